What follows belongs to an exercise in optimizing a design on an open flow for a short achievable clock period and few clock cycles; a production flow would make more cautious choices.
Where RTL was checked, it was by simulation tests only, not by an equivalence proof against the original.
The runs stand in the order in which they began. Some may have run side by side, so a run need not build on the results above it, and the first need not be the original design.
Some runs may be left out. An edit can pass the tests and still lose a function that they never use.
For runs 1 and 2, only the layout was checked, not whether the RTL still works.
Power is estimated from default activity; no workload was simulated.

**design/flow/config.mk**
```make
export PLATFORM = sky130hd
export DESIGN_NAME = cpu_top
export DESIGN_NICKNAME = cpu_top
export VERILOG_FILES = /design/flow/design.v
export SDC_FILE = /design/flow/constraint.sdc
export NUM_CORES = 4
export LEC_CHECK = 0
export ABC_CLOCK_PERIOD_IN_PS = 2500
export CAP_MARGIN = 20
export CORE_MARGIN = 2
export CORE_UTILIZATION = 40
export PLACE_DENSITY = 0.6
export SETUP_SLACK_MARGIN = 5
export SLEW_MARGIN = 20
```
**design/flow/constraint.sdc**
```tcl
create_clock -name core_clock -period 10.0 [get_ports {clk}]
set_input_delay 2.0000 -clock core_clock [delete_from_list [all_inputs] [get_ports {clk}]]
set_output_delay 2.0000 -clock core_clock [all_outputs]
set_load 0.01 [all_outputs]
```
**design/flow/design.v**
```verilog
package cpu_pkg;
    typedef logic signed [16-1:0] word_t;
    typedef logic [12-1:0] pc_t;
    typedef logic [16-1:0] instr_t;
    typedef logic [4-1:0] reg_addr_t;
    typedef logic [12-1:0] data_addr_t;
endpackage
`timescale 1ns/10ps
module cpu_top (
    input  logic                clk,
    input  logic                rst_n,
    output logic                fetch_req,
    output cpu_pkg::pc_t        fetch_addr,
    input  logic                fetch_valid,
    input  cpu_pkg::instr_t     fetch_instr,
    output logic                mem_rd_req,
    output logic                mem_wr_req,
    output cpu_pkg::data_addr_t mem_addr,
    output cpu_pkg::word_t      mem_wdata,
    input  logic                mem_rvalid,
    input  cpu_pkg::word_t      mem_rdata,
    input  logic                mem_wack,
    output logic                retire,
    output logic                halted
);
    localparam int QN = 4;               
    localparam int QW = $clog2(QN);
    logic        freq_q;                 
    logic [11:0] fpc_q;                  
    logic        fpend_q;                
    logic        fbr_q;                  
    logic        fdone_q;                
    logic [15:0] q_mem [QN];
    logic [QW-1:0] q_head_q;
    logic [QW-1:0] q_tail_q;
    logic [QW:0]   q_cnt_q;
    logic        d_v_q;                  
    logic [15:0] ir_q;
    logic        e1_v_q;                 
    logic        e1_mul_q;
    logic [1:0]  e1_fn_q;
    logic [3:0]  e1_rd_q;
    logic [15:0] a_q;
    logic [15:0] b_q;
    logic        e2_v_q;                 
    logic [3:0]  e2_rd_q;
    logic [15:0] m0_q;
    logic [15:0] m1_q;
    logic [15:0] m2_q;
    logic        m_st_q;                 
    logic        m_ld_q;
    logic [3:0]  m_rd_q;
    logic        rdreq_q;
    logic        wrreq_q;
    logic [11:0] maddr_q;
    logic [15:0] mwdata_q;
    logic        dbusy_q;                
    logic        lo_v_q;                 
    logic [3:0]  lo_rd_q;
    logic        retire_q;
    logic        halted_q;
    logic [15:0] regs [16];
    assign fetch_req  = freq_q;
    assign fetch_addr = fpc_q;
    assign mem_rd_req = rdreq_q;
    assign mem_wr_req = wrreq_q;
    assign mem_addr   = maddr_q;
    assign mem_wdata  = mwdata_q;
    assign retire     = retire_q;
    assign halted     = halted_q;
    logic [3:0]  d_rs, d_rt, d_rd;
    logic        d_beq, d_mem, d_ld, d_st, d_alu;
    logic        rd_rs, rd_rt;
    logic [15:0] rs_val, rt_val;
    logic [11:0] d_imm;
    assign d_rs  = ir_q[12:9];
    assign d_rt  = ir_q[8:5];
    assign d_rd  = ir_q[4:1];
    assign d_beq = ir_q[15] & ir_q[13];
    assign d_mem = !ir_q[15] & ir_q[14];
    assign d_ld  = d_mem & ir_q[13];
    assign d_st  = d_mem & !ir_q[13];
    assign d_alu = !ir_q[15] & !ir_q[14];
    assign rd_rs = d_alu | d_mem | d_beq;
    assign rd_rt = d_alu | d_st | d_beq;
    assign d_imm = {{7{ir_q[4]}}, ir_q[4:0]};
    assign rs_val = regs[d_rs];
    assign rt_val = regs[d_rt];
    logic hz_e1, hz_e2, hz_ld, hz_mst, hz_lo, stall, d_issue;
    assign hz_e1  = e1_v_q && ((rd_rs && e1_rd_q == d_rs) || (rd_rt && e1_rd_q == d_rt)
                              || (e1_mul_q && d_alu));
    assign hz_e2  = e2_v_q && ((rd_rs && e2_rd_q == d_rs) || (rd_rt && e2_rd_q == d_rt));
    assign hz_mst = m_st_q && (d_mem || (m_ld_q && ((rd_rs && m_rd_q == d_rs)
                              || (rd_rt && m_rd_q == d_rt) || (d_alu && m_rd_q == d_rd))));
    assign hz_lo  = lo_v_q && ((rd_rs && lo_rd_q == d_rs) || (rd_rt && lo_rd_q == d_rt)
                              || (d_alu && lo_rd_q == d_rd));
    assign stall   = hz_e1 || hz_e2 || hz_mst || hz_lo;
    assign d_issue = d_v_q && !stall;
    logic [11:0] fpc_inc, br_tgt, br_next;
    logic        br_taken, br_res;
    assign fpc_inc  = fpc_q + 12'd1;
    assign br_tgt   = fpc_inc + d_imm;
    assign br_taken = (rs_val == rt_val);
    assign br_next  = br_taken ? br_tgt : fpc_inc;
    assign br_res   = d_issue && d_beq;
    logic        f_seq, f_jmp, f_beq;
    logic [11:0] f_next;
    logic        f_over;
    logic        room_arr, room_pend;
    assign f_beq  = fetch_instr[15] & fetch_instr[13];
    assign f_jmp  = fetch_instr[15] & !fetch_instr[13];
    assign f_next = fetch_instr[15] ? fetch_instr[12:1] : fpc_inc;
    assign f_over = fetch_instr[15] ? fetch_instr[12] : fpc_inc[11];
    assign room_arr  = (q_cnt_q <= (QW+1)'(QN - 2));
    assign room_pend = (q_cnt_q <= (QW+1)'(QN - 1));
    always_ff @(posedge clk or negedge rst_n) begin
        if (!rst_n) begin
            freq_q  <= 1'b1;
            fpc_q   <= '0;
            fpend_q <= 1'b0;
            fbr_q   <= 1'b0;
            fdone_q <= 1'b0;
        end else begin
            freq_q <= 1'b0;
            if (fetch_valid) begin
                if (f_beq) begin
                    fbr_q <= 1'b1;
                end else begin
                    fpc_q <= f_next;
                    if (f_over) begin
                        fdone_q <= 1'b1;
                    end else if (room_arr) begin
                        freq_q <= 1'b1;
                    end else begin
                        fpend_q <= 1'b1;
                    end
                end
            end else if (fpend_q && room_pend) begin
                freq_q  <= 1'b1;
                fpend_q <= 1'b0;
            end else if (fbr_q && br_res) begin
                fbr_q <= 1'b0;
                fpc_q <= br_next;
                if (br_next[11]) begin
                    fdone_q <= 1'b1;
                end else begin
                    freq_q <= 1'b1;
                end
            end
        end
    end
    logic q_empty, d_take, q_push, q_pop;
    assign q_empty = (q_cnt_q == '0);
    assign d_take  = !d_v_q || d_issue;
    assign q_pop   = d_take && !q_empty;
    assign q_push  = fetch_valid && !(d_take && q_empty);
    always_ff @(posedge clk or negedge rst_n) begin
        if (!rst_n) begin
            q_head_q <= '0;
            q_tail_q <= '0;
            q_cnt_q  <= '0;
            d_v_q    <= 1'b0;
        end else begin
            if (q_push) q_tail_q <= q_tail_q + 1'b1;
            if (q_pop)  q_head_q <= q_head_q + 1'b1;
            q_cnt_q <= q_cnt_q + (QW+1)'(q_push) - (QW+1)'(q_pop);
            if (d_take) d_v_q <= !q_empty || fetch_valid;
        end
    end
    always_ff @(posedge clk) begin
        if (q_push) q_mem[q_tail_q] <= fetch_instr;
        if (d_take) ir_q <= q_empty ? fetch_instr : q_mem[q_head_q];
    end
    logic [15:0] alu_res, mul_res, diff;
    logic        slt;
    assign diff = a_q - b_q;
    assign slt  = (a_q[15] ^ b_q[15]) ? a_q[15] : diff[15];
    always_comb begin
        case (e1_fn_q)
            2'b00:   alu_res = diff;
            2'b01:   alu_res = a_q + b_q;
            default: alu_res = {15'd0, slt};
        endcase
    end
    function automatic [15:0] fa_s(input [15:0] x, input [15:0] y, input [15:0] z);
        fa_s = x ^ y ^ z;
    endfunction
    function automatic [15:0] fa_c(input [15:0] x, input [15:0] y, input [15:0] z);
        fa_c = {((x[14:0] & y[14:0]) | (x[14:0] & z[14:0]) | (y[14:0] & z[14:0])), 1'b0};
    endfunction
    logic [15:0] pp [16];
    logic [15:0] l1 [11];
    logic [15:0] l2 [8];
    logic [15:0] l3 [6];
    logic [15:0] l4 [4];
    logic [15:0] l5 [3];
    always_comb begin
        for (int k = 0; k < 16; k++) pp[k] = b_q[k] ? (a_q << k) : 16'd0;
        for (int k = 0; k < 5; k++) begin
            l1[2*k]   = fa_s(pp[3*k], pp[3*k+1], pp[3*k+2]);
            l1[2*k+1] = fa_c(pp[3*k], pp[3*k+1], pp[3*k+2]);
        end
        l1[10] = pp[15];
        for (int k = 0; k < 3; k++) begin
            l2[2*k]   = fa_s(l1[3*k], l1[3*k+1], l1[3*k+2]);
            l2[2*k+1] = fa_c(l1[3*k], l1[3*k+1], l1[3*k+2]);
        end
        l2[6] = l1[9];
        l2[7] = l1[10];
        for (int k = 0; k < 2; k++) begin
            l3[2*k]   = fa_s(l2[3*k], l2[3*k+1], l2[3*k+2]);
            l3[2*k+1] = fa_c(l2[3*k], l2[3*k+1], l2[3*k+2]);
        end
        l3[4] = l2[6];
        l3[5] = l2[7];
        for (int k = 0; k < 2; k++) begin
            l4[2*k]   = fa_s(l3[3*k], l3[3*k+1], l3[3*k+2]);
            l4[2*k+1] = fa_c(l3[3*k], l3[3*k+1], l3[3*k+2]);
        end
        l5[0] = fa_s(l4[0], l4[1], l4[2]);
        l5[1] = fa_c(l4[0], l4[1], l4[2]);
        l5[2] = l4[3];
    end
    assign mul_res = fa_s(m0_q, m1_q, m2_q) + fa_c(m0_q, m1_q, m2_q);
    always_ff @(posedge clk or negedge rst_n) begin
        if (!rst_n) begin
            e1_v_q <= 1'b0;
            e2_v_q <= 1'b0;
        end else begin
            e1_v_q <= d_issue && d_alu;
            e2_v_q <= e1_v_q && e1_mul_q;
        end
    end
    always_ff @(posedge clk) begin
        if (d_issue && d_alu) begin
            a_q      <= rs_val;
            b_q      <= rt_val;
            e1_fn_q  <= {ir_q[13], ir_q[0]};
            e1_mul_q <= (ir_q[13] && !ir_q[0]);
            e1_rd_q  <= d_rd;
        end
        e2_rd_q <= e1_rd_q;
        m0_q    <= l5[0];
        m1_q    <= l5[1];
        m2_q    <= l5[2];
    end
    logic        ans, port_free, launch, l_ld;
    logic [3:0]  l_rd;
    logic [11:0] d_addr;
    assign d_addr    = rs_val[11:0] + d_imm;
    assign ans       = mem_rvalid || mem_wack;
    assign port_free = !dbusy_q || ans;
    assign launch    = (m_st_q || (d_issue && d_mem)) && port_free;
    assign l_ld      = m_st_q ? m_ld_q : d_ld;
    assign l_rd      = m_st_q ? m_rd_q : d_rt;
    always_ff @(posedge clk or negedge rst_n) begin
        if (!rst_n) begin
            m_st_q  <= 1'b0;
            rdreq_q <= 1'b0;
            wrreq_q <= 1'b0;
            dbusy_q <= 1'b0;
            lo_v_q  <= 1'b0;
        end else begin
            m_st_q  <= (m_st_q || (d_issue && d_mem)) && !port_free;
            rdreq_q <= launch && l_ld;
            wrreq_q <= launch && !l_ld;
            dbusy_q <= launch || (dbusy_q && !ans);
            lo_v_q  <= (launch && l_ld) || (lo_v_q && !mem_rvalid);
        end
    end
    always_ff @(posedge clk) begin
        if (d_issue && d_mem) begin
            maddr_q  <= d_addr;
            mwdata_q <= rt_val;
            m_ld_q   <= d_ld;
            m_rd_q   <= d_rt;
        end
        if (launch && l_ld) lo_rd_q <= l_rd;
    end
    logic        e_we;
    logic [3:0]  e_wrd;
    logic [15:0] e_res;
    assign e_we  = e2_v_q || (e1_v_q && !e1_mul_q);
    assign e_wrd = e2_v_q ? e2_rd_q : e1_rd_q;
    assign e_res = e2_v_q ? mul_res : alu_res;
    always_ff @(posedge clk or negedge rst_n) begin
        if (!rst_n) begin
            for (int i = 0; i < 16; i++) regs[i] <= '0;
        end else begin
            for (int i = 0; i < 16; i++) begin
                if (mem_rvalid && lo_rd_q == 4'(i)) begin
                    regs[i] <= mem_rdata;
                end else if (e_we && e_wrd == 4'(i)) begin
                    regs[i] <= e_res;
                end
            end
        end
    end
    always_ff @(posedge clk or negedge rst_n) begin
        if (!rst_n) begin
            retire_q <= 1'b0;
            halted_q <= 1'b0;
        end else begin
            retire_q <= d_issue;
            halted_q <= halted_q || (fdone_q && q_empty && !d_v_q && !e1_v_q && !e2_v_q
                                     && !m_st_q && !(dbusy_q && !ans));
        end
    end
endmodule
```
**design/flow/run.sh**
```bash
#!/bin/bash
# synth_recipe.tcl (not shown) runs the flow's synth.tcl, then flattens the netlist and writes it again
# the make line also repeats each setting of config.mk as NAME=value (left out here)
make -C /OpenROAD-flow-scripts/flow DESIGN_CONFIG=/design/flow/config.mk WORK_HOME=/design/flow/orfs CLKGATE_MAP_FILE= SYNTH_SCRIPT=/design/flow/synth_recipe.tcl finish
```
==> results of run 1 <==
## layout make-up
type / instances / area, um^2 / area share, %
antenna: 1 / 2.50 / 0.00705
clock buffer: 73 / 1480 / 4.17
clock inverter: 24 / 328 / 0.924
sequential: 476 / 12500 / 35.3
inverter: 159 / 601 / 1.69
timing repair buffer: 158 / 1430 / 4.02
tap: 1050 / 1310 / 3.70
multi-input combinational: 2483 / 17800 / 50.1
## path summary, 6_finish.rpt
path                         start  slack (ns)  cells past startpoint      endpoint
min                        fdone_q        0.46                      1       fdone_q
min in group asynchronous    rst_n        1.31                      1   regs[4][10]
max                        ir_q[6]        5.07                     12      fpc_q[1]
max in group asynchronous    rst_n        7.35                      2  regs[14][13]
max reg2reg                ir_q[6]        5.07                     12      fpc_q[1]
min reg2reg                fdone_q        0.46                      1       fdone_q
## kinds of logic after synthesis
group,after synthesis,synth area share [%]
AOI/OAI and AO/OA,930,19.2
buffers and inverters,411,5.64
muxes,193,7.04
and+or+nand+nor,1032,15.4
xor gates and xnor gates,137,3.76
adders and majority gates,191,9.60
DFF,476,39.3
## per-layer routing
layer	vias to the layer above	routed length, um	global-route usage, %
met2	1518	54600	45.4
met3	297	11900	5.93
li1	12006	-	-
met5	-	13	0
met4	2	5880	13.0
met1	13602	52200	42.0
## sequential cells by signal (all words and copies together), names as in the netlist, 2 cells and up
signal and flops:
e2_rd_q 4, a_q 16, q_tail_q 2, q_head_q 2
e1_fn_q 2, ir_q 16, lo_rd_q 4, m_rd_q 4
m0_q 16, maddr_q 12, q_mem 64, m1_q 10
e1_rd_q 4, b_q 16, regs 256, mwdata_q 16
q_cnt_q 3, fpc_q 12
## cell usage in the layout, fill, tap and decap left out, drive strengths merged, types with 64 or more instances in the layout
master and instances:
nor2 195, clkbuf 73, edfxtp 156, mux2 64, a21oi 95, fa 90
dfrtp 288, nand2 439, o21ai 321, inv 160, clkdlybuf4s50 80, buf 78
mux2i 111, and2 98, xnor2 93, ha 101
## through the flow
stage	util (%)	cell area [um^2]
floorplan	-	31900
global placement	42.5	33600
detailed placement	42.5	33600
CTS	44.9	35400
global route	44.9	35500
finish	44.9	35500
==> results by group, run 1 <==
Drt
  – Pre-antenna DRT Iters: 6
  – DRT iter0 DRCs: 3575
  – Vias: ~27000
  – Drt total wl: between 100000 and 150000 um
  – Mean routed wirelength per cell: roughly 28 um
  – Drt drc: 0
  – DRT antenna net count: 0
  – Vias per cell: about 6.2

STA
  – Part of the cycle the worst path needs: slightly below 50%
  – Clock skew: between 0.04 and 0.05 ns
  – Setup tns final: 0 ns
  – Slew Limit Fails: 0
  – Hold slack: between 0.4 and 0.5 ns
  – Least-Margin Pin Slew: between 1 and 1.5 ns
  – Final Hold Fails: 0
  – Final Setup Violations: 0
  – Worst setup margin: 5.07 ns
  – Max frequency: approximately 200 MHz
  – Slew margin rel.: ~24%
  – Min Clock Period, post-route: 4.93 ns
  – RSZ-0062 raised after global routing: yes

Setup path
  – CP peak stage delay: 0.67 ns
  – Critical path's top delay family: simple AND/OR/NAND/NOR gates
  – Largest fanout on the critical path: 52
  – Startpoint types: flop
  – Worst-path cell chain: buf_4, buf_4, and2_1, o2bb2ai_1, a22oi_1, a21oi_1, xnor2_1, nand4_1, nor4_4, nand2_4, mux2_4, o211a_1
  – Worst path most repeated cell: buf_4
  – CP max-delay cell: and2_1
  – CP Buf/Inv Count: 2
  – WS Path Type: reg -> reg
  – Data required, critical path: roughly 11 ns
  – CP Data Arrival Time: roughly 5.5 ns
  – Worst setup EP type: flop

Yosys
  – Cells after Synth: roughly 3400
  – Synth cell count leaders: nand2_1 (438), o21ai_0 (320), dfrtp_1 (288)
  – Synth Warn #: 8
  – Most frequent cell after synthesis: nand2_1
  – Seq/Total Area, Yosys: about two fifths
  – Yosys cell types: 92
  – Synth area leader: dfrtp_1
  – Synth top area cells: dfrtp_1 (23%), edfxtp_1 (15%), fa_1 (5.6%), nand2_1 (5.1%), o21ai_0 (5.0%)
  – Top-area cell type share of the netlist area: 22.6%
  – Fraction of registers with async set/reset: between 60 and 70%
  – Ys flop type: dfrtp_1
  – Mapped Nets: ~3600
  – Synth Cell Area: approximately 32000 um^2
  – #FFs+latches synth: ~480
  – Avg Cell Area, Syn: between 9 and 10 um^2
  – Number of enable flip-flop cells after synthesis: between 150 and 200

CTS
  – Hold_buf cts: 0
  – CTS tree: done
  – Max clock buf depth: 3
  – Clock Tree Root: clkbuf_16
  – # Post-CTS Setup Buffers: 0
  – Num CTS Buffers: 52
  – Post-cts repair resize count: 5
  – CTS clk-pin slew, worst paths: around 0.06 ns
  – Htree depth: 2
  – Clock Latency Late Sink: roughly 0.65 ns
  – Clk sinks: 476

Floorplan
  – IO Count: just over 80
  – Initial Util: between 40 and 50%
  – Die Wd: 287 um
  – Die Y: roughly 290 um
  – Die area: between 80000 and 90000 um^2
  – Core Box Area: about 79000 um^2
  – Rows: 103

Global route
  – GRT Total Usage: between 30% and 40%
  – First-pass GRT wire length: around 180000 um
  – Initial antenna violation count: 3
  – Largest net degree at the start of global routing: ~160
  – Vias in the first global route: ~26000
  – Grt total ovfl: 0

Cells and area
  – Non-filler cells, final: between 4000 and 5000
  – Filler cells: around 7400
  – Fin nets: approximately 3600
  – Area growth, synth to finish: 11.2%
  – Share of layout cells above drive strength 1: a little under a tenth

Placement
  – Routability cong.: 1.03
  – Setup WS pre-CTS: about 4.6 ns
  – PortBufs: a little over 80
  – Final HPWL DP: 87500 um
  – Placed cell count: around 4300

Flow run
  – Max-cap violations: 0

Run status
  – Status: complete, no violations

Worst hold path
  – HP Class: reg -> reg
Power of run 1 is not shown: the default activity estimate is doubtful for this run.
==> run 2: changes to the inputs <==
==> design/flow/flow/run.sh (new file) <==
#!/bin/bash
set -euo pipefail
bash standard.sh SETUP_SLACK_MARGIN=7.5 finish > flow_make.log 2>&1
==> design/flow/standard.sh (new file) <==
#!/bin/bash
# synth_recipe.tcl (not shown) runs the flow's synth.tcl, then flattens the netlist and writes it again
# the make line also repeats each setting of config.mk as NAME=value (left out here)
make -C /OpenROAD-flow-scripts/flow DESIGN_CONFIG=/design/flow/config.mk WORK_HOME=/design/flow/orfs CLKGATE_MAP_FILE= SYNTH_SCRIPT=/design/flow/synth_recipe.tcl "${@:-finish}"
--- a/design/flow/config.mk
+++ b/design/flow/config.mk
@@ -10,5 +10,4 @@
 export CORE_MARGIN = 2
 export CORE_UTILIZATION = 40
 export PLACE_DENSITY = 0.6
-export SETUP_SLACK_MARGIN = 5
 export SLEW_MARGIN = 20
removed: design/flow/run.sh
==> run 2 against run 1 <==
Net effect:
- register-to-register slack improved by 1.0 ns
- clock skew decreased by 0.0097 ns
- utilization increased by 12 points
- final cell count increased by 11%
- critical endpoint is now maddr_q[10]
- largest cell class unchanged
- final area increased by 27%
- flip-flop and latch count unchanged
==> results by group, run 2 <==
Yosys
  – Synth top area cells: dfrtp_1 (23%), edfxtp_1 (15%), fa_1 (5.6%), nand2_1 (5.1%), o21ai_0 (5.0%)
  – Synth area leader: dfrtp_1
  – Synth Cell Area: 31900 um^2 (unchanged)
  – Yosys cell types: 92 (unchanged)
  – Synth Warn #: 8 (unchanged)
  – Mapped Nets: 3598 (unchanged)
  – Top-area cell type share of the netlist area: 22.6% (unchanged)
  – Number of enable flip-flop cells after synthesis: 156 (unchanged)
  – Cells after Synth: 3370 (unchanged)
  – Fraction of registers with async set/reset: 60.7% (unchanged)
  – Seq/Total Area, Yosys: 39.3% (unchanged)
  – Most frequent cell after synthesis: nand2_1
  – Ys flop type: dfrtp_1
  – Synth cell count leaders: nand2_1 (438), o21ai_0 (320), dfrtp_1 (288)
  – #FFs+latches synth: 476 (unchanged)
  – Avg Cell Area, Syn: 9.47 um^2 (unchanged)

Setup path
  – Largest fanout on the critical path: 6 (-88%)
  – Data required, critical path: 10.41 ns (-0.13 ns)
  – R2R Path End: maddr_q[10]
  – Worst R2R Start: ir_q[11]
  – Startpoint types: flop
  – R2R cell count: 21 (+9)
  – WS Path Type: reg -> reg
  – Worst R2R Setup Slack: 6.09 ns (+1.02 ns)
  – CP Data Arrival Time: 4.33 ns (-1.14 ns)
  – Worst setup EP type: flop

STA
  – Final Setup Violations: 0 (unchanged)
  – Slew margin rel.: 21.0% (-3.3 points)
  – Setup tns final: 0 ns (unchanged)
  – Slew Limit Fails: 0 (unchanged)
  – Min Clock Period, post-route: 3.91 ns (-1.02 ns)
  – Least-Margin Pin Slew: 1.18 ns (+0.0476 ns)
  – Final Hold Fails: 0 (unchanged)
  – Part of the cycle the worst path needs: 39.1% (-10 points)
  – Clock skew: 0.0380 ns (-0.00972 ns)
  – Hold slack: 0.488 ns (+0.0272 ns)
  – Max frequency: 256 MHz (+26%)
  – RSZ-0062 raised after global routing: yes

Cells and area
  – Most frequent cells in the layout: nand2_1 (386), dfrtp_1 (281), buf_4 (235)
  – Area occupied by multi-input gates: 21300 um^2 (+20%)
  – Most common cell after layout, fill and taps aside: nand2_1
  – Area growth, synth to finish: 41.0%
  – Filler cells: 6459 (-13%)
  – Cell area after layout: 45000 um^2 (+27%)
  – Fin nets: 4015 (+13%)
  – Top flop regs: regs: 256 flops, q_mem: 64 flops
  – Largest register by flop count: regs
  – Non-filler cells, final: 4890 (+11%)
  – Sequential Area: 12500 um^2 (about the same)
  – Largest register FFs: 256 (unchanged)
  – Share of layout cells above drive strength 1: 35.9% (+27 points)

Run status
  – Status: complete, no violations

CTS
  – Clock Latency Late Sink: 0.66 ns (about the same)
  – CTS clk-pin slew, worst paths: 0.07 ns (about the same)
  – Max clock buf depth: 3 (unchanged)
  – Num CTS Buffers: 53 (+1.9%)
  – Htree depth: 2 (unchanged)
  – CTS tree: done
  – Clk sinks: 476 (unchanged)
  – Clock Tree Root: clkbuf_16

Global route
  – Initial antenna violation count: 8 (+5)
  – GRT Total Usage: 36.7% (+6.7 points)
  – Largest net degree at the start of global routing: 89 (-45%)
  – Grt total ovfl: 0 (unchanged)
  – Vias in the first global route: 29329 (+12%)
  – First-pass GRT wire length: 217000 um (+18%)

Drt
  – Vias: 32034 (+17%)
  – DRT antenna net count: 0 (unchanged)
  – Mean routed wirelength per cell: 33.0 um (+17%)
  – Drt total wl: 161000 um (+29%)
  – Pre-antenna DRT Iters: 9 (+3)
  – Drt drc: 0 (unchanged)
  – DRT iter0 DRCs: 4981 (+39%)
  – Vias per cell: 6.55 (+5.7%)

Floorplan
  – Die area: 82100 um^2 (unchanged)
  – Die Wd: 287 um (unchanged)
  – Initial Util: 40.4% (unchanged)
  – Core Box Area: 79000 um^2 (unchanged)
  – Die Y: 287 um (unchanged)
  – IO Count: 82 (unchanged)
  – Rows: 103 (unchanged)

Worst hold path
  – HP Class: reg -> reg
  – Hold Crit Depth: 1 (unchanged)
  – Hold path start: fdone_q
  – WHS Endpoint: fdone_q

Flow run
  – Max-cap violations: 0 (unchanged)

Placement
  – Final HPWL DP: 88800 um (+1.5%)
  – Placed cell count: 4324 (-0.046%)
  – PortBufs: 81 (unchanged)
  – Routability cong.: 1.04 (+1.3%)
  – Placed cell area: 34300 um^2 (+2.2%)
-- run 2: changes by cell type in the layout (fill, tap and decap cells not counted), sizes merged, moves of 8 or more --
| cell | before | now |
|---|---|---|
| dlygate4sd2 | 0 | 12 |
| clkdlybuf4s50 | 80 | 17 |
| bufbuf | 0 | 20 |
| buf | 78 | 530 |
| clkbuf | 73 | 81 |
| nor2 | 195 | 208 |
| diode | 1 | 11 |
-- run 2: timing repair --
action / CTS / global route
hold buffers: 0 / 0
setup buffers: 264 / 121
resized for setup: 773 / 444
setup endpoints to repair: 791 / 686
gates cloned: 58 / 15
pin swaps: 198 / 206
-- run 2: cell families after synthesis --
family                   Yosys count  share of synthesized area [%]
buffers and inverters            411                           5.64
multiplexers                     193                           7.04
flip-flops                       476                           39.3
AND/OR/NAND/NOR                 1032                           15.4
adder cells (fa/ha/maj)          191                           9.60
AO/OA/AOI/OAI                    930                           19.2
XOR/XNOR                         137                           3.76
-- run 2: through the flow --
stage / setup slack, ns / utilization [%]
after global routing: 6.00 / 57.0
final: 6.09 / 57.0
after CTS: 6.30 / 53.1
after floorplan: 6.50 / -
after global placement: 4.92 / 43.4
after detailed placement: 4.86 / 43.5
-- run 2: cell type report --
class                           count  area share, %
Timing Repair Buffer              595           16.4
Sequential cell                   476           27.9
Multi-Input combinational cell   2502           47.3
Clock inverter                     27          0.814
Clock buffer                       70           3.18
Tap cell                         1050           2.92
Antenna cell                       11         0.0611
Inverter                          159           1.45
-- run 2: worst max-delay path by stage --
stage / end / startpoint / cells past startpoint / slack, ns
after floorplan: a_q[0] / ir_q[10] / 11 / 6.50
after global placement: maddr_q[10] / ir_q[9] / 19 / 4.92
after detailed placement: maddr_q[10] / ir_q[9] / 19 / 4.86
after CTS: maddr_q[10] / ir_q[11] / 14 / 6.30
after global routing: maddr_q[10] / ir_q[11] / 21 / 6.00
final: maddr_q[10] / ir_q[11] / 21 / 6.09
-- run 2: critical path, stage by stage (launching register included) --
cell,delay (ns)
edfxtp_1,0.44
buf_12,0.19
buf_12,0.13
buf_16,0.14
nor2_4,0.22
a21oi_2,0.08
o22ai_2,0.23
o21ai_2,0.13
a21oi_4,0.26
ha_2,0.25
inv_2,0.04
fa_2,0.37
nor2b_2,0.15
o21ai_2,0.07
a21boi_2,0.20
o21ai_2,0.10
a21boi_2,0.20
o21ai_2,0.07
nand2b_1,0.09
a21o_1,0.13
a21oi_2,0.05
xnor2_1,0.13
-- run 2: metal layers --
layer / track usage, % / vias to the layer above / wire length [um]
met5: 0 / - / 106
met4: 23.3 / 2 / 13500
met3: 13.1 / 761 / 21900
met2: 52.3 / 2510 / 66000
met1: 47.2 / 15774 / 59600
li1: - / 12987 / -
Power of run 2 is left out: the tool's default activity adds up to more than one toggle a clock period on the data nets, which glitch-free logic cannot reach.
==> run 3: changes to the inputs <==
==> design/flow/design.v (replaced) <==
package cpu_pkg;
    typedef logic signed [16-1:0] word_t;
    typedef logic [12-1:0] pc_t;
    typedef logic [16-1:0] instr_t;
    typedef logic [4-1:0] reg_addr_t;
    typedef logic [12-1:0] data_addr_t;
endpackage
`timescale 1ns/10ps
module ks_add #(
    parameter int W = 16
) (
    input  logic [W-1:0] a,
    input  logic [W-1:0] b,
    input  logic         cin,
    output logic [W-1:0] s,
    output logic         cout
);
    localparam int LV = (W <= 2) ? 1 : (W <= 4) ? 2 : (W <= 8) ? 3 : (W <= 16) ? 4 : 5;
    logic [(LV+1)*W-1:0] g;
    logic [(LV+1)*W-1:0] p;
    logic [W:0]          c;
    assign g[W-1:0] = a & b;
    assign p[W-1:0] = a ^ b;
    genvar l, i;
    generate
        for (l = 0; l < LV; l = l + 1) begin : g_lvl
            for (i = 0; i < W; i = i + 1) begin : g_bit
                if (i >= (1 << l)) begin : g_op
                    assign g[(l+1)*W+i] = g[l*W+i] | (p[l*W+i] & g[l*W+i-(1<<l)]);
                    assign p[(l+1)*W+i] = p[l*W+i] & p[l*W+i-(1<<l)];
                end else begin : g_pass
                    assign g[(l+1)*W+i] = g[l*W+i];
                    assign p[(l+1)*W+i] = p[l*W+i];
                end
            end
        end
    endgenerate
    assign c[0]   = cin;
    assign c[W:1] = g[LV*W +: W] | (p[LV*W +: W] & {W{cin}});
    assign s      = p[W-1:0] ^ c[W-1:0];
    assign cout   = c[W];
endmodule
`timescale 1ns/10ps
module cpu_top (
    input  logic                clk,
    input  logic                rst_n,
    output logic                fetch_req,
    output cpu_pkg::pc_t        fetch_addr,
    input  logic                fetch_valid,
    input  cpu_pkg::instr_t     fetch_instr,
    output logic                mem_rd_req,
    output logic                mem_wr_req,
    output cpu_pkg::data_addr_t mem_addr,
    output cpu_pkg::word_t      mem_wdata,
    input  logic                mem_rvalid,
    input  cpu_pkg::word_t      mem_rdata,
    input  logic                mem_wack,
    output logic                retire,
    output logic                halted
);
    localparam int QN = 4;               
    localparam int QW = 2;               
    logic        freq_q;                 
    logic [11:0] fpc_q;                  
    logic        fpend_q;                
    logic        fbr_q;                  
    logic        fdone_q;                
    logic        start_q;                
    logic [15:0] q_mem [QN];
    logic [QW-1:0] q_head_q;
    logic [QW-1:0] q_tail_q;
    logic [QN-1:0] q_cnt_q;              
    logic        d_v_q;                  
    logic [15:0] ir_q;
    logic [15:0] rs_oh_q;                
    logic [15:0] rt_oh_q;                
    logic [15:0] wr_oh_q;                
    logic [15:0] use_q;                  
    logic [11:0] tgt_q;                  
    logic [15:0] pend_q;                 
    logic        e1_v_q;                 
    logic        e1_mul_q;
    logic        e1_slt_q;
    logic [15:0] e1_wr_q;                
    logic [15:0] em_wr_q;                
    logic [15:0] a_q;
    logic [15:0] b_q;
    logic [15:0] bx_q;                   
    logic        cin_q;
    logic        e2_v_q;                 
    logic [15:0] e2_wr_q;
    logic [15:0] m1_q [6];
    logic        e3_v_q;                 
    logic [15:0] e3_wr_q;
    logic [15:0] m2_q [2];
    logic        m_st_q;                 
    logic        m_ld_q;
    logic [15:0] m_wr_q;
    logic        rdreq_q;
    logic        wrreq_q;
    logic [11:0] maddr_q;
    logic [15:0] mwdata_q;
    logic        dbusy_q;                
    logic [15:0] lo_wr_q;                
    logic        retire_q;
    logic        halted_q;
    logic [15:0] regs [16];
    assign fetch_req  = freq_q;
    assign fetch_addr = fpc_q;
    assign mem_rd_req = rdreq_q;
    assign mem_wr_req = wrreq_q;
    assign mem_addr   = maddr_q;
    assign mem_wdata  = mwdata_q;
    assign retire     = retire_q;
    assign halted     = halted_q;
    logic        d_beq, d_mem, d_ld, d_alu;
    logic [15:0] rs_val, rt_val;
    assign d_beq = ir_q[15] & ir_q[13];
    assign d_mem = !ir_q[15] & ir_q[14];
    assign d_ld  = d_mem & ir_q[13];
    assign d_alu = !ir_q[15] & !ir_q[14];
    always_comb begin
        rs_val = '0;
        rt_val = '0;
        for (int i = 0; i < 16; i++) begin
            rs_val = rs_val | (regs[i] & {16{rs_oh_q[i]}});
            rt_val = rt_val | (regs[i] & {16{rt_oh_q[i]}});
        end
    end
    logic stall, d_issue;
    assign stall   = |(pend_q & use_q)
                  || (d_mem && m_st_q);
    assign d_issue = d_v_q && !stall;
    logic [11:0] fpc_inc, br_tgt, br_next;
    logic        br_taken, br_res;
    assign fpc_inc  = fpc_q + 12'd1;
    assign br_tgt   = tgt_q;
    assign br_taken = (rs_val == rt_val);
    assign br_next  = br_taken ? br_tgt : fpc_inc;
    assign br_res   = d_issue && d_beq;
    logic        f_beq, f_over;
    logic        room_arr, room_pend;
    assign f_beq  = fetch_instr[15] & fetch_instr[13];
    assign f_over = fetch_instr[15] ? fetch_instr[12] : fpc_inc[11];
    assign room_arr  = !q_cnt_q[QN-2];
    assign room_pend = !q_cnt_q[QN-1];
    logic        fs_seq, fs_jmp, fs_br, fs_hold;
    logic [11:0] fpc_d;
    assign fs_seq  = fetch_valid && !fetch_instr[15];
    assign fs_jmp  = fetch_valid && fetch_instr[15] && !fetch_instr[13];
    assign fs_br   = fbr_q && br_res;
    assign fs_hold = !(fs_seq || fs_jmp || fs_br);
    assign fpc_d   = ({12{fs_seq}} & fpc_inc) | ({12{fs_jmp}} & fetch_instr[12:1])
                   | ({12{fs_br}} & br_next) | ({12{fs_hold}} & fpc_q);
    always_ff @(posedge clk or negedge rst_n) begin
        if (!rst_n) begin
            fpc_q <= '0;
        end else begin
            fpc_q <= fpc_d;
        end
    end
    always_ff @(posedge clk or negedge rst_n) begin
        if (!rst_n) begin
            freq_q  <= 1'b0;
            start_q <= 1'b0;
            fpend_q <= 1'b0;
            fbr_q   <= 1'b0;
            fdone_q <= 1'b0;
        end else begin
            freq_q  <= !start_q;
            start_q <= 1'b1;
            if (fetch_valid) begin
                if (f_beq) begin
                    fbr_q <= 1'b1;
                end else begin
                    if (f_over) begin
                        fdone_q <= 1'b1;
                    end else if (room_arr) begin
                        freq_q <= 1'b1;
                    end else begin
                        fpend_q <= 1'b1;
                    end
                end
            end else if (fpend_q && room_pend) begin
                freq_q  <= 1'b1;
                fpend_q <= 1'b0;
            end else if (fbr_q && br_res) begin
                fbr_q <= 1'b0;
                if (br_next[11]) begin
                    fdone_q <= 1'b1;
                end else begin
                    freq_q <= 1'b1;
                end
            end
        end
    end
    logic        q_empty, d_take, q_push, q_pop;
    logic [15:0] nx_ir;
    logic        nx_ctrl, nx_mem, nx_alu, nx_ld, nx_st, nx_beq;
    logic [15:0] nx_rs_oh, nx_rt_oh, nx_wr_oh;
    assign q_empty = !q_cnt_q[0];
    assign d_take  = !d_v_q || d_issue;
    assign q_pop   = d_take && !q_empty;
    assign q_push  = fetch_valid && !(d_take && q_empty);
    assign nx_ir   = q_empty ? fetch_instr : q_mem[q_head_q];
    assign nx_ctrl = nx_ir[15];
    assign nx_beq  = nx_ir[15] & nx_ir[13];
    assign nx_mem  = !nx_ir[15] & nx_ir[14];
    assign nx_ld   = nx_mem & nx_ir[13];
    assign nx_st   = nx_mem & !nx_ir[13];
    assign nx_alu  = !nx_ir[15] & !nx_ir[14];
    always_comb begin
        for (int i = 0; i < 16; i++) begin
            nx_rs_oh[i] = (nx_ir[12:9] == 4'(i)) && (nx_alu || nx_mem || nx_beq);
            nx_rt_oh[i] = (nx_ir[8:5] == 4'(i)) && (nx_alu || nx_st || nx_beq);
            nx_wr_oh[i] = ((nx_ir[4:1] == 4'(i)) && nx_alu) || ((nx_ir[8:5] == 4'(i)) && nx_ld);
        end
    end
    logic [11:0] nx_tgt;
    logic [6:0]  t_up, t_dn;
    logic        t_c5, t_co1, t_co2;
    ks_add #(.W(5)) u_tgt_lo (
        .a    (fpc_inc[4:0]),
        .b    (nx_ir[4:0]),
        .cin  (1'b0),
        .s    (nx_tgt[4:0]),
        .cout (t_c5)
    );
    ks_add #(.W(7)) u_tgt_up (
        .a    (fpc_inc[11:5]),
        .b    (7'd0),
        .cin  (1'b1),
        .s    (t_up),
        .cout (t_co1)
    );
    ks_add #(.W(7)) u_tgt_dn (
        .a    (fpc_inc[11:5]),
        .b    (7'h7f),
        .cin  (1'b0),
        .s    (t_dn),
        .cout (t_co2)
    );
    assign nx_tgt[11:5] = (t_c5 == nx_ir[4]) ? fpc_inc[11:5] : (t_c5 ? t_up : t_dn);
    always_ff @(posedge clk or negedge rst_n) begin
        if (!rst_n) begin
            q_head_q <= '0;
            q_tail_q <= '0;
            q_cnt_q  <= '0;
            d_v_q    <= 1'b0;
        end else begin
            if (q_push) q_tail_q <= q_tail_q + 1'b1;
            if (q_pop)  q_head_q <= q_head_q + 1'b1;
            if (q_push && !q_pop)      q_cnt_q <= {q_cnt_q[QN-2:0], 1'b1};
            else if (q_pop && !q_push) q_cnt_q <= {1'b0, q_cnt_q[QN-1:1]};
            if (d_take) d_v_q <= !q_empty || fetch_valid;
        end
    end
    always_ff @(posedge clk) begin
        if (q_push) q_mem[q_tail_q] <= fetch_instr;
        if (d_take) begin
            ir_q    <= nx_ir;
            rs_oh_q <= nx_rs_oh;
            rt_oh_q <= nx_rt_oh;
            wr_oh_q <= nx_wr_oh;
            use_q   <= nx_rs_oh | nx_rt_oh | nx_wr_oh;
            tgt_q   <= nx_tgt;
        end
    end
    logic [15:0] alu_res, mul_res, sum;
    logic        slt, sum_co, mul_co;
    ks_add #(.W(16)) u_alu_add (
        .a    (a_q),
        .b    (bx_q),
        .cin  (cin_q),
        .s    (sum),
        .cout (sum_co)
    );
    assign slt     = (a_q[15] ^ b_q[15]) ? a_q[15] : sum[15];
    assign alu_res = e1_slt_q ? {15'd0, slt} : sum;
    function automatic [15:0] fa_s(input [15:0] x, input [15:0] y, input [15:0] z);
        fa_s = x ^ y ^ z;
    endfunction
    function automatic [15:0] fa_c(input [15:0] x, input [15:0] y, input [15:0] z);
        fa_c = {((x[14:0] & y[14:0]) | (x[14:0] & z[14:0]) | (y[14:0] & z[14:0])), 1'b0};
    endfunction
    logic [15:0] pp [16];
    logic [15:0] l1 [11];
    logic [15:0] l2 [8];
    logic [15:0] l3 [6];
    logic [15:0] l4 [4];
    logic [15:0] l5 [3];
    logic [15:0] l6 [2];
    always_comb begin
        for (int k = 0; k < 16; k++) pp[k] = b_q[k] ? (a_q << k) : 16'd0;
        for (int k = 0; k < 5; k++) begin
            l1[2*k]   = fa_s(pp[3*k], pp[3*k+1], pp[3*k+2]);
            l1[2*k+1] = fa_c(pp[3*k], pp[3*k+1], pp[3*k+2]);
        end
        l1[10] = pp[15];
        for (int k = 0; k < 3; k++) begin
            l2[2*k]   = fa_s(l1[3*k], l1[3*k+1], l1[3*k+2]);
            l2[2*k+1] = fa_c(l1[3*k], l1[3*k+1], l1[3*k+2]);
        end
        l2[6] = l1[9];
        l2[7] = l1[10];
        for (int k = 0; k < 2; k++) begin
            l3[2*k]   = fa_s(l2[3*k], l2[3*k+1], l2[3*k+2]);
            l3[2*k+1] = fa_c(l2[3*k], l2[3*k+1], l2[3*k+2]);
        end
        l3[4] = l2[6];
        l3[5] = l2[7];
    end
    always_comb begin
        for (int k = 0; k < 2; k++) begin
            l4[2*k]   = fa_s(m1_q[3*k], m1_q[3*k+1], m1_q[3*k+2]);
            l4[2*k+1] = fa_c(m1_q[3*k], m1_q[3*k+1], m1_q[3*k+2]);
        end
        l5[0] = fa_s(l4[0], l4[1], l4[2]);
        l5[1] = fa_c(l4[0], l4[1], l4[2]);
        l5[2] = l4[3];
        l6[0] = fa_s(l5[0], l5[1], l5[2]);
        l6[1] = fa_c(l5[0], l5[1], l5[2]);
    end
    ks_add #(.W(16)) u_mul_add (
        .a    (m2_q[0]),
        .b    (m2_q[1]),
        .cin  (1'b0),
        .s    (mul_res),
        .cout (mul_co)
    );
    always_ff @(posedge clk or negedge rst_n) begin
        if (!rst_n) begin
            e1_v_q <= 1'b0;
            e1_wr_q <= '0;
            em_wr_q <= '0;
            e2_wr_q <= '0;
            e3_wr_q <= '0;
            e2_v_q <= 1'b0;
            e3_v_q <= 1'b0;
        end else begin
            e1_v_q <= d_issue && d_alu;
            e1_wr_q <= (d_issue && d_alu && !(ir_q[13] && !ir_q[0])) ? wr_oh_q : 16'd0;
            em_wr_q <= (d_issue && d_alu && (ir_q[13] && !ir_q[0])) ? wr_oh_q : 16'd0;
            e2_wr_q <= em_wr_q;
            e3_wr_q <= e2_wr_q;
            e2_v_q <= e1_v_q && e1_mul_q;
            e3_v_q <= e2_v_q;
        end
    end
    always_ff @(posedge clk) begin
        a_q      <= rs_val;
        b_q      <= rt_val;
        bx_q     <= (!ir_q[13] && ir_q[0]) ? rt_val : ~rt_val;
        cin_q    <= !(!ir_q[13] && ir_q[0]);
        e1_slt_q <= ir_q[13];
        e1_mul_q <= (ir_q[13] && !ir_q[0]);
        for (int k = 0; k < 6; k++) m1_q[k] <= l3[k];
        m2_q[0] <= l6[0];
        m2_q[1] <= l6[1];
    end
    logic        ans, port_free, launch, m_co;
    logic [11:0] m_base_q;
    logic [4:0]  m_imm_q;
    logic [15:0] m_data_q;
    logic [11:0] m_addr;
    ks_add #(.W(12)) u_addr_add (
        .a    (m_base_q),
        .b    ({{7{m_imm_q[4]}}, m_imm_q}),
        .cin  (1'b0),
        .s    (m_addr),
        .cout (m_co)
    );
    assign ans       = mem_rvalid || mem_wack;
    assign port_free = !dbusy_q || ans;
    assign launch    = m_st_q && port_free;
    always_ff @(posedge clk or negedge rst_n) begin
        if (!rst_n) begin
            m_st_q  <= 1'b0;
            rdreq_q <= 1'b0;
            wrreq_q <= 1'b0;
            dbusy_q <= 1'b0;
        end else begin
            m_st_q  <= (m_st_q && !port_free) || (d_issue && d_mem);
            rdreq_q <= launch && m_ld_q;
            wrreq_q <= launch && !m_ld_q;
            dbusy_q <= launch || (dbusy_q && !ans);
        end
    end
    always_ff @(posedge clk) begin
        if (!m_st_q) begin
            m_base_q <= rs_val[11:0];
            m_imm_q  <= ir_q[4:0];
            m_data_q <= rt_val;
            m_ld_q   <= d_ld;
            m_wr_q   <= wr_oh_q;
        end
        maddr_q  <= m_addr;
        mwdata_q <= m_data_q;
        if (launch) lo_wr_q <= m_ld_q ? m_wr_q : 16'd0;
    end
    logic [15:0] ld_wr_q, w_wr_q, wm_wr_q;
    logic [15:0] ldd_q, w_res_q, wm_res_q;
    always_ff @(posedge clk or negedge rst_n) begin
        if (!rst_n) begin
            ld_wr_q <= '0;
            w_wr_q  <= '0;
            wm_wr_q <= '0;
        end else begin
            ld_wr_q <= mem_rvalid ? lo_wr_q : 16'd0;
            w_wr_q  <= e1_wr_q;
            wm_wr_q <= e3_wr_q;
        end
    end
    always_ff @(posedge clk) begin
        ldd_q    <= mem_rdata;
        w_res_q  <= alu_res;
        wm_res_q <= mul_res;
    end
    always_ff @(posedge clk or negedge rst_n) begin
        if (!rst_n) begin
            for (int i = 0; i < 16; i++) regs[i] <= '0;
            pend_q <= '0;
        end else begin
            for (int i = 0; i < 16; i++) begin
                if (ld_wr_q[i]) begin
                    regs[i] <= ldd_q;
                end else if (w_wr_q[i]) begin
                    regs[i] <= w_res_q;
                end else if (wm_wr_q[i]) begin
                    regs[i] <= wm_res_q;
                end
            end
            pend_q <= (pend_q & ~ld_wr_q & ~w_wr_q & ~wm_wr_q) | (d_issue ? wr_oh_q : 16'd0);
        end
    end
    always_ff @(posedge clk or negedge rst_n) begin
        if (!rst_n) begin
            retire_q <= 1'b0;
            halted_q <= 1'b0;
        end else begin
            retire_q <= d_issue;
            halted_q <= halted_q || (fdone_q && q_empty && !d_v_q && !e1_v_q && !e2_v_q
                                     && !e3_v_q && !m_st_q && !(dbusy_q && !ans));
        end
    end
endmodule
==> run 3 against run 2 <==
Net effect:
- still clean on timing, DRC and antenna
- hold slack got worse by 0.17 ns
- utilization decreased by 8.8 points
- clock skew up 0.015 ns
- non-clock buffer count is 291 lower
- critical path depth fell by 10
- via count is 2.5% lower
- final cell count increased by 9.2%
- first-iteration DRC count shrank 11%
- area after synthesis grew 27%
- register-to-register slack better by 0.53 ns
- count of clock-buffer cells in the layout grew 52
- critical endpoint is now tgt_q[11]
==> results by group, run 3 <==
Setup path
  – Worst-path cell chain: buf_8, mux2_4, ha_4, a21o_1, a21oi_4, o21bai_4, a21oi_4, and4_4, nand4_1, o31ai_2, xnor2_1
  – Worst R2R Setup Slack: 6.62 ns (+0.53 ns)
  – Largest fanout on the critical path: 7 (+1)
  – Startpoint types: primary input
  – Data required, critical path: 10.42 ns (about the same)
  – Critical path's top delay family: compound AO/OA/AOI/OAI gates
  – CP Data Arrival Time: 3.96 ns (-0.37 ns)
  – CP peak stage delay: 0.30 ns (-0.14 ns)
  – WS Path Type: in -> reg
  – CP Buf/Inv Count: 1 (-3)
  – Worst path most repeated cell: a21oi_4
  – Worst setup EP type: flop
  – CP max-delay cell: mux2_4

Yosys
  – Fraction of registers with async set/reset: 50.4% (-10 points)
  – Synth top area cells: dfrtp_1 (26%), edfxtp_1 (16%), dfxtp_1 (9.8%), mux2i_1 (6.9%), fa_1 (4.3%)
  – Ys flop type: dfrtp_1
  – Top-area cell type share of the netlist area: 25.9% (+3.3 points)
  – Most frequent cell after synthesis: dfrtp_1
  – Synth area leader: dfrtp_1
  – Avg Cell Area, Syn: 10.6 um^2 (+12%)
  – Mapped Nets: 4032 (+12%)
  – #FFs+latches synth: 831 (+75%)
  – Yosys cell types: 74 (-20%)
  – Synth Warn #: 21 (+13)
  – Number of enable flip-flop cells after synthesis: 214 (+37%)
  – Cells after Synth: 3829 (+14%)
  – Synth Cell Area: 40500 um^2 (+27%)
  – Seq/Total Area, Yosys: 51.5% (+12 points)
  – Synth cell count leaders: dfrtp_1 (419), nand2_1 (384), nor2_1 (336)

Run status
  – Status: complete, no violations

Global route
  – Largest net degree at the start of global routing: 85 (-4.5%)
  – Grt total ovfl: 0 (unchanged)
  – First-pass GRT wire length: 207000 um (-4.5%)
  – Initial antenna violation count: 0 (-8)
  – GRT Total Usage: 27.4% (-9.3 points)
  – Vias in the first global route: 29702 (+1.3%)

CTS
  – CTS clk-pin slew, worst paths: 0.07 ns (about the same)
  – Num CTS Buffers: 87 (+64%)
  – Clock Tree Root: clkbuf_16
  – Max clock buf depth: 3 (unchanged)
  – Clock Latency Late Sink: 0.68 ns (+0.02 ns)
  – Clk sinks: 831 (+75%)
  – Htree depth: 3 (+1)
  – CTS tree: done

STA
  – Part of the cycle the worst path needs: 35.4% (-3.7 points)
  – Clock skew: 0.0526 ns (+0.0146 ns)
  – Max frequency: 282 MHz (+10%)
  – Final Hold Fails: 0 (unchanged)
  – Least-Margin Pin Slew: 1.11 ns (-0.0674 ns)
  – RSZ-0062 raised after global routing: yes
  – Min Clock Period, post-route: 3.54 ns (-0.369 ns)
  – Hold slack: 0.319 ns (-0.170 ns)
  – Setup tns final: 0 ns (unchanged)
  – Slew margin rel.: 25.7% (+4.7 points)
  – Final Setup Violations: 0 (unchanged)
  – Slew Limit Fails: 0 (unchanged)

Floorplan
  – Die Y: 322 um (+12%)
  – Die Wd: 322 um (+12%)
  – Core Box Area: 100000 um^2 (+27%)
  – Initial Util: 40.4% (about the same)
  – Rows: 116 (+13%)
  – Die area: 104000 um^2 (+27%)
  – IO Count: 82 (unchanged)

Drt
  – Pre-antenna DRT Iters: 9 (unchanged)
  – DRT iter0 DRCs: 4444 (-11%)
  – Vias: 31245 (-2.5%)
  – Drt drc: 0 (unchanged)
  – Mean routed wirelength per cell: 27.0 um (-18%)
  – Vias per cell: 5.85 (-11%)
  – DRT antenna net count: 0 (unchanged)
  – Drt total wl: 144000 um (-11%)

Placement
  – Final HPWL DP: 83800 um (-5.6%)
  – Placed cell count: 5034 (+16%)
  – Routability cong.: 0.895 (-14%)
  – PortBufs: 81 (unchanged)

Flow run
  – Max-cap violations: 0 (unchanged)

Cells and area
  – Filler cells: 8963 (+39%)
  – Fin nets: 4116 (+2.5%)
  – Largest register by flop count: regs
  – Most common cell after layout, fill and taps aside: dfrtp_1
  – Area growth, synth to finish: 19.3%
  – Share of layout cells above drive strength 1: 18.7% (-17 points)
  – Largest register FFs: 256 (unchanged)
  – Top flop regs: regs: 256 flops, q_mem: 64 flops, m1_q: 46 flops
  – Most frequent cells in the layout: dfrtp_1 (395), nand2_1 (357), nor2_1 (298)
  – Number of diodes: 0 (-11)
  – Non-filler cells, final: 5342 (+9.2%)

Worst hold path
  – HP Class: reg -> reg
[run 3: through the flow]
stage / cell area [um^2] / setup slack, ns / util [%]
after global routing: 48300 / 6.43 / 48.2
after global placement: 42500 / 5.22 / 42.4
final: 48300 / 6.46 / 48.2
after CTS: 47400 / 6.57 / 47.3
after detailed placement: 42500 / 5.16 / 42.4
after floorplan: 40800 / 5.99 / -
[run 3: final cells by class]
cell class              instances  area, um^2  area share (%)
inverters                     130         490            1.01
multi-input cells            2559       19200            39.8
clock buffers                 122        2510            5.20
repair buffers                304        3030            6.27
well taps                    1357        1700            3.51
clock inverters                39         434           0.898
flip-flops and latches        831       21000            43.3
[run 3: logic make-up after synthesis]
group	count (synthesis)	share of synthesized area [%]
AO/OA/AOI/OAI	924	14.5
buffers and inverters	443	4.90
other	1	0.00925
adder cells (fa/ha/maj)	168	6.79
XOR/XNOR	109	2.36
multiplexers	306	8.10
flip-flops	831	51.5
AND/OR/NAND/NOR	1047	11.9
[run 3: worst register-to-register path, delay by kind of cell (launching register included)]
family,cells,cell delay (ns)
flops,1,0.85
compound gates,5,0.80
mux,2,0.72
simple gates,2,0.42
fa+ha+maj,1,0.22
xor+xnor,1,0.11
[run 3: final timing paths]
kind / from / to / cells past startpoint
min reg2reg: m1_q[0][3] / m2_q[0][3] / 0
min in group asynchronous: rst_n / em_wr_q[1] / 1
max: fetch_instr[1] / tgt_q[11] / 11
min: m1_q[0][3] / m2_q[0][3] / 0
max reg2reg: q_head_q[1] / tgt_q[11] / 11
max in group asynchronous: rst_n / regs[7][8] / 2
[run 3: timing repair]
action / CTS / global route
hold buffers: 0 / 0
gates cloned: 7 / 1
setup endpoints to repair: 735 / 242
gates resized for setup: 557 / 128
pin swaps: 82 / 56
setup buffers: 99 / 40
hold endpoints to repair: 0 / 0
[run 3: routing by layer]
layer | up-vias | share of wire [%] | track usage, %
li1 | 13612 | - | -
met1 | 15308 | 41 | 37.1
met2 | 1864 | 42 | 39.6
met3 | 461 | 11 | 8.64
met4 | 0 | 5.6 | 13.3
met5 | - | 0 | 0
Testbench counts for the RTL of run 3, summed over its fixed seeds: cycles 38,217.
Power of run 3 is not shown: the default activity estimate is doubtful for this run.
==> run 4: changes to the inputs <==
--- a/design/flow/design.v
+++ b/design/flow/design.v
@@ -74,9 +74,8 @@
     logic [15:0] ir_q;
     logic [15:0] rs_oh_q;                
     logic [15:0] rt_oh_q;                
-    logic [15:0] wr_oh_q;                
-    logic [15:0] use_q;                  
-    logic [11:0] tgt_q;                  
+    logic [15:0] rd_oh_q;                
+    logic [11:0] binc_q;                 
     logic [15:0] pend_q;                 
     logic        e1_v_q;                 
     logic        e1_mul_q;
@@ -113,12 +112,16 @@
     assign mem_wdata  = mwdata_q;
     assign retire     = retire_q;
     assign halted     = halted_q;
-    logic        d_beq, d_mem, d_ld, d_alu;
+    logic        d_beq, d_mem, d_ld, d_alu, rd_rs, rd_rt;
+    logic [15:0] wr_oh;
     logic [15:0] rs_val, rt_val;
     assign d_beq = ir_q[15] & ir_q[13];
     assign d_mem = !ir_q[15] & ir_q[14];
     assign d_ld  = d_mem & ir_q[13];
     assign d_alu = !ir_q[15] & !ir_q[14];
+    assign rd_rs = d_alu | d_mem | d_beq;
+    assign rd_rt = d_alu | (d_mem & !ir_q[13]) | d_beq;
+    assign wr_oh = ({16{d_alu}} & rd_oh_q) | ({16{d_ld}} & rt_oh_q);
     always_comb begin
         rs_val = '0;
         rt_val = '0;
@@ -128,13 +131,21 @@
         end
     end
     logic stall, d_issue;
-    assign stall   = |(pend_q & use_q)
+    assign stall   = (rd_rs && |(pend_q & rs_oh_q))
+                  || ((rd_rt || d_ld) && |(pend_q & rt_oh_q))
+                  || (d_alu && |(pend_q & rd_oh_q))
                   || (d_mem && m_st_q);
     assign d_issue = d_v_q && !stall;
     logic [11:0] fpc_inc, br_tgt, br_next;
-    logic        br_taken, br_res;
+    logic        br_taken, br_res, br_co;
     assign fpc_inc  = fpc_q + 12'd1;
-    assign br_tgt   = tgt_q;
+    ks_add #(.W(12)) u_br_add (
+        .a    (binc_q),
+        .b    ({{7{ir_q[4]}}, ir_q[4:0]}),
+        .cin  (1'b0),
+        .s    (br_tgt),
+        .cout (br_co)
+    );
     assign br_taken = (rs_val == rt_val);
     assign br_next  = br_taken ? br_tgt : fpc_inc;
     assign br_res   = d_issue && d_beq;
@@ -196,51 +207,19 @@
     end
     logic        q_empty, d_take, q_push, q_pop;
     logic [15:0] nx_ir;
-    logic        nx_ctrl, nx_mem, nx_alu, nx_ld, nx_st, nx_beq;
-    logic [15:0] nx_rs_oh, nx_rt_oh, nx_wr_oh;
+    logic [15:0] nx_rs_oh, nx_rt_oh, nx_rd_oh;
     assign q_empty = !q_cnt_q[0];
     assign d_take  = !d_v_q || d_issue;
     assign q_pop   = d_take && !q_empty;
     assign q_push  = fetch_valid && !(d_take && q_empty);
     assign nx_ir   = q_empty ? fetch_instr : q_mem[q_head_q];
-    assign nx_ctrl = nx_ir[15];
-    assign nx_beq  = nx_ir[15] & nx_ir[13];
-    assign nx_mem  = !nx_ir[15] & nx_ir[14];
-    assign nx_ld   = nx_mem & nx_ir[13];
-    assign nx_st   = nx_mem & !nx_ir[13];
-    assign nx_alu  = !nx_ir[15] & !nx_ir[14];
     always_comb begin
         for (int i = 0; i < 16; i++) begin
-            nx_rs_oh[i] = (nx_ir[12:9] == 4'(i)) && (nx_alu || nx_mem || nx_beq);
-            nx_rt_oh[i] = (nx_ir[8:5] == 4'(i)) && (nx_alu || nx_st || nx_beq);
-            nx_wr_oh[i] = ((nx_ir[4:1] == 4'(i)) && nx_alu) || ((nx_ir[8:5] == 4'(i)) && nx_ld);
+            nx_rs_oh[i] = (nx_ir[12:9] == 4'(i));
+            nx_rt_oh[i] = (nx_ir[8:5] == 4'(i));
+            nx_rd_oh[i] = (nx_ir[4:1] == 4'(i));
         end
     end
-    logic [11:0] nx_tgt;
-    logic [6:0]  t_up, t_dn;
-    logic        t_c5, t_co1, t_co2;
-    ks_add #(.W(5)) u_tgt_lo (
-        .a    (fpc_inc[4:0]),
-        .b    (nx_ir[4:0]),
-        .cin  (1'b0),
-        .s    (nx_tgt[4:0]),
-        .cout (t_c5)
-    );
-    ks_add #(.W(7)) u_tgt_up (
-        .a    (fpc_inc[11:5]),
-        .b    (7'd0),
-        .cin  (1'b1),
-        .s    (t_up),
-        .cout (t_co1)
-    );
-    ks_add #(.W(7)) u_tgt_dn (
-        .a    (fpc_inc[11:5]),
-        .b    (7'h7f),
-        .cin  (1'b0),
-        .s    (t_dn),
-        .cout (t_co2)
-    );
-    assign nx_tgt[11:5] = (t_c5 == nx_ir[4]) ? fpc_inc[11:5] : (t_c5 ? t_up : t_dn);
     always_ff @(posedge clk or negedge rst_n) begin
         if (!rst_n) begin
             q_head_q <= '0;
@@ -256,14 +235,13 @@
         end
     end
     always_ff @(posedge clk) begin
+        binc_q <= fpc_inc;
         if (q_push) q_mem[q_tail_q] <= fetch_instr;
         if (d_take) begin
             ir_q    <= nx_ir;
             rs_oh_q <= nx_rs_oh;
             rt_oh_q <= nx_rt_oh;
-            wr_oh_q <= nx_wr_oh;
-            use_q   <= nx_rs_oh | nx_rt_oh | nx_wr_oh;
-            tgt_q   <= nx_tgt;
+            rd_oh_q <= nx_rd_oh;
         end
     end
     logic [15:0] alu_res, mul_res, sum;
@@ -339,8 +317,8 @@
             e3_v_q <= 1'b0;
         end else begin
             e1_v_q <= d_issue && d_alu;
-            e1_wr_q <= (d_issue && d_alu && !(ir_q[13] && !ir_q[0])) ? wr_oh_q : 16'd0;
-            em_wr_q <= (d_issue && d_alu && (ir_q[13] && !ir_q[0])) ? wr_oh_q : 16'd0;
+            e1_wr_q <= (d_issue && d_alu && !(ir_q[13] && !ir_q[0])) ? wr_oh : 16'd0;
+            em_wr_q <= (d_issue && d_alu && (ir_q[13] && !ir_q[0])) ? wr_oh : 16'd0;
             e2_wr_q <= em_wr_q;
             e3_wr_q <= e2_wr_q;
             e2_v_q <= e1_v_q && e1_mul_q;
@@ -392,7 +370,7 @@
             m_imm_q  <= ir_q[4:0];
             m_data_q <= rt_val;
             m_ld_q   <= d_ld;
-            m_wr_q   <= wr_oh_q;
+            m_wr_q   <= wr_oh;
         end
         maddr_q  <= m_addr;
         mwdata_q <= m_data_q;
@@ -430,7 +408,7 @@
                     regs[i] <= wm_res_q;
                 end
             end
-            pend_q <= (pend_q & ~ld_wr_q & ~w_wr_q & ~wm_wr_q) | (d_issue ? wr_oh_q : 16'd0);
+            pend_q <= (pend_q & ~ld_wr_q & ~w_wr_q & ~wm_wr_q) | (d_issue ? wr_oh : 16'd0);
         end
     end
     always_ff @(posedge clk or negedge rst_n) begin
==> run 4 against run 3 <==
Net effect:
- die area fell by 1.8%
- count of clock-buffer cells in the layout is 1 higher
- critical path depth down 10
- global-route usage fell by 0.76 points
- final cell count is 1.0% lower
- final area down 1.9%
==> results by group, run 4 <==
Run status
  – Status: complete, no violations

CTS
  – Max clock buf depth: 3 (unchanged)
  – Num CTS Buffers: 86 (-1.1%)
  – CTS clk-pin slew, worst paths: 0.06 ns (about the same)
  – Clock Latency Late Sink: 0.68 ns (about the same)
  – Clock Tree Root: clkbuf_16
  – CTS tree: done
  – Clk sinks: 815 (-1.9%)
  – Htree depth: 3 (unchanged)
  – Hold_buf cts: 0 (unchanged)

Drt
  – Vias per cell: 5.89 (+0.77%)
  – Pre-antenna DRT Iters: 8 (-1)
  – DRT iter0 DRCs: 4028 (-9.4%)
  – Mean routed wirelength per cell: 26.3 um (-2.6%)
  – Drt drc: 0 (unchanged)
  – Drt total wl: 139000 um (-3.6%)
  – Vias: 31161 (-0.27%)
  – DRT antenna net count: 0 (unchanged)

Cells and area
  – Share of layout cells above drive strength 1: 17.8% (-0.89 points)
  – Most frequent cells in the layout: dfrtp_1 (394), nor2_1 (356), nand2_1 (352)
  – Cell area after layout: 47400 um^2 (-1.9%)
  – Largest register by flop count: regs
  – Most common cell after layout, fill and taps aside: dfrtp_1
  – Area growth, synth to finish: 19.1%
  – Top flop regs: regs: 256 flops, q_mem: 64 flops, m1_q: 46 flops
  – Fin nets: 4134 (+0.44%)
  – Largest register FFs: 256 (unchanged)
  – Filler cells: 8840 (-1.4%)

Floorplan
  – IO Count: 82 (unchanged)
  – Die Y: 319 um (-0.88%)
  – Core Box Area: 98600 um^2 (-1.7%)
  – Die area: 102000 um^2 (-1.8%)
  – Die Wd: 319 um (-0.88%)
  – Initial Util: 40.4% (about the same)
  – Rows: 115 (-0.86%)

Yosys
  – Cells after Synth: 3827 (-0.052%)
  – Mapped Nets: 4034 (+0.050%)
  – Ys flop type: dfrtp_1
  – XOR/XNOR Fraction of Synth Area: 2.40% (+0.043 points)
  – Synthesized-area fraction occupied by adder cells: 6.98% (+0.20 points)
  – Synth Warn #: 21 (unchanged)
  – Post-synthesis simple-gate area fraction: 11.6% (-0.25 points)
  – Compound-gate portion of the synthesized area: 14.8% (+0.30 points)
  – Top-area cell type share of the netlist area: 26.3% (+0.47 points)
  – Largest family of logic cells by synthesized area: compound AO/OA/AOI/OAI gates
  – Avg Cell Area, Syn: 10.4 um^2 (-1.7%)
  – Most frequent cell after synthesis: dfrtp_1
  – Yosys cell types: 70 (-5.4%)
  – Fraction of registers with async set/reset: 51.4% (+0.99 points)
  – #FFs+latches synth: 815 (-1.9%)
  – Mux cell area share after synthesis: 8.43% (+0.33 points)
  – Synth top area cells: dfrtp_1 (26%), edfxtp_1 (14%), dfxtp_1 (11%), mux2i_1 (7.0%), fa_1 (4.4%)
  – Seq/Total Area, Yosys: 50.9% (-0.58 points)
  – Number of enable flip-flop cells after synthesis: 186 (-13%)
  – Synth area leader: dfrtp_1
  – Synth cell count leaders: dfrtp_1 (419), nor2_1 (391), nand2_1 (371)
  – Synth Cell Area: 39800 um^2 (-1.8%)

STA
  – Slew Limit Fails: 0 (unchanged)
  – Part of the cycle the worst path needs: 32.4% (-3.0 points)
  – Setup tns final: 0 ns (unchanged)
  – Slew margin rel.: 24.7% (-1.0 points)
  – Least-Margin Pin Slew: 1.13 ns (+0.0128 ns)
  – RSZ-0062 raised after global routing: yes
  – Clock skew: 0.0298 ns (-0.0228 ns)
  – Final Setup Violations: 0 (unchanged)
  – Max frequency: 309 MHz (+9.4%)
  – Min Clock Period, post-route: 3.24 ns (-0.303 ns)
  – Final Hold Fails: 0 (unchanged)

Flow run
  – Max-cap violations: 0 (unchanged)

Global route
  – Grt total ovfl: 0 (unchanged)
  – GR peak layer: met2
  – First-pass GRT wire length: 202000 um (-2.6%)
  – Vias in the first global route: 29675 (-0.091%)
  – GR Util met1: 35.7% (-1.4 points)
  – Initial antenna violation count: 2 (+2)
  – GRT Total Usage: 26.6% (-0.76 points)
  – Largest net degree at the start of global routing: 113 (+33%)
  – Routing usage on met3: 5.97% (-2.7 points)
  – Met2 usage: 40.3% (+0.68 points)

Setup path
  – WS Path Type: reg -> out
  – Worst-path cell chain: buf_6
  – CP max-delay cell: dfrtp_2
  – Critical path's top delay family: flip-flops
  – Worst setup EP type: primary output
  – CP peak stage delay: 0.43 ns (+0.13 ns)
  – Startpoint types: flop
  – Data required, critical path: 8.00 ns (-2.42 ns)
  – CP Data Arrival Time: 1.24 ns (-2.72 ns)
  – Largest fanout on the critical path: 2 (-5)
  – CP Buf/Inv Count: 1 (unchanged)

Placement
  – Placed cell area: 41700 um^2 (-1.9%)
  – Final HPWL DP: 82600 um (-1.4%)
  – PortBufs: 81 (unchanged)
  – Routability cong.: 0.908 (+1.4%)

Worst hold path
  – HP Class: reg -> reg
## run 4: cell families after synthesis
family | count (synthesis)
buffers and inverters | 445
adders and majority gates | 170
other | 1
muxes | 313
AOI/OAI and AO/OA | 943
DFF | 815
xor gates and xnor gates | 109
and+or+nand+nor | 1031
## run 4: metal layers
metal	routed length, um	share of wire, %
met1	56200	40
met2	60600	44
met3	13500	9.7
met4	8700	6.3
met5	26	0.019
## run 4: worst paths after layout
| check | from | to | slack [ns] | cells past startpoint |
|---|---|---|---|---|
| worst max-delay path | fpc_q[2] | fetch_addr[2] | 6.76 | 1 |
| worst min-delay path | m1_q[0][0] | m2_q[0][0] | 0.33 | 0 |
| worst max register to register | rt_oh_q[1] | fpc_q[3] | 6.97 | 11 |
| worst min register to register | m1_q[0][0] | m2_q[0][0] | 0.33 | 0 |
| max in group asynchronous | rst_n | regs[7][13] | 7.76 | 3 |
| min in group asynchronous | rst_n | w_wr_q[8] | 1.22 | 1 |
## run 4: repair_timing
action,CTS,global route
endpoints found under the setup margin,658,383
gates cloned,12,7
pin swaps,47,61
setup buffers,109,44
resized for setup,423,171
## run 4: area by class of cell
| type | count | area (um^2) | area share (%) |
|---|---|---|---|
| diodes | 1 | 2.50 | 0.00528 |
| clock inverters | 37 | 334 | 0.705 |
| multi-input cells | 2579 | 18800 | 39.6 |
| flip-flops and latches | 815 | 20400 | 43.0 |
| well taps | 1287 | 1610 | 3.40 |
| repair buffers | 314 | 3280 | 6.91 |
| inverters | 131 | 499 | 1.05 |
| clock buffers | 123 | 2530 | 5.33 |
## run 4: per-stage QoR
stage | hold slack (ns) | instances | utilization (%) | worst slack (ns)
detailed placement | 0.316 | 4954 | 42.3 | 5.73
finish | 0.327 | 5287 | 48.1 | 6.76
global placement | 0.313 | 4954 | 42.3 | 5.76
CTS | 0.326 | 5235 | 46.9 | 6.73
global route | 0.328 | 5286 | 48.1 | 6.73
floorplan | 0.310 | 3827 | - | 7.02
## run 4: worst reg2reg max path: cells and delay by family (launching register included)
kind	cells	cell delay, ns
simple gates	3	1.18
flops	1	0.42
compound gates	3	0.53
buf+inv	3	0.48
mux	1	0.20
xor+xnor	1	0.11
Testbench counts for the RTL of run 4, summed over its fixed seeds: cycles 38,217.
Power of run 4 is not shown: the default activity estimate is doubtful for this run.
==> run 5: changes to the inputs <==
==> design/flow/flow/run.sh (replaced) <==
#!/bin/bash
set -euo pipefail
bash standard.sh SETUP_SLACK_MARGIN=7.5 MATCH_CELL_FOOTPRINT=0 \
    "BUFFER_PORTS_ARGS=-buffer_cell sky130_fd_sc_hd__buf_4" finish > flow_make.log 2>&1
==> run 5 against run 4 <==
Net effect:
- register-to-register slack got worse by 0.06 ns
- fmax up 0.21%
- non-clock buffer count decreased by 22
- routed wire length rose by 3.9%
==> results by group, run 5 <==
Run status
  – Status: complete, no violations

Global route
  – Initial antenna violation count: 3 (+1)
  – Vias in the first global route: 29634 (-0.14%)
  – GRT Total Usage: 27.5% (+0.86 points)
  – First-pass GRT wire length: 206000 um (+2.0%)
  – Grt total ovfl: 0 (unchanged)
  – Largest net degree at the start of global routing: 96 (-15%)

Yosys
  – Mapped Nets: 4034 (unchanged)
  – Synth top area cells: dfrtp_1 (26%), edfxtp_1 (14%), dfxtp_1 (11%), mux2i_1 (7.0%), fa_1 (4.4%)
  – Ys flop type: dfrtp_1
  – Synthesized-area fraction occupied by adder cells: 6.98% (unchanged)
  – Post-synthesis simple-gate area fraction: 11.6% (unchanged)
  – Largest family of logic cells by synthesized area: compound AO/OA/AOI/OAI gates
  – Fraction of registers with async set/reset: 51.4% (unchanged)
  – Seq/Total Area, Yosys: 50.9% (unchanged)
  – Synth cell count leaders: dfrtp_1 (419), nor2_1 (391), nand2_1 (371)
  – Mux cell area share after synthesis: 8.43% (unchanged)
  – Yosys cell types: 70 (unchanged)
  – Cells after Synth: 3827 (unchanged)
  – Avg Cell Area, Syn: 10.4 um^2 (unchanged)
  – Top-area cell type share of the netlist area: 26.3% (unchanged)
  – Most frequent cell after synthesis: dfrtp_1
  – Number of enable flip-flop cells after synthesis: 186 (unchanged)
  – Synth Cell Area: 39800 um^2 (unchanged)
  – Compound-gate portion of the synthesized area: 14.8% (unchanged)
  – #FFs+latches synth: 815 (unchanged)
  – XOR/XNOR Fraction of Synth Area: 2.40% (unchanged)
  – Synth Warn #: 21 (unchanged)
  – Synth area leader: dfrtp_1

Setup path
  – R2R cell count: 11 (unchanged)
  – Worst R2R Start: rs_oh_q[15]
  – Critical path's top delay family: flip-flops
  – CP peak stage delay: 0.43 ns (about the same)
  – WS Path Type: reg -> out
  – Worst R2R Setup Slack: 6.91 ns (-0.06 ns)
  – CP max-delay cell: dfrtp_2
  – R2R Path End: fpc_q[11]
  – CP Data Arrival Time: 1.23 ns (about the same)
  – Worst setup EP type: primary output
  – CP Buf/Inv Count: 1 (unchanged)
  – Data required, critical path: 8.00 ns (about the same)
  – Worst-path cell chain: buf_6
  – Largest fanout on the critical path: 3 (+1)
  – Startpoint types: flop

STA
  – Setup tns final: 0 ns (unchanged)
  – Min Clock Period, post-route: 3.23 ns (-0.00690 ns)
  – Part of the cycle the worst path needs: 32.3% (-0.069 points)
  – Least-Margin Pin Slew: 1.07 ns (-0.0574 ns)
  – Final Setup Violations: 0 (unchanged)
  – Final Hold Fails: 0 (unchanged)
  – Max frequency: 309 MHz (+0.21%)
  – Slew Limit Fails: 0 (unchanged)
  – RSZ-0062 raised after global routing: yes
  – Slew margin rel.: 28.6% (+3.9 points)
  – Clock skew: 0.0394 ns (+0.00961 ns)
  – Hold slack: 0.322 ns (-0.00522 ns)
  – Worst setup margin: 6.77 ns (+0.00690 ns)

CTS
  – Clock Tree Root: clkbuf_16
  – Max clock buf depth: 3 (unchanged)
  – Clock Latency Late Sink: 0.68 ns (about the same)
  – Hold_buf cts: 0 (unchanged)
  – CTS clk-pin slew, worst paths: 0.06 ns (about the same)
  – Num CTS Buffers: 89 (+3.5%)
  – CTS tree: done
  – Clk sinks: 815 (unchanged)
  – Htree depth: 3 (unchanged)

Floorplan
  – Die area: 102000 um^2 (unchanged)
  – Die Y: 319 um (unchanged)
  – Core Box Area: 98600 um^2 (unchanged)
  – IO Count: 82 (unchanged)
  – Rows: 115 (unchanged)
  – Die Wd: 319 um (unchanged)
  – Initial Util: 40.4% (unchanged)

Placement
  – PortBufs: 81 (unchanged)
  – Routability cong.: 0.939 (+3.5%)
  – Final HPWL DP: 86800 um (+5.1%)
  – Placed cell count: 4952 (-0.040%)
  – Setup WS pre-CTS: 5.74 ns (+0.0144 ns)

Cells and area
  – Top flop regs: regs: 256 flops, q_mem: 64 flops, m1_q: 46 flops
  – Non-filler cells, final: 5270 (-0.32%)
  – Most common cell after layout, fill and taps aside: dfrtp_1
  – Area growth, synth to finish: 19.0% (about the same)
  – Share of layout cells above drive strength 1: 18.1% (+0.25 points)
  – Largest register FFs: 256 (unchanged)
  – Largest register by flop count: regs
  – Fin nets: 4114 (-0.48%)
  – Most frequent cells in the layout: dfrtp_1 (392), nor2_1 (362), nand2_1 (353)

Drt
  – Vias per cell: 5.91 (+0.27%)
  – Pre-antenna DRT Iters: 7 (-1)
  – Mean routed wirelength per cell: 27.4 um (+4.3%)
  – Drt total wl: 144000 um (+3.9%)
  – DRT iter0 DRCs: 3918 (-2.7%)
  – DRT antenna net count: 0 (unchanged)
  – Drt drc: 0 (unchanged)
  – Vias: 31146 (-0.048%)

Flow run
  – Max-cap violations: 0 (unchanged)

Worst hold path
  – WHS Endpoint: e3_wr_q[5]
  – Hold path start: e2_wr_q[5]
  – HP Class: reg -> reg
  – Hold Crit Depth: 0 (unchanged)
-- run 5: cells by family (layout without fill, tap and decap cells) --
group                    Yosys count  in the layout
AO/OA/AOI/OAI                    943            946
XOR/XNOR                         109            109
adder cells (fa/ha/maj)          170            170
buffers and inverters            445            589
flip-flops                       815            815
multiplexers                     313            313
other                              1              2
AND/OR/NAND/NOR                 1031           1039
-- run 5: how the worst max path moves through the flow --
stage                      startpoint            end  cells past startpoint
after floorplan           fetch_valid    q_mem[0][0]                      4
after global placement          rst_n    regs[3][10]                      3
after detailed placement        rst_n     regs[5][7]                      3
after CTS                    fpc_q[3]  fetch_addr[3]                      1
after global routing         fpc_q[5]  fetch_addr[5]                      1
final                        fpc_q[3]  fetch_addr[3]                      1
-- run 5: through the flow --
stage | util, % | instance area (um^2)
floorplan | - | 40100
global placement | 42.1 | 41500
detailed placement | 42.1 | 41500
CTS | 46.8 | 46200
global route | 48.1 | 47400
finish | 48.1 | 47400
-- run 5: area by class of cell --
cell class,count,area [um^2]
inverters,131,507
fillers,8846,51200
diodes,1,2.50
repair buffers,292,3190
multi-input cells,2578,18800
clock buffers,128,2590
clock inverters,38,310
flip-flops and latches,815,20400
well taps,1287,1610
-- run 5: layer usage --
layer	share of wire (%)	vias up	track usage (%)
met4	6.3	0	14.9
met1	41	15301	36.8
met3	9.6	492	6.26
li1	-	13566	-
met5	0	-	0
met2	44	1787	41.5
-- run 5: what timing repair did --
item                       4_1_cts  5_1_grt
setup buffers                   89       45
resized for setup              237      168
setup endpoints to repair      621      331
pin swaps                       44       49
hold endpoints to repair         0        0
cloned                           7       10
Power of run 5 is not shown: the default activity estimate is doubtful for this run.
==> run 6: changes to the inputs <==
--- a/design/flow/design.v
+++ b/design/flow/design.v
@@ -62,6 +62,7 @@
     localparam int QW = 2;               
     logic        freq_q;                 
     logic [11:0] fpc_q;                  
+    logic [11:0] fa_q;                   
     logic        fpend_q;                
     logic        fbr_q;                  
     logic        fdone_q;                
@@ -105,7 +106,7 @@
     logic        halted_q;
     logic [15:0] regs [16];
     assign fetch_req  = freq_q;
-    assign fetch_addr = fpc_q;
+    assign fetch_addr = fa_q;
     assign mem_rd_req = rdreq_q;
     assign mem_wr_req = wrreq_q;
     assign mem_addr   = maddr_q;
@@ -170,6 +171,9 @@
             fpc_q <= fpc_d;
         end
     end
+    always_ff @(posedge clk) begin
+        fa_q <= fpc_d;
+    end
     always_ff @(posedge clk or negedge rst_n) begin
         if (!rst_n) begin
             freq_q  <= 1'b0;
@@ -376,39 +380,35 @@
         mwdata_q <= m_data_q;
         if (launch) lo_wr_q <= m_ld_q ? m_wr_q : 16'd0;
     end
-    logic [15:0] ld_wr_q, w_wr_q, wm_wr_q;
-    logic [15:0] ldd_q, w_res_q, wm_res_q;
+    logic [15:0] ld_wr, w_wr_q, wm_wr;
+    logic [15:0] w_res_q;
     always_ff @(posedge clk or negedge rst_n) begin
         if (!rst_n) begin
-            ld_wr_q <= '0;
             w_wr_q  <= '0;
-            wm_wr_q <= '0;
         end else begin
-            ld_wr_q <= mem_rvalid ? lo_wr_q : 16'd0;
             w_wr_q  <= e1_wr_q;
-            wm_wr_q <= e3_wr_q;
         end
     end
     always_ff @(posedge clk) begin
-        ldd_q    <= mem_rdata;
         w_res_q  <= alu_res;
-        wm_res_q <= mul_res;
     end
+    assign ld_wr = mem_rvalid ? lo_wr_q : 16'd0;
+    assign wm_wr = e3_wr_q;
     always_ff @(posedge clk or negedge rst_n) begin
         if (!rst_n) begin
             for (int i = 0; i < 16; i++) regs[i] <= '0;
             pend_q <= '0;
         end else begin
             for (int i = 0; i < 16; i++) begin
-                if (ld_wr_q[i]) begin
-                    regs[i] <= ldd_q;
+                if (ld_wr[i]) begin
+                    regs[i] <= mem_rdata;
                 end else if (w_wr_q[i]) begin
                     regs[i] <= w_res_q;
-                end else if (wm_wr_q[i]) begin
-                    regs[i] <= wm_res_q;
+                end else if (wm_wr[i]) begin
+                    regs[i] <= mul_res;
                 end
             end
-            pend_q <= (pend_q & ~ld_wr_q & ~w_wr_q & ~wm_wr_q) | (d_issue ? wr_oh : 16'd0);
+            pend_q <= (pend_q & ~ld_wr & ~w_wr_q & ~wm_wr) | (d_issue ? wr_oh : 16'd0);
         end
     end
     always_ff @(posedge clk or negedge rst_n) begin
==> run 6 against run 5 <==
Net effect:
- clock skew decreased by 0.0056 ns
- final cell count decreased by 0.70%
- synthesized cell count unchanged
- non-clock buffer count decreased by 26
- critical path type unchanged
==> results by group, run 6 <==
Cells and area
  – Area occupied by multi-input gates: 19600 um^2 (+4.4%)
  – Top flop regs: regs: 256 flops, q_mem: 64 flops, m1_q: 46 flops
  – Fin nets: 4087 (-0.66%)
  – Share of layout cells above drive strength 1: 20.5% (+2.4 points)
  – Largest register by flop count: regs
  – Area growth, synth to finish: 19.7%
  – Sequential Area: 19200 um^2 (-5.9%)
  – Filler cells: 8628 (-2.5%)
  – Non-filler cells, final: 5233 (-0.70%)
  – Largest register FFs: 256 (unchanged)
  – Most common cell after layout, fill and taps aside: dfrtp_1
  – Most frequent cells in the layout: dfrtp_1 (385), nor2_1 (357), nand2_1 (331)

Yosys
  – Most frequent cell after synthesis: dfrtp_1
  – Ys flop type: dfrtp_1
  – Number of enable flip-flop cells after synthesis: 186 (unchanged)
  – Fraction of registers with async set/reset: 50.7% (-0.69 points)
  – Synth top area cells: dfrtp_1 (25%), edfxtp_1 (14%), dfxtp_1 (9.7%), mux2i_1 (5.4%), fa_1 (4.4%)
  – Cells after Synth: 3827 (unchanged)
  – #FFs+latches synth: 763 (-6.4%)
  – Synth cell count leaders: dfrtp_1 (387), nor2_1 (378), nand2_1 (366)
  – Top-area cell type share of the netlist area: 24.7% (-1.6 points)
  – Mapped Nets: 4034 (unchanged)
  – Yosys cell types: 74 (+5.7%)
  – Synth Cell Area: 39200 um^2 (-1.6%)
  – Seq/Total Area, Yosys: 48.7% (-2.3 points)
  – Synth area leader: dfrtp_1
  – Avg Cell Area, Syn: 10.2 um^2 (-1.6%)
  – Synth Warn #: 21 (unchanged)

Run status
  – Status: complete, no violations

Global route
  – Largest net degree at the start of global routing: 146 (+52%)
  – Vias in the first global route: 30841 (+4.1%)
  – Initial antenna violation count: 14 (+11)
  – GRT Total Usage: 31.3% (+3.8 points)
  – Grt total ovfl: 0 (unchanged)
  – First-pass GRT wire length: 225000 um (+9.2%)

Power
  – Tot Pwr: 17.9 mW
  – Combinational Power Share: between 40 and 50%
  – Power Dens Cells: between 300 and 400 nW/um^2
  – P_leak: roughly 19 nW
  – Sequential share of power: 32.6%
  – IR drop worst, VDD: 0.234 mV
  – Net Switching: between 7 and 8 mW
  – Internal power: approximately 10 mW
  – Power share of the clock group: between 10% and 20%
  – Switch share: about 44%

CTS
  – Clk sinks: 763 (-6.4%)
  – Num CTS Buffers: 86 (-3.4%)
  – Htree depth: 3 (unchanged)
  – CTS tree: done
  – Clock Latency Late Sink: 0.69 ns (about the same)
  – Clock Tree Root: clkbuf_16
  – CTS clk-pin slew, worst paths: 0.06 ns (about the same)
  – Max clock buf depth: 3 (unchanged)

Drt
  – Mean routed wirelength per cell: 30.4 um (+11%)
  – Vias per cell: 6.22 (+5.2%)
  – DRT iter0 DRCs: 5159 (+32%)
  – Drt drc: 0 (unchanged)
  – Pre-antenna DRT Iters: 12 (+5)
  – Drt total wl: 159000 um (+10%)
  – DRT antenna net count: 0 (unchanged)
  – Vias: 32545 (+4.5%)

Setup path
  – Worst setup EP type: primary output
  – CP peak stage delay: 0.44 ns (about the same)
  – CP Buf/Inv Count: 1 (unchanged)
  – CP Data Arrival Time: 1.25 ns (+0.02 ns)
  – Data required, critical path: 8.00 ns (about the same)
  – R2R cell count: 10 (-1)
  – Startpoint types: flop
  – Critical path's top delay family: flip-flops
  – Critical path depth: 1 (unchanged)
  – Worst-path cell chain: buf_6
  – WS Path Type: reg -> out
  – Largest fanout on the critical path: 1 (-2)
  – CP max-delay cell: dfrtp_2

STA
  – Worst setup margin: 6.75 ns (-0.0165 ns)
  – Slew margin rel.: 30.9% (+2.3 points)
  – Least-Margin Pin Slew: 1.04 ns (-0.0342 ns)
  – Slew Limit Fails: 0 (unchanged)
  – Clock skew: 0.0337 ns (-0.00565 ns)
  – Max frequency: 308 MHz (-0.51%)
  – RSZ-0062 raised after global routing: yes
  – Setup tns final: 0 ns (unchanged)
  – Part of the cycle the worst path needs: 32.5% (+0.17 points)
  – Min Clock Period, post-route: 3.25 ns (+0.0165 ns)
  – Hold slack: 0.329 ns (+0.00695 ns)
  – Final Hold Fails: 0 (unchanged)
  – Final Setup Violations: 0 (unchanged)

Floorplan
  – Core Box Area: 96900 um^2 (-1.7%)
  – Die Y: 317 um (-0.77%)
  – IO Count: 82 (unchanged)
  – Die Wd: 317 um (-0.77%)
  – Initial Util: 40.5% (+0.074 points)
  – Die area: 100000 um^2 (-1.5%)
  – Rows: 114 (-0.87%)

Placement
  – Setup WS pre-CTS: 5.91 ns (+0.170 ns)
  – Placed cell count: 4944 (-0.16%)
  – Routability cong.: 0.958 (+2.0%)
  – PortBufs: 81 (unchanged)
  – Final HPWL DP: 90500 um (+4.2%)

Worst hold path
  – Hold Crit Depth: 0 (unchanged)
  – HP Class: reg -> reg

Flow run
  – Max-cap violations: 0 (unchanged)
-- run 6: cell types whose count changed after synthesis, sizes merged, moves of 17 or more --
cell    before  now
inv        131  165
dfrtp      419  387
a211oi       6   34
o21ai      319  292
buf         79  110
o311ai       0   17
dfxtp      210  190
clkbuf     235  210
mux2i      280  213
mux2        17   51
-- run 6: final timing paths --
path | end | start | slack, ns
setup / recovery | retire | retire_q | 6.75
hold / removal | m2_q[0][3] | m1_q[0][3] | 0.33
setup reg to reg | fpc_q[11] | rs_oh_q[9] | 6.80
hold reg to reg | m2_q[0][3] | m1_q[0][3] | 0.33
max in group asynchronous | regs[0][5] | rst_n | 7.69
min in group asynchronous | e1_wr_q[13] | rst_n | 1.20
-- run 6: per-stage QoR --
| stage | utilization (%) | area, um^2 |
|---|---|---|
| floorplan | - | 40300 |
| global placement | 42.4 | 41100 |
| detailed placement | 42.4 | 41100 |
| CTS | 47.4 | 46000 |
| global route | 48.4 | 46900 |
| finish | 48.4 | 46900 |
-- run 6: logic make-up (layout without fill, tap and decap cells) --
family	after synthesis	after routing	synth area share, %
AO/OA/AOI/OAI	992	993	16.6
XOR/XNOR	102	102	2.28
adder cells (fa/ha/maj)	170	170	7.09
buffers and inverters	485	591	5.58
flip-flops	763	763	48.7
multiplexers	280	280	7.83
other	1	6	0.00957
AND/OR/NAND/NOR	1034	1052	11.9
-- run 6: power groups by stage --
stage	Sequential [mW]	Clock (mW)	Combinational (mW)
floorplan	5.05	0	5.36
global placement	5.75	0	7.03
detailed placement	5.75	0	7.15
CTS	5.75	3.32	8.02
global route	5.89	3.45	9.47
finish	5.85	3.28	8.81
-- run 6: final cells by class --
cell class | instances | share of cell area, %
multi-input cells | 2598 | 41.9
flip-flops and latches | 763 | 40.9
repair buffers | 266 | 6.24
clock buffers | 110 | 5.15
well taps | 1276 | 3.40
inverters | 165 | 1.34
clock inverters | 50 | 1.06
diodes | 5 | 0.0267
-- run 6: what timing repair did --
item                       4_1_cts  5_1_grt
hold buffers                     0        0
resized for setup              240      186
pin swaps                       70       69
setup endpoints to repair      681      501
cloned                          23        4
setup buffers                   81       16
-- run 6: per-layer routing --
metal	part of all wire [%]	GRT usage, %	wire [um]	vias up
li1	-	-	-	13637
met1	38	40.3	60000	15796
met2	41	44.5	65800	2345
met3	13	11.9	21000	749
met4	7.7	19.2	12200	18
met5	0.071	0	113	-
Testbench counts for the RTL of run 6, summed over its fixed seeds: cycles 38,156.
==> run 7: changes to the inputs <==
--- a/design/flow/design.v
+++ b/design/flow/design.v
@@ -380,18 +380,7 @@
         mwdata_q <= m_data_q;
         if (launch) lo_wr_q <= m_ld_q ? m_wr_q : 16'd0;
     end
-    logic [15:0] ld_wr, w_wr_q, wm_wr;
-    logic [15:0] w_res_q;
-    always_ff @(posedge clk or negedge rst_n) begin
-        if (!rst_n) begin
-            w_wr_q  <= '0;
-        end else begin
-            w_wr_q  <= e1_wr_q;
-        end
-    end
-    always_ff @(posedge clk) begin
-        w_res_q  <= alu_res;
-    end
+    logic [15:0] ld_wr, wm_wr;
     assign ld_wr = mem_rvalid ? lo_wr_q : 16'd0;
     assign wm_wr = e3_wr_q;
     always_ff @(posedge clk or negedge rst_n) begin
@@ -402,13 +391,13 @@
             for (int i = 0; i < 16; i++) begin
                 if (ld_wr[i]) begin
                     regs[i] <= mem_rdata;
-                end else if (w_wr_q[i]) begin
-                    regs[i] <= w_res_q;
+                end else if (e1_wr_q[i]) begin
+                    regs[i] <= alu_res;
                 end else if (wm_wr[i]) begin
                     regs[i] <= mul_res;
                 end
             end
-            pend_q <= (pend_q & ~ld_wr & ~w_wr_q & ~wm_wr) | (d_issue ? wr_oh : 16'd0);
+            pend_q <= (pend_q & ~ld_wr & ~e1_wr_q & ~wm_wr) | (d_issue ? wr_oh : 16'd0);
         end
     end
     always_ff @(posedge clk or negedge rst_n) begin
==> run 7 against run 6 <==
Net effect:
- register-to-register slack got worse by 0.28 ns
- fmax decreased by 6.7%
- worst setup slack worse by 0.23 ns
- final area up 4.0%
- critical path depth is 9 higher
- non-clock buffer count rose by 132
- hold slack worse by 0.0097 ns
- die area fell by 3.5%
- routed wire length is 4.8% higher
- global-route usage is 1.8 points higher
- sequential share of layout area decreased by 3.1 points
- critical path type is now reg -> reg
- highest routed layer unchanged
==> results by group, run 7 <==
Run status
  – Status: complete, no violations

CTS
  – Hold_buf cts: 0 (unchanged)
  – CTS tree: done
  – Clock Latency Late Sink: 0.68 ns (about the same)
  – Clock Tree Root: clkbuf_16
  – Max clock buf depth: 3 (unchanged)
  – Htree depth: 3 (unchanged)
  – CTS clk-pin slew, worst paths: 0.07 ns (about the same)
  – Num CTS Buffers: 83 (-3.5%)
  – Clk sinks: 731 (-4.2%)

STA
  – RSZ-0062 raised after global routing: yes
  – Part of the cycle the worst path needs: 34.8% (+2.3 points)
  – Final Hold Fails: 0 (unchanged)
  – Min Clock Period, post-route: 3.48 ns (+0.232 ns)
  – Setup tns final: 0 ns (unchanged)
  – Clock skew: 0.0331 ns (-0.000595 ns)
  – Least-Margin Pin Slew: 1.19 ns (+0.156 ns)
  – Max frequency: 287 MHz (-6.7%)
  – Slew margin rel.: 20.6% (-10 points)
  – Worst setup margin: 6.52 ns (-0.232 ns)
  – Final Setup Violations: 0 (unchanged)
  – Slew Limit Fails: 0 (unchanged)

Placement
  – PortBufs: 81 (unchanged)
  – Placed cell area: 40500 um^2 (-1.4%)
  – Setup WS pre-CTS: 5.94 ns (+0.0286 ns)
  – Final HPWL DP: 95700 um (+5.8%)
  – Routability cong.: 1.00 (+4.7%)

Flow run
  – Max-cap violations: 0 (unchanged)

Yosys
  – Synth top area cells: dfrtp_1 (25%), edfxtp_1 (15%), dfxtp_1 (9.2%), fa_1 (4.6%), nor2_1 (3.4%)
  – Most frequent cell after synthesis: dfrtp_1
  – Synth Warn #: 21 (unchanged)
  – Number of enable flip-flop cells after synthesis: 186 (unchanged)
  – Synth area leader: dfrtp_1
  – Mapped Nets: 3896 (-3.4%)
  – Seq/Total Area, Yosys: 48.5% (-0.13 points)
  – Yosys cell types: 74 (unchanged)
  – Ys flop type: dfrtp_1
  – Cells after Synth: 3689 (-3.6%)
  – Top-area cell type share of the netlist area: 24.6% (-0.16 points)
  – #FFs+latches synth: 731 (-4.2%)
  – Fraction of registers with async set/reset: 50.8% (about the same)
  – Synth Cell Area: 37800 um^2 (-3.5%)
  – Avg Cell Area, Syn: 10.2 um^2 (about the same)
  – Synth cell count leaders: dfrtp_1 (371), nor2_1 (340), nand2_1 (272)

Cells and area
  – Most common cell after layout, fill and taps aside: dfrtp_1
  – Post-layout util: 52.2% (+3.8 points)
  – Largest register by flop count: regs
  – Share of layout cells above drive strength 1: 29.0% (+8.5 points)
  – Cell area after layout: 48800 um^2 (+4.0%)
  – Largest register FFs: 256 (unchanged)
  – Most frequent cells in the layout: dfrtp_1 (366), nor2_1 (308), nand2_1 (231)
  – Area growth, synth to finish: 29.0%
  – Fin nets: 4087 (unchanged)
  – Top flop regs: regs: 256 flops, q_mem: 64 flops, m1_q: 46 flops

Drt
  – Drt total wl: 167000 um (+4.8%)
  – DRT iter0 DRCs: 5986 (+16%)
  – DRT antenna net count: 0 (unchanged)
  – Vias: 34102 (+4.8%)
  – Pre-antenna DRT Iters: 10 (-2)
  – Mean routed wirelength per cell: 32.1 um (+5.4%)
  – Vias per cell: 6.55 (+5.3%)
  – Drt drc: 0 (unchanged)

Global route
  – Grt total ovfl: 0 (unchanged)
  – First-pass GRT wire length: 233000 um (+3.9%)
  – Largest net degree at the start of global routing: 104 (-29%)
  – GRT Total Usage: 33.1% (+1.8 points)
  – Vias in the first global route: 32497 (+5.4%)
  – Initial antenna violation count: 7 (-7)

Setup path
  – Largest fanout on the critical path: 18 (+17)
  – R2R cell count: 10 (unchanged)
  – Startpoint types: flop
  – Data required, critical path: 10.54 ns (+2.54 ns)
  – Worst R2R Start: rt_oh_q[6]
  – Worst path most repeated cell: buf_6
  – CP max-delay cell: or4_4
  – R2R Path End: fa_q[11]
  – WS Path Type: reg -> reg
  – CP peak stage delay: 0.58 ns (+0.14 ns)
  – Worst-path cell chain: buf_6, a22o_1, a221oi_1, and4_4, xnor2_2, or4_4, nor4_4, buf_6, mux2_4, a221o_1
  – Crit path to: fa_q[11]
  – Worst R2R Setup Slack: 6.52 ns (-0.28 ns)
  – Crit path launch: rt_oh_q[6]
  – Worst setup EP type: flop
  – CP Data Arrival Time: 4.02 ns (+2.77 ns)

Floorplan
  – Rows: 112 (-1.8%)
  – IO Count: 82 (unchanged)
  – Die Y: 311 um (-1.8%)
  – Core Box Area: 93500 um^2 (-3.5%)
  – Initial Util: 40.4% (about the same)
  – Die Wd: 311 um (-1.8%)
  – Die area: 97000 um^2 (-3.5%)

Worst hold path
  – HP Class: reg -> reg
## run 7: critical path, delay by kind of cell, from the launching register on
family	cells	cell delay (ns)
and+or+nand+nor	3	1.28
AOI/OAI and AO/OA	3	0.79
buffers and inverters	2	0.43
DFF	1	0.40
muxes	1	0.32
xor gates and xnor gates	1	0.12
## run 7: layout make-up
cell class | count | area (um^2)
fillers | 8107 | 44700
multi-input cells | 2520 | 21000
flip-flops and latches | 731 | 18400
repair buffers | 398 | 4360
clock buffers | 117 | 2470
well taps | 1254 | 1570
inverters | 146 | 554
clock inverters | 37 | 408
diodes | 2 | 5.00
## run 7: cells by family after synthesis
kind of cell	share of synthesized area, %
buf+inv	4.76
mux	4.93
fa+ha+maj	7.35
simple gates	12.1
xor+xnor	2.58
flops	48.5
compound gates	19.7
other cells	0.00992
## run 7: through the flow
stage / cells / hold slack [ns]
floorplan: 3689 / 0.310
global placement: 4794 / 0.312
detailed placement: 4795 / 0.312
CTS: 5128 / 0.328
global route: 5203 / 0.334
finish: 5205 / 0.319
## run 7: worst min-delay path by stage
stage,start,to,slack (ns),cells past startpoint
5_1_grt,m1_q[0][1],m2_q[0][1],0.33,0
6_report,m1_q[0][1],m2_q[0][1],0.32,0
3_3_place_gp,m1_q[0][0],m2_q[0][0],0.31,0
4_1_cts,m_data_q[2],mwdata_q[2],0.33,0
2_1_floorplan,m1_q[0][0],m2_q[0][0],0.31,0
3_5_place_dp,m1_q[0][2],m2_q[0][2],0.31,0
## run 7: timing repair
item	CTS	global route
cloned	25	9
pin swaps	223	105
endpoints found under the setup margin	818	474
gates resized for setup	485	200
setup buffers	154	66
## run 7: layer usage
layer | vias up | track usage (%) | wire [um]
li1 | 13799 | - | -
met1 | 16750 | 42.2 | 61100
met2 | 2728 | 46.3 | 67900
met3 | 811 | 13.3 | 24100
met4 | 14 | 21.1 | 13600
met5 | - | 0 | 207
Testbench counts for the RTL of run 7, summed over its fixed seeds: cycles 37,902.
Power of run 7 is not shown: the default activity estimate is doubtful for this run.

port drivers added, routing unchanged:
No port has a modelled driver above. Below, the same layouts with a new extraction and two added sets of constraints.
Step 1 assumes that a clkbuf_16 drives the clock port and a buf_2 every other input.
Step 2 moves the port delays by t, midway between the first and last clock arrival at a register: inputs arrive t later, outputs are due t later. That takes back most of the time a late clock gives input paths.
Slacks: ideal ports / drivers / drivers and shift; pairs: ideal ports / drivers.
| run | shift t [ns] | setup WS [ns] | worst setup path after step 2 | latest minus earliest clock arrival (ns) | worst slew at a driven data input, ns |
|---|---|---|---|---|---|
| run 1 | 0.698 | 5.068 / 5.068 / 4.953 | input to register | 0.051 / 0.051 | 0.12 |
| run 2 | 0.715 | 6.088 / 6.088 / 6.024 | input to register | 0.045 / 0.044 | 0.14 |
| run 3 | 0.728 | 6.456 / 6.481 / 5.754 | input to register | 0.053 / 0.053 | 0.08 |
| run 4 | 0.735 | 6.760 / 6.691 / 6.417 | input to register | 0.030 / 0.030 | 0.20 |
| run 5 | 0.728 | 6.767 / 6.702 / 6.671 | input to register | 0.042 / 0.043 | 0.19 |
| run 6 | 0.738 | 6.750 / 6.681 / 6.658 | input to register | 0.034 / 0.035 | 0.20 |
| run 7 | 0.736 | 6.519 / 6.519 / 6.325 | input to register | 0.035 / 0.034 | 0.29 |
After both steps setup and hold are still met in every run listed. The setup slack of run 3, which loses most, moves by +0.025 ns with the drivers and by -0.702 ns with both steps.
